This is an optimization exercise on Yosys and OpenROAD, whose aim is small area, not a production implementation. At most, simulation tests tie the RTL to the original design; equivalence was not proved. Order is by start time. A run may have started before the one above it ended, and the first run may already hold edits. Not every run is shown, and edits may drop behaviour that the tests do not exercise. Only the layout flow was run in runs 5 to 7 and 11; the RTL was not checked for function there.

### flow/design.v
module aes_key_sched_ctrl #(
  parameter int NR = 10
) (
  input  logic         clk,
  input  logic         rst_n,
  input  logic         key_valid,
  output logic         key_ready,
  input  logic [127:0] key_in,
  output logic [31:0]  sw_out,
  input  logic [31:0]  sw_in,
  input  logic         rk_req,
  input  logic [3:0]   rk_idx,
  output logic         rk_valid,
  output logic [127:0] rk_data,
  output logic         rk_err,
  output logic         busy,
  output logic         keys_ready
);
  localparam logic [1:0] IDLE   = 2'd0;
  localparam logic [1:0] EXPAND = 2'd1;
  localparam logic [1:0] READY  = 2'd2;
  localparam logic [3:0] LAST = 4'(NR);
  logic [1:0]   state;
  logic [3:0]   r;
  logic [7:0]   rcon;
  logic [127:0] rk [0:NR];
  logic [127:0] prev_key;
  logic [127:0] next_key;
  logic [127:0] read_word;
  logic [31:0]  t, w4, w5, w6, w7;
  logic [7:0]   rcon_next;
  logic         accept;
  assign key_ready  = (state != EXPAND);
  assign busy       = (state == EXPAND);
  assign keys_ready = (state == READY);
  assign accept     = key_valid && key_ready;
  always_comb begin
    prev_key  = '0;
    read_word = '0;
    for (int i = 0; i < NR; i++) begin
      if (r == 4'(i + 1)) prev_key = rk[i];
    end
    for (int i = 0; i <= NR; i++) begin
      if (rk_idx == 4'(i)) read_word = rk[i];
    end
  end
  always_comb begin
    sw_out    = (state == EXPAND) ? {prev_key[23:0], prev_key[31:24]} : 32'h0;
    t         = sw_in ^ {rcon, 24'h0};
    w4        = prev_key[127:96] ^ t;
    w5        = prev_key[95:64]  ^ w4;
    w6        = prev_key[63:32]  ^ w5;
    w7        = prev_key[31:0]   ^ w6;
    next_key  = {w4, w5, w6, w7};
    rcon_next = {rcon[6:0], 1'b0} ^ (rcon[7] ? 8'h1b : 8'h00);
  end
  always_ff @(posedge clk or negedge rst_n) begin
    if (!rst_n) begin
      state    <= IDLE;
      r        <= 4'd0;
      rcon     <= 8'h01;
      rk_valid <= 1'b0;
      rk_err   <= 1'b0;
      rk_data  <= '0;
      for (int i = 0; i <= NR; i++) rk[i] <= '0;
    end else begin
      rk_valid <= 1'b0;
      rk_err   <= 1'b0;
      if (state == READY && rk_req) begin
        rk_valid <= 1'b1;
        if (rk_idx > LAST) begin
          rk_err  <= 1'b1;
          rk_data <= '0;
        end else begin
          rk_data <= read_word;
        end
      end
      case (state)
        IDLE, READY: begin
          if (accept) begin
            rk[0] <= key_in;
            r     <= 4'd1;
            rcon  <= 8'h01;
            state <= EXPAND;
          end
        end
        EXPAND: begin
          for (int i = 1; i <= NR; i++) begin
            if (r == 4'(i)) rk[i] <= next_key;
          end
          rcon <= rcon_next;
          r    <= r + 4'd1;
          if (r == LAST) state <= READY;
        end
        default: state <= IDLE;
      endcase
    end
  end
endmodule
### flow/run.sh
#!/bin/bash
# synth_recipe.tcl (not shown) runs the flow's synth.tcl, then flattens the netlist and writes it again
# the make line also repeats each setting of config.mk as NAME=value (left out here)
make -C /OpenROAD-flow-scripts/flow DESIGN_CONFIG=/design/flow/config.mk WORK_HOME=/design/flow/orfs CLKGATE_MAP_FILE= SYNTH_SCRIPT=/design/flow/synth_recipe.tcl finish
### flow/config.mk
export PLATFORM = sky130hd
export DESIGN_NAME = aes_key_sched_ctrl
export DESIGN_NICKNAME = aes_key_sched_ctrl
export VERILOG_FILES = /design/flow/design.v
export SDC_FILE = /design/flow/constraint.sdc
export NUM_CORES = 4
export LEC_CHECK = 0
export CAP_MARGIN = 20
export CORE_MARGIN = 2
export CORE_UTILIZATION = 40
export SLEW_MARGIN = 20
### flow/constraint.sdc
create_clock -name core_clock -period 7.5 [get_ports {clk}]
set_input_delay 1.5000 -clock core_clock [delete_from_list [all_inputs] [get_ports {clk}]]
set_output_delay 1.5000 -clock core_clock [all_outputs]
set_load 0.01 [all_outputs]
==> results of run 1 <==
## cell families (layout without fill, tap and decap cells)
group / Yosys count / after routing
xor gates and xnor gates: 154 / 154
and+or+nand+nor: 2779 / 2779
buffers and inverters: 911 / 955
adders and majority gates: 4 / 4
AOI/OAI and AO/OA: 3373 / 3373
DFF: 1552 / 1552
muxes: 259 / 259
other: 0 / 8
## state kept, by name, indices dropped and copies added, names as in the netlist
signal / flops
rk_err: 1
rk_valid: 1
rcon: 8
rk: 1408
state: 2
r: 4
rk_data: 128
## worst max-delay path by stage
| stage | from | endpoint | slack [ps] |
|---|---|---|---|
| floorplan | r[0]$_DFFE_PN0P_ | sw_out[2] | 3410 |
| global placement | r[0]$_DFFE_PN0P_ | rk[5][1]$_DFFE_PN0P_ | 1560 |
| detailed placement | r[0]$_DFFE_PN0P_ | rk[8][1]$_DFFE_PN0P_ | 1390 |
| CTS | r[0]$_DFFE_PN0P_ | sw_out[8] | 740 |
| global route | r[0]$_DFFE_PN0P_ | sw_out[8] | 530 |
| finish | r[0]$_DFFE_PN0P_ | sw_out[8] | 500 |
## layout make-up
| cell class | instances | area [sq um] |
|---|---|---|
| multi-input cells | 6569 | 37100 |
| repair buffers | 615 | 5930 |
| flip-flops and latches | 1552 | 38800 |
| inverters | 31 | 120 |
| clock buffers | 254 | 5190 |
| clock inverters | 55 | 734 |
| diodes | 8 | 20.0 |
| well taps | 2640 | 3300 |
| fillers | 19000 | 106000 |
## stage by stage
step	instances	area, sq um	setup WS [ps]
6_report	11700	91200	496
3_5_place_dp	11400	85200	1390
5_1_grt	11700	91200	529
2_1_floorplan	9032	79300	3410
4_1_cts	11700	91200	736
3_3_place_gp	11400	85200	1560
## cell usage in the layout (no fill, tap or decap), drive strengths merged, types with 10 or more instances in the layout
master,instances
a211oi,130
a21oi,450
a221o,30
a221oi,185
a22o,56
a22oi,88
a31oi,27
a32oi,20
and2,20
and3,29
buf,288
bufinv,13
clkbuf,254
clkdlybuf4s50,327
clkinv,32
dfrtp,1551
inv,35
mux2,56
mux2i,111
mux4,92
nand2,2174
nand2b,45
nand3,26
nand3b,37
nor2,354
nor2b,32
nor3,19
o2111ai,31
o211ai,77
o21a,50
o21ai,1850
o221ai,65
o22ai,204
o311a,11
o31ai,19
o32ai,10
xnor2,68
xor2,81
## routing by layer
metal / vias up / global-route usage
met3: 1549 / 0.127
met4: 14 / 0.265
li1: 31800 / -
met5: - / 0
met2: 6027 / 0.508
met1: 37100 / 0.466
## cell usage after synthesis (51+ instances only)
cell type,count,area (sq um)
buf_2,131,656
buf_4,63,473
xnor2_1,58,508
mux4_2,92,2070
o211ai_1,77,578
o22ai_1,204,1280
buf_1,51,191
mux2i_1,111,1110
clkbuf_1,626,2350
o21ai_0,1786,8940
o221ai_1,65,569
xor2_1,73,639
a211oi_1,130,976
nor2_1,350,1310
mux2_2,56,631
a221oi_1,183,1600
a21oi_1,450,2250
dfrtp_1,1551,38800
a22o_1,56,490
o21ai_1,64,320
a22oi_1,88,661
nand2_1,2173,8160
## worst max-delay path, cell delays in order, from the launching register on
cell             delay, ps
dfrtp_1                480
inv_1                  210
ha_4                   760
clkinv_2               710
and3_1                 410
a21oi_1                130
nor2_1                  50
a211oi_1               200
nor4_1                  80
a211oi_1               960
nor2_1                  80
clkdlybuf4s50_1        520
==> results.py, run 1 <==
metrics = {
    "worst_setup_path": {
        "reg2reg_to": "rk[8][1]$_DFFE_PN0P_",
        "critPathCaptureType": "primary output",
        "worstReg2RegStart": "r[0]$_DFFE_PN0P_",
        "arrival_ps": 5500,
        "rrSetupSlack_ps": 1110,
        "crit_path_max_fanout": 52,
        "worstPathRequired_ps": 6000,
        "path_class": "flip-flop to primary output",
        "startpoint_type": "flip-flop",
        "r2r_cells": 12,
    },
    "detailed_routing": {
        "wl_met2_microns": 153000,
        "drt-wirelength-per-cell_microns": 32.1,
        "num_vias": 76500,
        "met1_length_microns": 139000,
        "firstDrtPassIters": 7,
        "antenna_left": 0,
        "wirelength_microns": 377000,
        "drc": 0,
        "vias_per_cell": 6.53,
        "drtIter0Drc": 12300,
        "top_layer": "met5",
        "wl_met3_microns": 52300,
    },
    "cells_and_area": {
        "nets": 9115,
        "area_growth_pct": 15.0,
        "final_util": 0.462,
        "layout-drive-gt1-share": 0.0914,
    },
    "clocking": {
        "clock-sinks": 1552,
        "ctsResizeCount": 0,
        "holdBufCountCts": 0,
        "post-cts-setup-buffers": 0,
        "clock_latency_ps": 880,
        "cts_buffer_depth": 3,
        "htreeDepth": 4,
        "cts_made_buffers": 174,
        "clkTransAtPathRegs_ps": 60,
        "cts_tree": "done",
        "clock-root-buffer": "clkbuf_16",
    },
    "place": {
        "dp_hpwl_microns": 231000,
        "io_buffers": 332,
        "place_congestion": 0.978,
    },
    "synthesis": {
        "synth_edf_count": 0,
        "synthDistinctLibCells": 87,
        "yosysWarnings": 2,
        "synthMuxAreaShare": 0.0481,
        "synth.ff_latch_count": 1552,
        "synth_compound_area_frac": 0.252,
        "synth_xor_area_frac": 0.0196,
        "synthSimpleGateAreaFrac": 0.141,
        "yosys.area_share.adder": 0.000631,
        "async_flop_share": 1.00,
        "ys_seq_area_frac": 0.490,
        "syn-num-nets": 9204,
        "synthesis.area_sq_um": 79300,
        "synth_comb_area_leader": "compound AO/OA/AOI/OAI gates",
        "postSynthAreaPerCell_sq_um": 8.78,
        "syn_inst": 9032,
        "synthFlopType": "dfrtp_1",
    },
    "worst_hold_path": {
        "holdPathEnd": "rk[10][8]$_DFFE_PN0P_",
        "worst_hold_path_type": "flip-flop to flip-flop",
        "whs_path_depth": 2,
        "hold_start": "rk[10][8]$_DFFE_PN0P_",
    },
    "grt": {
        "grtUsageTotal": 0.364,
        "grt_pass1_wl_microns": 537000,
        "grt_max_degree": 177,
        "grt_overflow": 0,
        "antenna_found_initial": 19,
        "grt_pass1_vias": 72200,
    },
    "sta": {
        "period_share": 0.934,
        "final.setup.tns_ps": 0,
        "hold_ws_ps": 474,
        "timing.fmax_mhz": 143,
        "fin_skew_ps": 31.6,
        "hold_viol": 0,
        "rsz0062_at_grt": "no",
        "period_minus_slack_ps": 7000,
        "finalSetupViolCount": 0,
        "relSlewSlack": 0.138,
        "tightest_slew_ps": 1280,
        "slew_viol_final": 0,
    },
    "floorplanning": {
        "die-area_sq_um": 202000,
        "start_util": 0.402,
        "rows": 163,
        "die-height_microns": 449,
        "ioPinCount": 333,
        "core_sq_um": 197000,
        "dieWidth_microns": 449,
    },
    "run": {
        "maxCapViolCount": 0,
    },
    "run_status": {
        "status": "finished clean",
    },
}
Power of run 1 is not shown: the default activity estimate is doubtful for this run.
==> inputs of run 2 (changes only) <==
==> flow/design.v (replaced) <==
module aes_key_sched_ctrl #(
  parameter int NR = 10
) (
  input  logic         clk,
  input  logic         rst_n,
  input  logic         key_valid,
  output logic         key_ready,
  input  logic [127:0] key_in,
  output logic [31:0]  sw_out,
  input  logic [31:0]  sw_in,
  input  logic         rk_req,
  input  logic [3:0]   rk_idx,
  output logic         rk_valid,
  output logic [127:0] rk_data,
  output logic         rk_err,
  output logic         busy,
  output logic         keys_ready
);
  localparam int NW = NR + 4;
  logic         busy_q, ready_q;
  logic [3:0]   b;
  logic [31:0]  s [0:NW-1];
  logic         accept;
  logic [7:0]   rcon;
  logic [31:0]  w0, w1, w2, w3;
  logic [4:0]   sum;
  logic [3:0]   sel;
  logic         idx_ok;
  logic [31:0]  m0, m1, m2, m3;
  logic [31:0]  t5 [0:4];
  assign busy       = busy_q;
  assign keys_ready = ready_q;
  assign key_ready  = ~busy_q;
  assign accept     = key_valid & ~busy_q;
  assign sw_out = {s[NW-1][23:0], s[NW-1][31:24]};
  assign w0 = key_in[127:96];
  assign w1 = key_in[95:64];
  assign w2 = key_in[63:32];
  assign w3 = key_in[31:0];
  always_comb begin
    case (b)
      4'd10:   rcon = 8'h01;
      4'd9:    rcon = 8'h02;
      4'd8:    rcon = 8'h04;
      4'd7:    rcon = 8'h08;
      4'd6:    rcon = 8'h10;
      4'd5:    rcon = 8'h20;
      4'd4:    rcon = 8'h40;
      4'd3:    rcon = 8'h80;
      4'd2:    rcon = 8'h1b;
      4'd1:    rcon = 8'h36;
      default: rcon = 8'h00;
    endcase
  end
  always_comb begin
    sum    = {1'b0, b} + {1'b0, rk_idx};
    sel    = (sum >= 5'(NW)) ? 4'(sum - 5'(NW)) : sum[3:0];
    idx_ok = (rk_idx <= 4'(NR));
    for (int k = 0; k < 5; k++) t5[k] = '0;
    for (int c = 0; c < NW / 2; c++) begin
      if (idx_ok && sel[3:1] == 3'(c)) begin
        for (int k = 0; k < 5; k++) t5[k] = s[(2 * c + k) % NW];
      end
    end
    m3 = sel[0] ? t5[1] : t5[0];
    m2 = sel[0] ? t5[2] : t5[1];
    m1 = sel[0] ? t5[3] : t5[2];
    m0 = sel[0] ? t5[4] : t5[3];
  end
  always_ff @(posedge clk) begin
    rk_data <= {m0 ^ m1 ^ m2 ^ m3, m0 ^ m2, m0 ^ m1, m0};
    for (int i = 0; i < NW - 4; i++) s[i] <= s[i + 1];
    if (accept) begin
      s[NW-4] <= w0 ^ w1 ^ w2 ^ w3;
      s[NW-3] <= w1 ^ w3;
      s[NW-2] <= w2 ^ w3;
      s[NW-1] <= w3;
      b       <= 4'(NR);
    end else begin
      s[NW-4] <= s[NW-3];
      s[NW-3] <= s[NW-2];
      s[NW-2] <= s[NW-1];
      if (busy_q) s[NW-1] <= s[NW-4] ^ sw_in ^ {rcon, 24'h0};
      else        s[NW-1] <= s[0];
      b <= (b == 4'd0) ? 4'(NW - 1) : b - 4'd1;
    end
  end
  always_ff @(posedge clk or negedge rst_n) begin
    if (!rst_n) begin
      busy_q   <= 1'b0;
      ready_q  <= 1'b0;
      rk_valid <= 1'b0;
      rk_err   <= 1'b0;
    end else begin
      rk_valid <= ready_q & rk_req;
      rk_err   <= ready_q & rk_req & (rk_idx > 4'(NR));
      if (accept) begin
        busy_q  <= 1'b1;
        ready_q <= 1'b0;
      end else if (busy_q && b == 4'd1) begin
        busy_q  <= 1'b0;
        ready_q <= 1'b1;
      end
    end
  end
endmodule
==> run 2 against run 1 <==
Still clean on timing, DRC and antenna. Clock skew down 13 ps. Via count is 69% lower. Clock-buffer cell count shrank 163. Core utilization rose by 3.6 points. Die area fell by 66%. Critical path type is now primary input to flip-flop.
==> results.py, run 2 <==
metrics = {
    "run_status": {
        "status": "finished clean",
    },
    "cells_and_area": {
        "final_util": 0.498,
        "layout-drive-gt1-share": 0.0983,
        "nets": 3145,
        "layout_commonest_cell": "dfxtp_1",
        "layout_common_cells": "dfxtp_1 (580), clkdlybuf4s50_1 (331), nand2_1 (262)",
        "area_growth_pct": 23.4,
        "largest_register": "s",
        "antenna_cells": 0,
        "reg_top3": "s: 448 flops, rk_data: 128 flops, b: 4 flops",
        "fillers": 5993,
        "largest_reg_flops": 448,
        "postLayoutCellArea_sq_um": 32800,
    },
    "grt": {
        "grt_overflow": 0,
        "antenna_found_initial": 1,
        "grt_pass1_vias": 23100,
        "grt_max_degree": 171,
        "grtUsageTotal": 0.262,
        "grt_pass1_wl_microns": 139000,
    },
    "worst_setup_path": {
        "rrSetupSlack_ps": 2100,
        "worstPathRequired_ps": 8010,
        "cp_top_family": "XOR/XNOR gates",
        "crit_chain": "clkdlybuf4s50_1 > ha_4 > fa_4 > xnor2_4 > inv_4 > ha_2 > nor3_1 > a21boi_2 > nor4_4 > buf_4 > xnor2_4 > buf_12 > mux2_2 > a222oi_1 > nand3_1 > a21boi_0 > xor2_1 > xnor3_1",
        "arrival_ps": 6750,
        "cp_slowest_cell": "xnor2_4",
        "path_class": "primary input to flip-flop",
        "crit_path_max_fanout": 33,
        "crit_buf_inv": 4,
        "slowest_delay_ps": 800,
        "critPathCaptureType": "flip-flop",
        "path_common_cell": "xnor2_4",
        "startpoint_type": "primary input",
    },
    "synthesis": {
        "synth.ff_latch_count": 584,
        "synth_top_area_share": 0.436,
        "synthesis.area_sq_um": 26600,
        "yosysWarnings": 3,
        "postSynthAreaPerCell_sq_um": 9.84,
        "post-synth-top-area-cell": "dfxtp_1",
        "syn-num-nets": 2884,
        "async_flop_share": 0.00685,
        "yosys-top-cells-area": "dfxtp_1 (44%), xnor2_1 (6.7%), a21oi_1 (4.8%), mux2i_1 (4.8%), nand2_1 (3.8%)",
        "synthTopCellsByCount": "dfxtp_1 (580), nand2_1 (267), a21oi_1 (255), xnor2_1 (203), nor2_1 (144)",
        "synthDistinctLibCells": 103,
        "synthFlopType": "dfxtp_1",
        "synth_edf_count": 0,
        "syn_inst": 2705,
        "synth.most_common_cell": "dfxtp_1",
        "ys_seq_area_frac": 0.440,
    },
    "sta": {
        "fin_skew_ps": 18.3,
        "finalSetupViolCount": 0,
        "final.setup.tns_ps": 0,
        "fin_ws_ps": 1260,
        "hold_viol": 0,
        "slew_viol_final": 0,
        "period_share": 0.832,
        "tightest_slew_ps": 1060,
        "rsz0062_at_grt": "no",
        "timing.fmax_mhz": 160,
        "period_minus_slack_ps": 6240,
        "relSlewSlack": 0.289,
    },
    "floorplanning": {
        "rows": 94,
        "ioPinCount": 333,
        "dieWidth_microns": 262,
        "core_sq_um": 65900,
        "die-height_microns": 262,
        "start_util": 0.404,
        "die-area_sq_um": 68600,
    },
    "detailed_routing": {
        "drt-wirelength-per-cell_microns": 24.0,
        "firstDrtPassIters": 7,
        "drc": 0,
        "num_vias": 23500,
        "vias_per_cell": 6.07,
        "antenna_left": 0,
        "drtIter0Drc": 2709,
        "wirelength_microns": 93100,
    },
    "clocking": {
        "cts_buffer_depth": 3,
        "clock-sinks": 584,
        "clock-root-buffer": "clkbuf_16",
        "ctsResizeCount": 0,
        "holdBufCountCts": 0,
        "cts_made_buffers": 61,
        "clkTransAtPathRegs_ps": 60,
        "cts_tree": "done",
        "post-cts-setup-buffers": 0,
        "clock_latency_ps": 650,
        "htreeDepth": 2,
    },
    "place": {
        "dpl_cell_area_sq_um": 30900,
        "io_buffers": 332,
        "dp_slack_ps": 658,
        "dp_hpwl_microns": 63500,
        "place_congestion": 0.896,
    },
    "run": {
        "maxCapViolCount": 0,
    },
    "worst_hold_path": {
        "worst_hold_path_type": "flip-flop to flip-flop",
    },
}
[run 2: worst reg2reg max path, delay by kind of cell (launching register included)]
kind	cells	cell delay [ps]
xor gates and xnor gates	4	1510
AOI/OAI and AO/OA	3	860
DFF	1	700
buffers and inverters	3	600
and+or+nand+nor	3	510
adders and majority gates	2	700
muxes	1	390
[run 2: logic make-up after synthesis]
| family | synth area share |
|---|---|
| AOI/OAI and AO/OA | 0.239 |
| xor gates and xnor gates | 0.102 |
| adders and majority gates | 0.00545 |
| buffers and inverters | 0.0389 |
| and+or+nand+nor | 0.0902 |
| DFF | 0.440 |
| muxes | 0.0843 |
[run 2: layer usage]
metal / GRT usage / wire [microns]
met1: 0.335 / 38200
met2: 0.446 / 44700
met3: 0.0386 / 7020
met4: 0.102 / 3190
met5: 0 / 0
[run 2: final cells by class]
type | instances | area (sq um) | share of cell area
Multi-Input combinational cell | 1900 | 14000 | 0.427
Sequential cell | 584 | 11700 | 0.357
Timing Repair Buffer | 408 | 4020 | 0.122
Clock buffer | 91 | 1730 | 0.0527
Tap cell | 864 | 1080 | 0.0329
Clock inverter | 18 | 218 | 0.00663
Inverter | 11 | 46.3 | 0.00141
[run 2: final timing paths]
path	start	end	cells past startpoint
min	s[3][6]$_DFF_P_	s[2][6]$_DFF_P_	0
max reg2reg	b[2]$_SDFF_PP0_	rk_data[106]$_DFF_P_	16
min in group asynchronous	rst_n	rk_valid$_DFF_PN0_	1
min reg2reg	s[3][6]$_DFF_P_	s[2][6]$_DFF_P_	0
max in group asynchronous	rst_n	busy_q$_DFFE_PN0P_	1
max	rk_idx[0]	rk_data[106]$_DFF_P_	18
[run 2: metrics by stage]
stage,hold WS (ps),cells
finish,358,3876
global route,365,3876
CTS,362,3876
detailed placement,355,3767
global placement,350,3767
floorplan,341,2705
Power of run 2 is left out: the tool's default activity adds up to more than one toggle a clock period on the data nets, which glitch-free logic cannot reach.
==> inputs of run 3 (changes only) <==
--- a/flow/design.v
+++ b/flow/design.v
@@ -29,4 +29,5 @@
   logic [31:0]  m0, m1, m2, m3;
   logic [31:0]  t5 [0:4];
+  logic [NW/2-1:0] oh;
   assign busy       = busy_q;
   assign keys_ready = ready_q;
@@ -57,9 +58,8 @@
     sel    = (sum >= 5'(NW)) ? 4'(sum - 5'(NW)) : sum[3:0];
     idx_ok = (rk_idx <= 4'(NR));
-    for (int k = 0; k < 5; k++) t5[k] = '0;
-    for (int c = 0; c < NW / 2; c++) begin
-      if (idx_ok && sel[3:1] == 3'(c)) begin
-        for (int k = 0; k < 5; k++) t5[k] = s[(2 * c + k) % NW];
-      end
+    for (int c = 0; c < NW / 2; c++) oh[c] = idx_ok && sel[3:1] == 3'(c);
+    for (int k = 0; k < 5; k++) begin
+      t5[k] = '0;
+      for (int c = 0; c < NW / 2; c++) t5[k] = t5[k] | ({32{oh[c]}} & s[(2 * c + k) % NW]);
     end
     m3 = sel[0] ? t5[1] : t5[0];
==> flow/flow/run.sh (new file) <==
#!/bin/bash
# Standard ORFS layout (standard.sh, standard synthesis unchanged) with
# two changes: port buffers use the smallest buffer, and the clock tree uses
# clkbuf_16 with sink clusters of at most 25 and no dummy loads.
set -euo pipefail
export BUFFER_PORTS_ARGS="-buffer_cell sky130_fd_sc_hd__buf_1"
export CTS_ARGS="-sink_clustering_enable -repair_clock_nets -dont_use_dummy_load -buf_list sky130_fd_sc_hd__clkbuf_16 -sink_clustering_size 25 -sink_clustering_max_diameter 80"
bash standard.sh > standard.log 2>&1
==> flow/standard.sh (new file) <==
#!/bin/bash
# synth_recipe.tcl (not shown) runs the flow's synth.tcl, then flattens the netlist and writes it again
# the make line also repeats each setting of config.mk as NAME=value (left out here)
make -C /OpenROAD-flow-scripts/flow DESIGN_CONFIG=/design/flow/config.mk WORK_HOME=/design/flow/orfs CLKGATE_MAP_FILE= SYNTH_SCRIPT=/design/flow/synth_recipe.tcl "${@:-finish}"
removed: flow/run.sh
==> run 3 against run 2 <==
Clock-buffer cell count down 61. Global-route usage fell by 1.0 points. Worst hold slack worse by 5.8 ps. Die area is 4.2% lower. Wire length down 6.0%. Fmax rose by 5.9%. Largest cell class unchanged. Design area is 14% lower. First-iteration DRC count grew 13%. Register-to-register slack gained 30 ps. Core utilization fell by 5.2 points. Still clean. Synthesized cell count is 4.1% lower. Critical path type unchanged.
==> results.py, run 3 <==
metrics = {
    "run_status": {
        "status": "finished clean",
    },
    "cells_and_area": {
        "layout_common_cells": "dfxtp_1 (580), buf_1 (331), xnor2_1 (225)",
        "layout-drive-gt1-share": 0.0566,
        "antenna_cells": 0,
        "largest_register": "s",
        "area_growth_pct": 10.5,
        "layout_commonest_cell": "dfxtp_1",
        "reg_top3": "s: 448 flops, rk_data: 128 flops, b: 4 flops",
        "largest_reg_flops": 448,
        "nets": 2992,
    },
    "place": {
        "dp_hpwl_microns": 59100,
        "place_congestion": 0.884,
        "io_buffers": 332,
    },
    "worst_hold_path": {
        "whs_path_depth": 0,
        "worst_hold_path_type": "flip-flop to flip-flop",
    },
    "clocking": {
        "clock-sinks": 584,
        "cts_buffer_depth": 3,
        "clkTransAtPathRegs_ps": 100,
        "clock_latency_ps": 620,
        "htreeDepth": 1,
        "cts_tree": "done",
        "clock-root-buffer": "clkbuf_16",
        "ctsResizeCount": 0,
        "post-cts-setup-buffers": 0,
        "cts_made_buffers": 30,
        "holdBufCountCts": 0,
    },
    "worst_setup_path": {
        "rrSetupSlack_ps": 2130,
        "startpoint_type": "primary input",
        "cp_slowest_cell": "nand2_2",
        "path_class": "primary input to flip-flop",
        "slowest_delay_ps": 720,
        "critPathCaptureType": "flip-flop",
        "arrival_ps": 6430,
        "crit_chain": "buf_1 > ha_4 > fa_2 > xnor2_2 > inv_2 > ha_1 > nand2_1 > nor4_1 > or2_2 > nand2_2 > nor2_1 > nand4bb_1 > o21ai_1 > a221oi_1 > xnor2_1",
        "crit_path_max_fanout": 28,
        "worstPathRequired_ps": 8030,
        "r2r_cells": 13,
    },
    "synthesis": {
        "synth.ff_latch_count": 584,
        "synthTopCellsByCount": "dfxtp_1 (580), xnor2_1 (225), a21oi_1 (183), a22oi_1 (174), nor2_1 (166)",
        "synth.most_common_cell": "dfxtp_1",
        "synth_top_area_share": 0.456,
        "synthFlopType": "dfxtp_1",
        "syn-num-nets": 2772,
        "synthDistinctLibCells": 87,
        "ys_seq_area_frac": 0.460,
        "yosysWarnings": 3,
        "synth_edf_count": 0,
        "yosys-top-cells-area": "dfxtp_1 (46%), xnor2_1 (7.7%), a22oi_1 (5.1%), mux2i_1 (4.8%), a21oi_1 (3.6%)",
        "syn_inst": 2593,
        "synthesis.area_sq_um": 25500,
        "post-synth-top-area-cell": "dfxtp_1",
        "async_flop_share": 0.00685,
        "postSynthAreaPerCell_sq_um": 9.83,
    },
    "detailed_routing": {
        "wirelength_microns": 87600,
        "drtIter0Drc": 3050,
        "drc": 0,
        "firstDrtPassIters": 7,
        "drt-wirelength-per-cell_microns": 23.9,
        "antenna_left": 0,
        "vias_per_cell": 6.07,
        "num_vias": 22200,
    },
    "grt": {
        "antenna_found_initial": 0,
        "grtUsageTotal": 0.252,
        "grt_pass1_wl_microns": 131000,
        "grt_overflow": 0,
        "grt_pass1_vias": 22000,
        "grt_max_degree": 94,
    },
    "sta": {
        "period_minus_slack_ps": 5890,
        "hold_viol": 0,
        "finalSetupViolCount": 0,
        "fin_skew_ps": 39.5,
        "relSlewSlack": 0.259,
        "rsz0062_at_grt": "no",
        "hold_ws_ps": 352,
        "final.setup.tns_ps": 0,
        "tightest_slew_ps": 1110,
        "period_share": 0.786,
        "slew_viol_final": 0,
        "timing.fmax_mhz": 170,
    },
    "floorplanning": {
        "die-height_microns": 256,
        "rows": 92,
        "die-area_sq_um": 65700,
        "ioPinCount": 333,
        "dieWidth_microns": 256,
        "core_sq_um": 63100,
        "start_util": 0.404,
    },
    "run": {
        "maxCapViolCount": 0,
    },
}
==> run 3: worst paths after layout <==
| path | start | to |
|---|---|---|
| hold reg to reg | s[3][11]$_DFF_P_ | s[2][11]$_DFF_P_ |
| min in group asynchronous | rst_n | ready_q$_DFFE_PN0P_ |
| hold / removal | s[3][11]$_DFF_P_ | s[2][11]$_DFF_P_ |
| max in group asynchronous | rst_n | busy_q$_DFFE_PN0P_ |
| setup / recovery | rk_idx[0] | rk_data[110]$_DFF_P_ |
| setup reg to reg | b[2]$_SDFF_PP0_ | rk_data[110]$_DFF_P_ |
==> run 3: cells by family after synthesis <==
| family | after synthesis | share of synthesized area |
|---|---|---|
| compound gates | 842 | 0.246 |
| xor+xnor | 302 | 0.104 |
| fa+ha+maj | 11 | 0.00569 |
| buf+inv | 211 | 0.0387 |
| flops | 584 | 0.460 |
| mux | 132 | 0.0523 |
| simple gates | 511 | 0.0938 |
==> run 3: through the flow <==
step	cells	utilization	setup WS, ps	cell area [sq um]
2_1_floorplan	2593	-	2320	25500
6_report	3657	0.446	1610	28200
3_3_place_gp	3627	0.434	1210	27400
4_1_cts	3657	0.446	1640	28200
3_5_place_dp	3627	0.434	1010	27400
5_1_grt	3657	0.446	1340	28200
==> run 3: layout make-up <==
cell class | instances | area [sq um]
fillers | 6097 | 34900
multi-input cells | 1798 | 12900
flip-flops and latches | 584 | 11700
repair buffers | 381 | 1660
well taps | 846 | 1060
clock buffers | 30 | 751
inverters | 18 | 70.1
==> run 3: metal layers <==
| metal | up-vias | part of all wire | global-route usage |
|---|---|---|---|
| met5 | - | 0 | 0 |
| met4 | 0 | 0.031 | 0.0796 |
| met3 | 219 | 0.085 | 0.0401 |
| met2 | 1253 | 0.46 | 0.418 |
| met1 | 10700 | 0.43 | 0.335 |
| li1 | 10000 | - | - |
==> run 3: critical path: cells and delay by family <==
family	cells	cell delay (ps)
AND/OR/NAND/NOR	6	2620
adder cells (fa/ha/maj)	3	1150
AO/OA/AOI/OAI	2	450
XOR/XNOR	2	390
buffers and inverters	2	290
Power of run 3 is left out for the same reason.
==> inputs of run 4 (changes only) <==
==> flow/flow/run.sh (replaced) <==
#!/bin/bash
# Standard ORFS layout (standard.sh, standard synthesis unchanged) with
# two changes: port buffers use the smallest buffer, and the clock tree uses
# clkbuf_8 with sink clusters of at most 16 and no dummy loads.
set -euo pipefail
export BUFFER_PORTS_ARGS="-buffer_cell sky130_fd_sc_hd__buf_1"
export CTS_ARGS="-sink_clustering_enable -repair_clock_nets -dont_use_dummy_load -buf_list sky130_fd_sc_hd__clkbuf_8 -sink_clustering_size 16 -sink_clustering_max_diameter 60"
bash standard.sh > standard.log 2>&1
==> run 4 against run 3 <==
Still clean. Via count grew 0.29%. Register-to-register slack lost 40 ps. First-iteration DRC count increased by 3.2%. Sequential cell count unchanged. Non-clock buffer count is the same. Critical path type unchanged.
==> results.py, run 4 <==
metrics = {
    "clocking": {
        "post-cts-setup-buffers": 0,
        "ctsResizeCount": 0,
        "holdBufCountCts": 0,
        "cts_tree": "done",
        "cts_made_buffers": 48,
        "clock-root-buffer": "clkbuf_8",
        "cts_buffer_depth": 3,
        "clkTransAtPathRegs_ps": 100,
        "htreeDepth": 2,
        "clock-sinks": 584,
        "clock_latency_ps": 670,
    },
    "synthesis": {
        "syn_inst": 2593,
        "synth.most_common_cell": "dfxtp_1",
        "synthDistinctLibCells": 87,
        "syn-num-nets": 2772,
        "synth_edf_count": 0,
        "synthFlopType": "dfxtp_1",
        "ys_seq_area_frac": 0.460,
        "synthTopCellsByCount": "dfxtp_1 (580), xnor2_1 (225), a21oi_1 (183), a22oi_1 (174), nor2_1 (166)",
        "post-synth-top-area-cell": "dfxtp_1",
        "synth.ff_latch_count": 584,
        "synthesis.area_sq_um": 25500,
        "yosys-top-cells-area": "dfxtp_1 (46%), xnor2_1 (7.7%), a22oi_1 (5.1%), mux2i_1 (4.8%), a21oi_1 (3.6%)",
        "postSynthAreaPerCell_sq_um": 9.83,
        "yosysWarnings": 3,
        "async_flop_share": 0.00685,
        "synth_top_area_share": 0.456,
    },
    "grt": {
        "grt_overflow": 0,
        "grt_max_degree": 94,
        "grtUsageTotal": 0.255,
        "grt_pass1_wl_microns": 132000,
        "grt_pass1_vias": 22200,
        "antenna_found_initial": 0,
    },
    "worst_hold_path": {
        "worst_hold_path_type": "flip-flop to flip-flop",
    },
    "worst_setup_path": {
        "arrival_ps": 6470,
        "critPathCaptureType": "flip-flop",
        "path_class": "primary input to flip-flop",
        "crit_path_max_fanout": 28,
        "startpoint_type": "primary input",
        "worstPathRequired_ps": 8100,
    },
    "sta": {
        "relSlewSlack": 0.273,
        "rsz0062_at_grt": "no",
        "finalSetupViolCount": 0,
        "timing.fmax_mhz": 170,
        "slew_viol_final": 0,
        "period_minus_slack_ps": 5870,
        "period_share": 0.782,
        "final.setup.tns_ps": 0,
        "fin_skew_ps": 61.3,
        "tightest_slew_ps": 1090,
        "hold_viol": 0,
    },
    "cells_and_area": {
        "regArea_sq_um": 11700,
        "multiInputGateArea_sq_um": 12900,
        "fillers": 6119,
        "area_growth_pct": 10.1,
        "nets": 3010,
        "layout-drive-gt1-share": 0.0626,
        "layout_commonest_cell": "dfxtp_1",
        "reg_top3": "s: 448 flops, rk_data: 128 flops, b: 4 flops",
        "layout_common_cells": "dfxtp_1 (580), buf_1 (331), xnor2_1 (225)",
        "largest_reg_flops": 448,
        "largest_register": "s",
    },
    "detailed_routing": {
        "drtIter0Drc": 3147,
        "vias_per_cell": 6.05,
        "drc": 0,
        "wirelength_microns": 87900,
        "firstDrtPassIters": 7,
        "num_vias": 22300,
        "drt-wirelength-per-cell_microns": 23.9,
        "antenna_left": 0,
    },
    "floorplanning": {
        "ioPinCount": 333,
        "start_util": 0.404,
        "rows": 92,
        "die-height_microns": 256,
        "die-area_sq_um": 65700,
        "core_sq_um": 63100,
        "dieWidth_microns": 256,
    },
    "place": {
        "place_congestion": 0.884,
        "io_buffers": 332,
        "dp_hpwl_microns": 59100,
    },
    "run": {
        "maxCapViolCount": 0,
    },
    "run_status": {
        "status": "finished clean",
    },
}
-- run 4: cell count changes in the layout (fill, tap and decap cells not counted) --
cell       change
diode_2        +1
clkbuf_8      +48
clkbuf_16     -30
-- run 4: per-layer routing --
metal	vias to the layer above	global-route usage	routed length [microns]
met5	-	0	0
met4	0	0.0893	2770
met3	200	0.0474	7670
met2	1272	0.420	40500
met1	10700	0.334	36900
li1	10100	-	-
-- run 4: cell type report --
cell class | count | share of cell area
Multi-Input combinational cell | 1798 | 0.460
Tap cell | 846 | 0.0377
Antenna cell | 1 | 0.0000891
Timing Repair Buffer | 381 | 0.0590
Clock buffer | 48 | 0.0235
Sequential cell | 584 | 0.417
Inverter | 18 | 0.00250
-- run 4: cell families after synthesis --
logic type,Yosys count,share of synthesized area
multiplexers,132,0.0523
AO/OA/AOI/OAI,842,0.246
XOR/XNOR,302,0.104
AND/OR/NAND/NOR,511,0.0938
buffers and inverters,211,0.0387
flip-flops,584,0.460
adder cells (fa/ha/maj),11,0.00569
-- run 4: worst max-delay path, stage by stage --
cell,delay (ps)
buf_1,130
ha_4,190
fa_2,380
xnor2_2,240
inv_2,160
ha_1,570
nand2_1,130
nor4_1,590
or2_2,660
nand2_2,730
nor2_1,360
nand4bb_1,190
o21ai_1,100
a221oi_1,370
xnor2_1,150
-- run 4: path summary, 6_finish.rpt --
kind	from	end	slack, ps	cells past startpoint
setup / recovery	rk_idx[0]	rk_data[110]$_DFF_P_	1630	15
hold / removal	s[7][3]$_DFF_P_	s[6][3]$_DFF_P_	340	0
setup reg to reg	b[2]$_SDFF_PP0_	rk_data[110]$_DFF_P_	2090	13
hold reg to reg	s[7][3]$_DFF_P_	s[6][3]$_DFF_P_	340	0
max in group asynchronous	rst_n	busy_q$_DFFE_PN0P_	6610	1
min in group asynchronous	rst_n	rk_valid$_DFF_PN0_	650	1
-- run 4: per-stage QoR --
step / hold slack, ps / instances / utilization / cell area, sq um / setup WS, ps
2_1_floorplan: 323 / 2593 / - / 25500 / 2320
3_3_place_gp: 333 / 3627 / 0.434 / 27400 / 1210
3_5_place_dp: 336 / 3627 / 0.434 / 27400 / 1010
4_1_cts: 330 / 3675 / 0.445 / 28100 / 1730
5_1_grt: 324 / 3675 / 0.445 / 28100 / 1420
6_report: 340 / 3676 / 0.445 / 28100 / 1630
Power of run 4 is left out for the same reason.
==> inputs of run 5 (changes only) <==
==> flow/design.v (replaced) <==
module aes_key_sched_ctrl #(
  parameter int NR = 10
) (
  input  logic         clk,
  input  logic         rst_n,
  input  logic         key_valid,
  output logic         key_ready,
  input  logic [127:0] key_in,
  output logic [31:0]  sw_out,
  input  logic [31:0]  sw_in,
  input  logic         rk_req,
  input  logic [3:0]   rk_idx,
  output logic         rk_valid,
  output logic [127:0] rk_data,
  output logic         rk_err,
  output logic         busy,
  output logic         keys_ready
);
  localparam int NL = 7;    
  logic         busy_q, ready_q;
  logic [3:0]   cnt;        
  logic [31:0]  e [0:NL-1];
  logic [31:0]  o [0:NL-1];
  logic         accept;
  logic [7:0]   rcon;
  logic [31:0]  w0, w1, w2, w3, t;
  logic [3:0]   ridx;
  logic [2:0]   ph;
  logic [4:0]   sum;
  logic [2:0]   pa;
  logic         idx_ok, odd;
  logic [NL-1:0] ha, hb, hea, hoa;
  logic [127:0] rd;
  assign busy       = busy_q;
  assign keys_ready = ready_q;
  assign key_ready  = ~busy_q;
  assign accept     = key_valid & ~busy_q;
  assign w0 = key_in[127:96];
  assign w1 = key_in[95:64];
  assign w2 = key_in[63:32];
  assign w3 = key_in[31:0];
  always_comb begin
    case (cnt)
      4'd0:    rcon = 8'h01;
      4'd1:    rcon = 8'h02;
      4'd2:    rcon = 8'h04;
      4'd3:    rcon = 8'h08;
      4'd4:    rcon = 8'h10;
      4'd5:    rcon = 8'h20;
      4'd6:    rcon = 8'h40;
      4'd7:    rcon = 8'h80;
      4'd8:    rcon = 8'h1b;
      4'd9:    rcon = 8'h36;
      default: rcon = 8'h00;
    endcase
  end
  assign t = sw_in ^ {rcon, 24'h0};
  always_comb begin
    ridx   = busy_q ? cnt : rk_idx;
    idx_ok = (ridx <= 4'(NR));
    odd    = ridx[0];
    ph     = (cnt <= 4'd6) ? 3'(4'd6 - cnt) : 3'(4'd13 - cnt);
    sum    = {2'b00, ph} + {1'b0, ridx};
    pa     = (sum >= 5'd14) ? 3'(sum - 5'd14) : (sum >= 5'd7) ? 3'(sum - 5'd7) : sum[2:0];
    for (int i = 0; i < NL; i++) begin
      ha[i] = idx_ok && pa == 3'(i);
      hb[i] = idx_ok && pa == 3'((i + 1) % NL);
    end
    hea = odd ? ha : hb;
    hoa = odd ? hb : ha;
  end
  aes_ks_window u_window (
    .e   ({e[6], e[5], e[4], e[3], e[2], e[1], e[0]}),
    .o   ({o[6], o[5], o[4], o[3], o[2], o[1], o[0]}),
    .hea (hea),
    .hoa (hoa),
    .odd (odd),
    .rd  (rd)
  );
  assign sw_out = {rd[23:0], rd[31:24]};
  always_ff @(posedge clk) begin
    rk_data <= rd;
    for (int i = 0; i < NL - 1; i++) begin
      e[i] <= e[i + 1];
      o[i] <= o[i + 1];
    end
    e[NL-1] <= (busy_q && !cnt[0]) ? e[3] ^ t : e[0];
    o[NL-1] <= (busy_q &&  cnt[0]) ? o[3] ^ t : o[0];
    if (accept) begin
      e[3]    <= w0 ^ w1 ^ w2 ^ w3;   
      e[5]    <= w2 ^ w3;             
      o[4]    <= w1 ^ w3;             
      o[NL-1] <= w3;                  
      cnt     <= 4'd0;
    end else begin
      cnt <= (cnt == 4'd13) ? 4'd0 : cnt + 4'd1;
    end
  end
  always_ff @(posedge clk or negedge rst_n) begin
    if (!rst_n) begin
      busy_q   <= 1'b0;
      ready_q  <= 1'b0;
      rk_valid <= 1'b0;
      rk_err   <= 1'b0;
    end else begin
      rk_valid <= ready_q & rk_req;
      rk_err   <= ready_q & rk_req & (rk_idx > 4'(NR));
      if (accept) begin
        busy_q  <= 1'b1;
        ready_q <= 1'b0;
      end else if (busy_q && cnt == 4'(NR - 1)) begin
        busy_q  <= 1'b0;
        ready_q <= 1'b1;
      end
    end
  end
endmodule
module aes_ks_window (
  input  logic [223:0] e,
  input  logic [223:0] o,
  input  logic [6:0]   hea,
  input  logic [6:0]   hoa,
  input  logic         odd,
  output logic [127:0] rd
);
  logic [31:0] ea, eb, oa, ob, pe, po;
  always_comb begin
    ea = '0; eb = '0; oa = '0; ob = '0;
    for (int i = 0; i < 7; i++) begin
      ea = ea | ({32{hea[i]}} & e[32 * i +: 32]);
      eb = eb | ({32{hea[i]}} & e[32 * ((i + 5) % 7) +: 32]);
      oa = oa | ({32{hoa[i]}} & o[32 * i +: 32]);
      ob = ob | ({32{hoa[i]}} & o[32 * ((i + 5) % 7) +: 32]);
    end
    pe = ea ^ eb;
    po = oa ^ ob;
    rd = {pe ^ po, odd ? pe : po, ea ^ oa, odd ? ea : oa};
  end
endmodule
--- a/flow/config.mk
+++ b/flow/config.mk
@@ -10,2 +10,3 @@
 export CORE_UTILIZATION = 40
 export SLEW_MARGIN = 20
+export SYNTH_HIERARCHICAL = 1
==> run 5 against run 4 <==
Area after synthesis is 9.6% lower. Design area is 7.2% lower. Clock-buffer cell count is 1 lower. Sequential share of layout area is 3.8 points higher. Sequential cell count is 8 higher. Critical path depth is 4 higher. Fmax is 19% lower. Worst setup slack worse by 1400 ps. Clock skew is 38 ps higher. Via count is 19% lower. Core utilization is 1.4 points higher. Global-route usage is 4.4 points lower. Critical endpoint is now sw_out[15]. Highest routed layer unchanged.
==> results.py, run 5 <==
metrics = {
    "detailed_routing": {
        "num_vias": 18000,
        "drt-wirelength-per-cell_microns": 20.6,
        "vias_per_cell": 5.68,
        "firstDrtPassIters": 9,
        "drtIter0Drc": 2022,
        "wirelength_microns": 65000,
        "drc": 0,
        "antenna_left": 0,
    },
    "sta": {
        "slew_viol_final": 0,
        "period_minus_slack_ps": 7240,
        "rsz0062_at_grt": "no",
        "timing.fmax_mhz": 138,
        "fin_skew_ps": 99.0,
        "hold_viol": 0,
        "finalSetupViolCount": 0,
        "tightest_slew_ps": 853,
        "period_share": 0.966,
        "fin_ws_ps": 257,
        "hold_ws_ps": 299,
        "relSlewSlack": 0.431,
        "final.setup.tns_ps": 0,
    },
    "cells_and_area": {
        "area_growth_pct": 13.1,
        "layout_commonest_cell": "dfxtp_1",
        "reg_top3": "e: 224 flops, o: 224 flops, rk_data: 128 flops",
        "fin_cells": 3158,
        "layout-drive-gt1-share": 0.105,
        "layout_common_cells": "dfxtp_1 (588), buf_1 (332), a22oi_1 (265)",
        "nets": 2582,
    },
    "synthesis": {
        "synth.most_common_cell": "dfxtp_1",
        "syn_inst": 2108,
        "synth_edf_count": 0,
        "synthesis.area_sq_um": 23000,
        "yosys-top-cells-area": "dfxtp_1 (51%), a22oi_1 (8.6%), xnor2_1 (7.9%), a222oi_1 (5.6%), xnor2_2 (4.0%)",
        "postSynthAreaPerCell_sq_um": 10.9,
        "yosysWarnings": 10,
        "synthTopCellsByCount": "dfxtp_1 (588), a22oi_1 (265), xnor2_1 (207), nor2_1 (140), a222oi_1 (128)",
        "syn-num-nets": 2287,
        "synthDistinctLibCells": 49,
        "synthFlopType": "dfxtp_1",
        "async_flop_share": 0.00676,
        "synth_top_area_share": 0.511,
        "post-synth-top-area-cell": "dfxtp_1",
        "ys_seq_area_frac": 0.515,
        "synth.ff_latch_count": 592,
    },
    "grt": {
        "busiest_layer": "met2",
        "grtUsageTotal": 0.211,
        "grt_overflow": 0,
        "met3_usage": 0.0341,
        "grt_pass1_vias": 18000,
        "grt_use_met2": 0.351,
        "antenna_found_initial": 1,
        "grt_use_met1": 0.277,
        "grt_max_degree": 77,
        "grt_pass1_wl_microns": 100000,
    },
    "worst_setup_path": {
        "startpoint_type": "primary input",
        "arrival_ps": 5740,
        "crit_path_max_fanout": 20,
        "path_class": "primary input to primary output",
        "critPathCaptureType": "primary output",
        "worstPathRequired_ps": 6000,
    },
    "run_status": {
        "status": "finished clean",
    },
    "place": {
        "dp_slack_ps": -18.4,
        "io_buffers": 332,
        "dp_hpwl_microns": 43700,
        "dpl.cell_count": 3108,
        "place_congestion": 0.842,
    },
    "clocking": {
        "holdBufCountCts": 0,
        "clock-root-buffer": "clkbuf_8",
        "clock-sinks": 592,
        "clock_latency_ps": 650,
        "cts_buffer_depth": 3,
        "htreeDepth": 2,
        "cts_made_buffers": 47,
        "cts_tree": "done",
        "post-cts-setup-buffers": 0,
        "clkTransAtPathRegs_ps": 100,
    },
    "worst_hold_path": {
        "worst_hold_path_type": "flip-flop to flip-flop",
    },
    "floorplanning": {
        "dieWidth_microns": 244,
        "ioPinCount": 333,
        "die-height_microns": 244,
        "start_util": 0.406,
        "core_sq_um": 56700,
        "die-area_sq_um": 59500,
        "rows": 87,
    },
    "run": {
        "maxCapViolCount": 0,
    },
}
-- run 5: final timing paths --
path / to / from / slack [ps] / cells past startpoint
worst max-delay path: sw_out[15] / rk_idx[0] / 260 / 19
worst min-delay path: e[0][29]$_DFF_P_ / e[1][29]$_DFF_P_ / 300 / 0
worst max register to register: rk_data[65]$_DFF_P_ / busy_q$_DFFE_PN0P_ / 2320 / 19
worst min register to register: e[0][29]$_DFF_P_ / e[1][29]$_DFF_P_ / 300 / 0
max in group asynchronous: rk_err$_DFF_PN0_ / rst_n / 6580 / 1
min in group asynchronous: rk_valid$_DFF_PN0_ / rst_n / 730 / 1
-- run 5: routing by layer --
metal,wire length [microns],up-vias,share of wire
li1,-,8344,-
met1,27600,8681,0.42
met2,31100,827,0.48
met3,4710,100,0.073
met4,1570,0,0.024
met5,0,-,0
-- run 5: worst max-delay path: stages --
cell and delay [ps]:
buf_1 100, a21boi_2 220, inv_4 50, ha_1 220
fa_1 430, xor2_2 180, ha_1 240, a211o_1 240
a31oi_1 240, or2_4 180, mux2_4 320, nand3_2 210
buf_4 190, o22ai_4 80, buf_4 240, a222oi_1 360
nand3_1 240, mux2_2 350, buf_1 130
-- run 5: Yosys stat by module (local to each module, per instance) --
| module | cells | copies in the design |
|---|---|---|
| aes_ks_window | 809 | 1 |
| aes_key_sched_ctrl | 1299 | 1 |
-- run 5: through the flow --
| step | util | cell area (sq um) |
|---|---|---|
| after global placement | 0.446 | 25300 |
| after global routing | 0.459 | 26000 |
| final | 0.459 | 26100 |
| after CTS | 0.459 | 26000 |
| after detailed placement | 0.447 | 25300 |
| after floorplan | - | 23000 |
-- run 5: timing repair --
| item | 4_1_cts | 5_1_grt |
|---|---|---|
| resized for setup | 2 | 2 |
| cloned | 1 | 0 |
| setup endpoints to repair | 1 | 18 |
| pin swaps | 1 | 1 |
-- run 5: kinds of logic after synthesis --
family                   after synthesis  synth area share
multiplexers                          71            0.0331
AND/OR/NAND/NOR                      348            0.0724
AO/OA/AOI/OAI                        590             0.192
XOR/XNOR                             339             0.147
adder cells (fa/ha/maj)               11           0.00630
buffers and inverters                157            0.0334
flip-flops                           592             0.515
-- run 5: final cells by class --
cell class,instances,area [sq um]
Antenna cell,1,2.50
Fill cell,5294,30700
Sequential cell,592,11900
Multi-Input combinational cell,1360,10600
Clock buffer,47,647
Inverter,9,36.3
Tap cell,756,946
Timing Repair Buffer,393,1940
Power of run 5 is left out for the same reason.
==> inputs of run 6 (changes only) <==
--- a/flow/design.v
+++ b/flow/design.v
@@ -41,17 +41,8 @@
   assign w3 = key_in[31:0];
   always_comb begin
-    case (cnt)
-      4'd0:    rcon = 8'h01;
-      4'd1:    rcon = 8'h02;
-      4'd2:    rcon = 8'h04;
-      4'd3:    rcon = 8'h08;
-      4'd4:    rcon = 8'h10;
-      4'd5:    rcon = 8'h20;
-      4'd6:    rcon = 8'h40;
-      4'd7:    rcon = 8'h80;
-      4'd8:    rcon = 8'h1b;
-      4'd9:    rcon = 8'h36;
-      default: rcon = 8'h00;
-    endcase
+    rcon = '0;
+    if (cnt < 4'd8) rcon[cnt[2:0]] = 1'b1;
+    if (cnt == 4'd8) rcon = 8'h1b;
+    if (cnt == 4'd9) rcon = 8'h36;
   end
   assign t = sw_in ^ {rcon, 24'h0};
==> run 6 against run 5 <==
Still clean on timing, DRC and antenna. Worst hold slack better by 6.9 ps. Register-to-register slack worse by 80 ps. Critical path depth is 1 lower. Largest cell class unchanged.
==> results.py, run 6 <==
metrics = {
    "sta": {
        "finalSetupViolCount": 0,
        "rsz0062_at_grt": "no",
        "period_share": 0.971,
        "relSlewSlack": 0.338,
        "slew_viol_final": 0,
        "hold_ws_ps": 305,
        "fin_skew_ps": 69.6,
        "tightest_slew_ps": 993,
        "hold_viol": 0,
        "timing.fmax_mhz": 137,
        "period_minus_slack_ps": 7280,
    },
    "grt": {
        "grt_overflow": 0,
        "grt_pass1_wl_microns": 101000,
        "grtUsageTotal": 0.215,
        "grt_pass1_vias": 18100,
        "grt_max_degree": 89,
        "antenna_found_initial": 2,
    },
    "worst_setup_path": {
        "slowest_delay_ps": 610,
        "crit_buf_inv": 4,
        "rrSetupSlack_ps": 2240,
        "cp_top_family": "compound AO/OA/AOI/OAI gates",
        "worstPathRequired_ps": 6000,
        "critPathCaptureType": "primary output",
        "startpoint_type": "primary input",
        "crit_path_max_fanout": 14,
        "cp_slowest_cell": "fa_2",
        "path_common_cell": "buf_1",
        "path_class": "primary input to primary output",
        "crit_chain": "buf_1 > a21boi_2 > inv_4 > ha_1 > fa_2 > ha_2 > nor2_1 > o2bb2ai_1 > a31oi_1 > or3_1 > a211o_1 > or3b_1 > o22ai_4 > buf_4 > a22oi_1 > nand3_1 > mux2_2 > buf_1",
        "arrival_ps": 5780,
    },
    "cells_and_area": {
        "layout_common_cells": "dfxtp_1 (579), buf_1 (332), a22oi_1 (265)",
        "regArea_sq_um": 11700,
        "reg_top3": "e: 224 flops, o: 224 flops, rk_data: 128 flops",
        "area_growth_pct": 14.9,
        "nets": 2618,
        "layout-drive-gt1-share": 0.122,
        "fillers": 5302,
        "layout_commonest_cell": "dfxtp_1",
        "multiInputGateArea_sq_um": 10700,
    },
    "floorplanning": {
        "start_util": 0.405,
        "die-area_sq_um": 59200,
        "dieWidth_microns": 243,
        "core_sq_um": 56500,
        "ioPinCount": 333,
        "die-height_microns": 243,
        "rows": 87,
    },
    "detailed_routing": {
        "antenna_left": 0,
        "drtIter0Drc": 2389,
        "drc": 0,
        "vias_per_cell": 5.76,
        "drt-wirelength-per-cell_microns": 21.5,
        "wl_met2_microns": 32800,
        "wl_met3_microns": 5540,
        "top_layer": "met4",
        "num_vias": 18400,
        "wirelength_microns": 68500,
        "met1_length_microns": 28100,
        "firstDrtPassIters": 10,
    },
    "clocking": {
        "clkTransAtPathRegs_ps": 100,
        "holdBufCountCts": 0,
        "htreeDepth": 2,
        "clock-root-buffer": "clkbuf_8",
        "cts_made_buffers": 47,
        "cts_tree": "done",
        "clock_latency_ps": 680,
        "cts_buffer_depth": 3,
        "clock-sinks": 584,
    },
    "synthesis": {
        "postSynthAreaPerCell_sq_um": 10.9,
        "synth_top_area_share": 0.507,
        "synthDistinctLibCells": 50,
        "synthFlopType": "dfxtp_1",
        "yosysWarnings": 10,
        "async_flop_share": 0.00685,
        "post-synth-top-area-cell": "dfxtp_1",
        "yosys-top-cells-area": "dfxtp_1 (51%), a22oi_1 (8.7%), xnor2_1 (7.6%), a222oi_1 (5.6%), xnor2_2 (4.0%)",
        "synth_edf_count": 0,
        "syn_inst": 2102,
        "synth.ff_latch_count": 584,
        "syn-num-nets": 2284,
        "ys_seq_area_frac": 0.511,
        "synth.most_common_cell": "dfxtp_1",
        "synthTopCellsByCount": "dfxtp_1 (580), a22oi_1 (266), xnor2_1 (200), nor2_1 (137), a222oi_1 (128)",
        "synthesis.area_sq_um": 22900,
    },
    "run_status": {
        "status": "finished clean",
    },
    "place": {
        "dp_hpwl_microns": 44600,
        "place_congestion": 0.875,
        "io_buffers": 332,
    },
    "run": {
        "maxCapViolCount": 0,
    },
    "worst_hold_path": {
        "worst_hold_path_type": "flip-flop to flip-flop",
    },
}
-- run 6: cell type report --
cell class,count,area share
well taps,756,0.0360
repair buffers,430,0.0870
diodes,2,0.000190
clock buffers,47,0.0246
multi-input cells,1363,0.406
flip-flops and latches,584,0.445
inverters,10,0.00152
-- run 6: metrics by stage --
step | area (sq um) | utilization | cells | TNS [ps] | setup WS (ps)
6_report | 26300 | 0.466 | 3192 | 0 | 218
5_1_grt | 26300 | 0.466 | 3192 | 0 | 34.8
4_1_cts | 26100 | 0.461 | 3172 | 0 | 2.72
3_5_place_dp | 25300 | 0.448 | 3120 | -420 | -108
3_3_place_gp | 25300 | 0.448 | 3120 | 0 | 29.0
2_1_floorplan | 22900 | - | 2102 | 0 | 396
-- run 6: worst paths after layout --
| check | end | cells after the start | start |
|---|---|---|---|
| hold reg to reg | e[0][27]$_DFF_P_ | 0 | e[1][27]$_DFF_P_ |
| min in group asynchronous | busy_q$_DFFE_PN0P_ | 1 | rst_n |
| hold / removal | e[0][27]$_DFF_P_ | 0 | e[1][27]$_DFF_P_ |
| max in group asynchronous | rk_valid$_DFF_PN0_ | 1 | rst_n |
| setup reg to reg | rk_data[117]$_DFF_P_ | 20 | cnt[0]$_SDFF_PP0_ |
| setup / recovery | sw_out[7] | 18 | rk_idx[0] |
-- run 6: per-module statistics from Yosys (local to each module, per instance) --
module | area, sq um | flip-flops and latches
aes_key_sched_ctrl | 16100 | 584
aes_ks_window | 6760 | 0
-- run 6: timing repair --
| action | CTS | global route |
|---|---|---|
| setup buffers | 4 | 14 |
| endpoints found under the setup margin | 27 | 32 |
| gates cloned | 1 | 4 |
| pin swaps | 1 | 26 |
| resized for setup | 5 | 11 |
-- run 6: cells by family after synthesis --
kind of cell | Yosys count | share of synthesized area
muxes | 69 | 0.0322
DFF | 584 | 0.511
adders and majority gates | 14 | 0.00797
buffers and inverters | 156 | 0.0336
xor gates and xnor gates | 333 | 0.146
AOI/OAI and AO/OA | 604 | 0.197
and+or+nand+nor | 342 | 0.0723
-- run 6: per-layer routing --
metal,vias to the layer above,global-route usage
met4,0,0.0823
met3,135,0.0367
met2,955,0.361
li1,8423,-
met5,-,0
met1,8863,0.277
Power of run 6 is left out for the same reason.
==> inputs of run 7 (changes only) <==
--- a/flow/flow/run.sh
+++ b/flow/flow/run.sh
@@ -6,3 +6,4 @@
 export BUFFER_PORTS_ARGS="-buffer_cell sky130_fd_sc_hd__buf_1"
 export CTS_ARGS="-sink_clustering_enable -repair_clock_nets -dont_use_dummy_load -buf_list sky130_fd_sc_hd__clkbuf_8 -sink_clustering_size 16 -sink_clustering_max_diameter 60"
+export RECOVER_POWER=100
 bash standard.sh > standard.log 2>&1
==> run 7 against run 6 <==
The layout now fails its checks (max-capacitance violations, max-slew violations). Non-clock buffer count unchanged. Critical path depth increased by 1. Fmax decreased by 0.85%. Via count increased by 0.19%. Worst setup slack got worse by 63 ps. Sequential cell count unchanged. Design area decreased by 0.21%. Register-to-register slack got worse by 280 ps. Area after synthesis unchanged. Largest cell class unchanged. Highest routed layer unchanged.
==> results.py, run 7 <==
metrics = {
    "clocking": {
        "clock-sinks": 584,
        "cts_made_buffers": 47,
        "holdBufCountCts": 0,
        "clock_latency_ps": 680,
        "cts_tree": "done",
        "clock-root-buffer": "clkbuf_8",
        "clkTransAtPathRegs_ps": 100,
        "htreeDepth": 2,
        "cts_buffer_depth": 3,
    },
    "grt": {
        "grt_overflow": 0,
        "grt_pass1_wl_microns": 101000,
        "grt_pass1_vias": 18100,
        "grt_max_degree": 89,
        "antenna_found_initial": 2,
        "grtUsageTotal": 0.215,
    },
    "synthesis": {
        "synth.most_common_cell": "dfxtp_1",
        "syn-num-nets": 2284,
        "synth.ff_latch_count": 584,
        "synth_top_area_share": 0.507,
        "ys_seq_area_frac": 0.511,
        "syn_inst": 2102,
        "synthTopCellsByCount": "dfxtp_1 (580), a22oi_1 (266), xnor2_1 (200), nor2_1 (137), a222oi_1 (128)",
        "yosys-top-cells-area": "dfxtp_1 (51%), a22oi_1 (8.7%), xnor2_1 (7.6%), a222oi_1 (5.6%), xnor2_2 (4.0%)",
        "synthFlopType": "dfxtp_1",
        "synth_edf_count": 0,
        "async_flop_share": 0.00685,
        "postSynthAreaPerCell_sq_um": 10.9,
        "yosysWarnings": 10,
        "synthesis.area_sq_um": 22900,
        "post-synth-top-area-cell": "dfxtp_1",
        "synthDistinctLibCells": 50,
    },
    "sta": {
        "fin_skew_ps": 66.2,
        "hold_ws_ps": 308,
        "relSlewSlack": -0.725,
        "finalSetupViolCount": 0,
        "hold_viol": 0,
        "slew_viol_final": 333,
        "period_minus_slack_ps": 7340,
        "tightest_slew_ps": 2590,
        "timing.fmax_mhz": 136,
        "rsz0062_at_grt": "no",
        "period_share": 0.979,
    },
    "place": {
        "dp_hpwl_microns": 44600,
        "io_buffers": 332,
        "place_congestion": 0.875,
    },
    "detailed_routing": {
        "firstDrtPassIters": 7,
        "drt-wirelength-per-cell_microns": 21.6,
        "met1_length_microns": 28400,
        "top_layer": "met4",
        "num_vias": 18400,
        "drc": 0,
        "drtIter0Drc": 2259,
        "wirelength_microns": 68900,
        "wl_met3_microns": 5350,
        "vias_per_cell": 5.77,
        "antenna_left": 0,
        "wl_met2_microns": 33100,
    },
    "floorplanning": {
        "start_util": 0.405,
        "die-area_sq_um": 59200,
        "die-height_microns": 243,
        "core_sq_um": 56500,
        "ioPinCount": 333,
        "rows": 87,
        "dieWidth_microns": 243,
    },
    "cells_and_area": {
        "nets": 2618,
        "layout_commonest_cell": "dfxtp_1",
        "area_growth_pct": 14.6,
        "reg_top3": "e: 224 flops, o: 224 flops, rk_data: 128 flops",
        "layout-drive-gt1-share": 0.118,
        "layout_common_cells": "dfxtp_1 (579), buf_1 (332), a22oi_1 (265)",
        "final_util": 0.465,
    },
    "worst_setup_path": {
        "startpoint_type": "primary input",
        "worstPathRequired_ps": 6000,
        "crit_path_max_fanout": 12,
        "path_class": "primary input to primary output",
        "arrival_ps": 5840,
        "critPathCaptureType": "primary output",
    },
    "run_status": {
        "failed_checks": "max-capacitance violations, max-slew violations",
        "status": "finished with violations",
    },
    "worst_hold_path": {
        "worst_hold_path_type": "flip-flop to flip-flop",
    },
    "run": {
        "maxCapViolCount": 6,
    },
}
-- run 7: cell types whose count changed in the layout (fill, tap and decap cells not counted), sizes merged --
cell and change:
clkbuf +6, buf -6
-- run 7: timing repair --
item                       4_1_cts  5_1_grt
gates resized for setup          5       11
setup buffers                    4       14
gates cloned                     1        4
setup endpoints to repair       27       32
pin swaps                        1       26
-- run 7: final timing paths --
path,startpoint,to,slack (ps),depth (start not counted)
setup / recovery,rk_idx[0],sw_out[30],160,19
hold / removal,e[1][27]$_DFF_P_,e[0][27]$_DFF_P_,310,0
setup reg to reg,busy_q$_DFFE_PN0P_,o[6][31]$_DFF_P_,1960,6
hold reg to reg,e[1][27]$_DFF_P_,e[0][27]$_DFF_P_,310,0
max in group asynchronous,rst_n,rk_valid$_DFF_PN0_,6610,1
min in group asynchronous,rst_n,busy_q$_DFFE_PN0P_,680,1
-- run 7: logic make-up after synthesis --
logic type               Yosys count  synth area share
multiplexers                      69            0.0322
buffers and inverters            156            0.0336
AO/OA/AOI/OAI                    604             0.197
adder cells (fa/ha/maj)           14           0.00797
flip-flops                       584             0.511
AND/OR/NAND/NOR                  342            0.0723
XOR/XNOR                         333             0.146
-- run 7: worst max-delay path: stages --
cell	delay [ps]
buf_1	90
a21boi_2	230
inv_4	50
ha_1	230
fa_2	610
ha_2	230
nor2_1	60
o2bb2ai_1	150
a31oi_1	150
or3_1	350
a211o_1	380
nand3b_1	130
buf_4	190
o22ai_4	140
clkbuf_16	220
a222oi_1	360
nand3_1	300
mux2_2	360
buf_1	130
-- run 7: final cells by class --
type | count | area, sq um
clock buffer | 47 | 647
tap | 756 | 946
fill | 5317 | 30200
multi-input combinational | 1363 | 10600
timing repair buffer | 430 | 2270
antenna | 2 | 5.00
inverter | 10 | 40.0
sequential | 584 | 11700
-- run 7: per-module statistics from Yosys (local to each module, per instance) --
module              cell area [sq um]  copies in the design  cells inside
aes_key_sched_ctrl              16100                     1          1293
aes_ks_window                    6760                     1           809
-- run 7: stage by stage --
step	area, sq um	instances	setup slack, ps	setup TNS (ps)
final	26300	3192	155	0
after global routing	26300	3192	5.80	0
after CTS	26100	3172	2.72	0
after detailed placement	25300	3120	-108	-420
after global placement	25300	3120	29.0	0
after floorplan	22900	2102	396	0
-- run 7: layer usage --
| metal | vias up | GRT usage |
|---|---|---|
| met3 | 141 | 0.0367 |
| met1 | 8861 | 0.277 |
| met5 | - | 0 |
| met2 | 975 | 0.361 |
| li1 | 8434 | - |
| met4 | 0 | 0.0823 |
Power of run 7 is left out for the same reason.
==> inputs of run 8 (changes only) <==
--- a/flow/design.v
+++ b/flow/design.v
@@ -24,5 +24,5 @@
   logic         accept;
   logic [7:0]   rcon;
-  logic [31:0]  w0, w1, w2, w3, t;
+  logic [31:0]  w0, w1, w2, w3, t, sw_w;
   logic [3:0]   ridx;
   logic [2:0]   ph;
@@ -47,6 +47,8 @@
   end
   assign t = sw_in ^ {rcon, 24'h0};
+  assign sw_w   = cnt[0] ? e[NL-1] : o[NL-1];
+  assign sw_out = {sw_w[23:0], sw_w[31:24]};
   always_comb begin
-    ridx   = busy_q ? cnt : rk_idx;
+    ridx   = rk_idx;
     idx_ok = (ridx <= 4'(NR));
     odd    = ridx[0];
@@ -69,5 +71,4 @@
     .rd  (rd)
   );
-  assign sw_out = {rd[23:0], rd[31:24]};
   always_ff @(posedge clk) begin
     rk_data <= rd;
--- a/flow/flow/run.sh
+++ b/flow/flow/run.sh
@@ -6,4 +6,3 @@
 export BUFFER_PORTS_ARGS="-buffer_cell sky130_fd_sc_hd__buf_1"
 export CTS_ARGS="-sink_clustering_enable -repair_clock_nets -dont_use_dummy_load -buf_list sky130_fd_sc_hd__clkbuf_8 -sink_clustering_size 16 -sink_clustering_max_diameter 60"
-export RECOVER_POWER=100
 bash standard.sh > standard.log 2>&1
--- a/flow/config.mk
+++ b/flow/config.mk
@@ -8,5 +8,5 @@
 export CAP_MARGIN = 20
 export CORE_MARGIN = 2
-export CORE_UTILIZATION = 40
+export CORE_UTILIZATION = 65
 export SLEW_MARGIN = 20
 export SYNTH_HIERARCHICAL = 1
==> run 8 against run 7 <==
Die area down 37%. Global-route usage up 11 points. Area after synthesis is 2.2% higher. Now clean on timing, DRC and antenna.
==> results.py, run 8 <==
metrics = {
    "run_status": {
        "status": "finished clean",
    },
    "cells_and_area": {
        "layout_commonest_cell": "dfxtp_1",
        "fillers": 2701,
        "nets": 2618,
        "layout-drive-gt1-share": 0.0998,
        "reg_top3": "e: 224 flops, o: 224 flops, rk_data: 128 flops",
        "area_growth_pct": 8.96,
        "layout_common_cells": "dfxtp_1 (579), buf_1 (331), a22oi_1 (265)",
    },
    "worst_setup_path": {
        "rrSetupSlack_ps": 710,
        "crit_buf_inv": 3,
        "reg2reg_to": "rk_data[117]$_DFF_P_",
        "startpoint_type": "flip-flop",
        "crit_path_max_fanout": 37,
        "slowest_delay_ps": 850,
        "worstReg2RegStart": "cnt[2]$_SDFF_PP0_",
        "critPathCaptureType": "flip-flop",
        "cp_top_family": "simple AND/OR/NAND/NOR gates",
        "worstPathRequired_ps": 8050,
        "r2r_cells": 20,
        "arrival_ps": 7340,
        "crit_chain": "clkinv_1 > or3_1 > a31oi_1 > ha_1 > inv_1 > fa_1 > xnor2_4 > ha_1 > a21oi_1 > o31ai_1 > a22oi_1 > and4_1 > nor3b_2 > nand2b_1 > o22ai_4 > buf_4 > a22oi_1 > nand3_1 > xnor2_2 > xor2_1",
        "cp_slowest_cell": "o22ai_4",
        "path_class": "flip-flop to flip-flop",
    },
    "sta": {
        "fin_ws_ps": 710,
        "hold_viol": 0,
        "period_share": 0.905,
        "relSlewSlack": 0.224,
        "fin_skew_ps": 59.8,
        "timing.fmax_mhz": 147,
        "finalSetupViolCount": 0,
        "slew_viol_final": 0,
        "hold_ws_ps": 345,
        "period_minus_slack_ps": 6790,
        "final.setup.tns_ps": 0,
        "rsz0062_at_grt": "no",
        "tightest_slew_ps": 1160,
    },
    "worst_hold_path": {
        "holdPathEnd": "o[3][22]$_DFF_P_",
        "hold_start": "o[4][22]$_DFF_P_",
        "whs_path_depth": 0,
        "worst_hold_path_type": "flip-flop to flip-flop",
    },
    "grt": {
        "grt_pass1_vias": 18000,
        "antenna_found_initial": 0,
        "grt_max_degree": 86,
        "grt_overflow": 0,
        "grt_pass1_wl_microns": 98000,
        "grtUsageTotal": 0.324,
    },
    "synthesis": {
        "yosys-top-cells-area": "dfxtp_1 (50%), a22oi_1 (8.5%), xnor2_1 (6.5%), a222oi_1 (5.5%), xnor2_2 (3.8%)",
        "synthesis.area_sq_um": 23400,
        "synthSimpleGateAreaFrac": 0.0766,
        "syn-num-nets": 2365,
        "synth_xor_area_frac": 0.143,
        "synth_top_area_share": 0.496,
        "synth.most_common_cell": "dfxtp_1",
        "post-synth-top-area-cell": "dfxtp_1",
        "synth_edf_count": 0,
        "ys_seq_area_frac": 0.500,
        "synth_compound_area_frac": 0.192,
        "syn_inst": 2183,
        "yosys.area_share.adder": 0.00780,
        "yosysWarnings": 10,
        "synthTopCellsByCount": "dfxtp_1 (580), a22oi_1 (265), xnor2_1 (175), nor2_1 (158), a222oi_1 (128)",
        "async_flop_share": 0.00685,
        "synth.ff_latch_count": 584,
        "synthDistinctLibCells": 55,
        "postSynthAreaPerCell_sq_um": 10.7,
        "synthMuxAreaShare": 0.0453,
        "synth_comb_area_leader": "compound AO/OA/AOI/OAI gates",
        "synthFlopType": "dfxtp_1",
    },
    "place": {
        "place_congestion": 0.884,
        "io_buffers": 332,
        "dp_hpwl_microns": 41200,
        "dp_slack_ps": 837,
    },
    "detailed_routing": {
        "num_vias": 18600,
        "top_layer": "met4",
        "drtIter0Drc": 2366,
        "antenna_left": 0,
        "drt-wirelength-per-cell_microns": 21.8,
        "drc": 0,
        "vias_per_cell": 6.43,
        "wl_met3_microns": 5770,
        "firstDrtPassIters": 8,
        "wl_met2_microns": 28800,
        "met1_length_microns": 26200,
        "wirelength_microns": 63200,
    },
    "run": {
        "maxCapViolCount": 0,
    },
    "floorplanning": {
        "core_sq_um": 35500,
        "die-area_sq_um": 37500,
        "rows": 69,
        "die-height_microns": 194,
        "ioPinCount": 333,
        "start_util": 0.660,
        "dieWidth_microns": 194,
    },
    "clocking": {
        "cts_buffer_depth": 3,
        "clock-sinks": 584,
        "clock_latency_ps": 650,
        "post-cts-setup-buffers": 0,
        "htreeDepth": 2,
        "ctsResizeCount": 0,
        "cts_made_buffers": 45,
        "clock-root-buffer": "clkbuf_8",
        "cts_tree": "done",
        "holdBufCountCts": 0,
        "clkTransAtPathRegs_ps": 100,
    },
}
[run 8: worst register-to-register path, cell delays in order (launching register included)]
cell	delay (ps)
dfxtp_1	650
clkinv_1	370
or3_1	440
a31oi_1	180
ha_1	220
inv_1	60
fa_1	540
xnor2_4	260
ha_1	270
a21oi_1	60
o31ai_1	270
a22oi_1	140
and4_1	230
nor3b_2	500
nand2b_1	390
o22ai_4	850
buf_4	620
a22oi_1	200
nand3_1	160
xnor2_2	140
xor2_1	170
[run 8: cells by family after synthesis]
group	Yosys count
buffers and inverters	167
XOR/XNOR	332
AND/OR/NAND/NOR	376
adder cells (fa/ha/maj)	14
AO/OA/AOI/OAI	612
multiplexers	98
flip-flops	584
[run 8: how the worst max path moves through the flow]
| stage | depth (start not counted) | to | startpoint |
|---|---|---|---|
| after floorplan | 20 | rk_data[120]$_DFF_P_ | rk_idx[0] |
| after global placement | 18 | rk_data[64]$_DFF_P_ | rk_idx[0] |
| after detailed placement | 18 | rk_data[64]$_DFF_P_ | rk_idx[0] |
| after CTS | 20 | rk_data[117]$_DFF_P_ | cnt[2]$_SDFF_PP0_ |
| after global routing | 20 | rk_data[64]$_DFF_P_ | cnt[2]$_SDFF_PP0_ |
| final | 20 | rk_data[117]$_DFF_P_ | cnt[2]$_SDFF_PP0_ |
[run 8: metrics by stage]
step,utilization,instances,area [sq um]
3_5_place_dp,0.701,2850,24900
2_1_floorplan,-,2183,23400
4_1_cts,0.719,2895,25500
3_3_place_gp,0.701,2850,24900
6_report,0.719,2896,25500
5_1_grt,0.719,2895,25500
[run 8: cell type report]
| type | count | area [sq um] | share of cell area |
|---|---|---|---|
| Tap cell | 461 | 577 | 0.0226 |
| Antenna cell | 1 | 2.50 | 0.0000981 |
| Inverter | 14 | 52.6 | 0.00206 |
| Sequential cell | 584 | 11700 | 0.459 |
| Multi-Input combinational cell | 1432 | 11000 | 0.433 |
| Clock buffer | 45 | 619 | 0.0243 |
| Timing Repair Buffer | 359 | 1500 | 0.0589 |
[run 8: Yosys stat by module, one instance, submodules excluded]
| module | cells | area [sq um] | flip-flops and latches |
|---|---|---|---|
| aes_ks_window | 809 | 6760 | 0 |
| aes_key_sched_ctrl | 1374 | 16600 | 584 |
[run 8: metal layers]
layer	vias up	GRT usage
met5	-	0
li1	8537	-
met3	162	0.0520
met4	0	0.147
met2	1142	0.517
met1	8787	0.435
Power of run 8 is left out for the same reason.
==> inputs of run 9 (changes only) <==
--- a/flow/config.mk
+++ b/flow/config.mk
@@ -8,5 +8,5 @@
 export CAP_MARGIN = 20
 export CORE_MARGIN = 2
-export CORE_UTILIZATION = 65
+export CORE_UTILIZATION = 40
 export SLEW_MARGIN = 20
 export SYNTH_HIERARCHICAL = 1
==> run 9 against run 8 <==
Still clean. Worst setup slack gained 95 ps. Synthesized cell count is the same. Worst hold slack worse by 22 ps. Fmax grew 1.4%. Non-clock buffer count rose by 2. Sequential share of layout area is 0.77 points lower. Clock-buffer cell count is 1 higher. Critical path depth unchanged. Via count down 0.92%. Register-to-register slack gained 90 ps.
==> results.py, run 9 <==
metrics = {
    "run_status": {
        "status": "finished clean",
    },
    "worst_setup_path": {
        "startpoint_type": "flip-flop",
        "crit_chain": "clkinv_1 > or3_1 > a31oi_1 > ha_1 > inv_1 > fa_1 > xnor2_4 > ha_1 > a21oi_1 > o31ai_1 > a22o_1 > nor2_1 > mux2i_1 > nand3_1 > o22ai_4 > buf_4 > a22oi_1 > nand3_1 > xnor2_1 > xor2_1",
        "arrival_ps": 7240,
        "slowest_delay_ps": 960,
        "crit_path_max_fanout": 34,
        "cp_slowest_cell": "o22ai_4",
        "worstPathRequired_ps": 8050,
        "path_class": "flip-flop to flip-flop",
        "critPathCaptureType": "flip-flop",
    },
    "clocking": {
        "post-cts-setup-buffers": 0,
        "cts_made_buffers": 46,
        "clock-root-buffer": "clkbuf_8",
        "cts_buffer_depth": 3,
        "htreeDepth": 2,
        "cts_tree": "done",
        "clock_latency_ps": 680,
        "holdBufCountCts": 0,
        "ctsResizeCount": 0,
        "clkTransAtPathRegs_ps": 100,
        "clock-sinks": 584,
    },
    "sta": {
        "rsz0062_at_grt": "no",
        "hold_viol": 0,
        "period_share": 0.893,
        "slew_viol_final": 0,
        "fin_skew_ps": 78.6,
        "final.setup.tns_ps": 0,
        "finalSetupViolCount": 0,
        "tightest_slew_ps": 1240,
        "relSlewSlack": 0.174,
        "period_minus_slack_ps": 6700,
        "timing.fmax_mhz": 149,
    },
    "place": {
        "io_buffers": 332,
        "place_congestion": 0.882,
        "dpl_cell_area_sq_um": 25300,
        "dpl.cell_count": 3156,
        "dp_hpwl_microns": 45700,
    },
    "detailed_routing": {
        "drc": 0,
        "firstDrtPassIters": 9,
        "antenna_left": 0,
        "num_vias": 18500,
        "vias_per_cell": 5.76,
        "wirelength_microns": 70500,
        "drt-wirelength-per-cell_microns": 22.0,
        "drtIter0Drc": 2075,
    },
    "cells_and_area": {
        "area_growth_pct": 10.8,
        "layout_common_cells": "dfxtp_1 (579), buf_1 (331), a22oi_1 (265)",
        "postLayoutCellArea_sq_um": 25900,
        "layout_commonest_cell": "dfxtp_1",
        "layout-drive-gt1-share": 0.101,
        "reg_top3": "e: 224 flops, o: 224 flops, rk_data: 128 flops",
        "nets": 2621,
        "fillers": 5490,
        "fin_cells": 3204,
        "final_util": 0.449,
        "multiInputGateArea_sq_um": 11100,
        "regArea_sq_um": 11700,
    },
    "synthesis": {
        "synth_edf_count": 0,
        "synth.ff_latch_count": 584,
        "synth.most_common_cell": "dfxtp_1",
        "syn_inst": 2183,
        "post-synth-top-area-cell": "dfxtp_1",
        "synthTopCellsByCount": "dfxtp_1 (580), a22oi_1 (265), xnor2_1 (175), nor2_1 (158), a222oi_1 (128)",
        "postSynthAreaPerCell_sq_um": 10.7,
        "yosys-top-cells-area": "dfxtp_1 (50%), a22oi_1 (8.5%), xnor2_1 (6.5%), a222oi_1 (5.5%), xnor2_2 (3.8%)",
        "synthFlopType": "dfxtp_1",
        "synth_top_area_share": 0.496,
        "yosysWarnings": 10,
        "syn-num-nets": 2365,
        "ys_seq_area_frac": 0.500,
        "synthDistinctLibCells": 55,
        "synthesis.area_sq_um": 23400,
        "async_flop_share": 0.00685,
    },
    "floorplanning": {
        "die-height_microns": 246,
        "core_sq_um": 57800,
        "ioPinCount": 333,
        "die-area_sq_um": 60500,
        "rows": 88,
        "dieWidth_microns": 246,
        "start_util": 0.405,
    },
    "grt": {
        "antenna_found_initial": 2,
        "grt_overflow": 0,
        "grt_pass1_wl_microns": 105000,
        "grtUsageTotal": 0.225,
        "grt_pass1_vias": 18200,
        "grt_max_degree": 205,
    },
    "run": {
        "maxCapViolCount": 0,
    },
    "worst_hold_path": {
        "worst_hold_path_type": "flip-flop to flip-flop",
    },
}
[run 9: cell counts after synthesis]
Identical to the previous run, type by type.
[run 9: logic make-up after synthesis]
logic type	count (synthesis)	share of synthesized area
AO/OA/AOI/OAI	612	0.192
flip-flops	584	0.500
AND/OR/NAND/NOR	376	0.0766
XOR/XNOR	332	0.143
buffers and inverters	167	0.0350
multiplexers	98	0.0453
adder cells (fa/ha/maj)	14	0.00780
[run 9: per-stage QoR]
step                      setup slack [ps]  hold WS [ps]
after global routing                   326           325
after detailed placement               814           357
after global placement                1010           354
after CTS                              868           320
final                                  805           323
after floorplan                       2470           350
[run 9: worst paths after layout]
kind / start / end / slack [ps] / depth (start not counted)
worst max-delay path: cnt[2]$_SDFF_PP0_ / rk_data[97]$_DFF_P_ / 800 / 20
worst min-delay path: o[1][31]$_DFF_P_ / o[0][31]$_DFF_P_ / 320 / 0
worst max register to register: cnt[2]$_SDFF_PP0_ / rk_data[97]$_DFF_P_ / 800 / 20
worst min register to register: o[1][31]$_DFF_P_ / o[0][31]$_DFF_P_ / 320 / 0
max in group asynchronous: rst_n / rk_err$_DFF_PN0_ / 6560 / 1
min in group asynchronous: rst_n / ready_q$_DFFE_PN0P_ / 710 / 1
[run 9: layout make-up]
| class | instances | area share |
|---|---|---|
| inverter | 14 | 0.00203 |
| clock buffer | 46 | 0.0244 |
| timing repair buffer | 361 | 0.0590 |
| antenna | 2 | 0.000193 |
| tap | 765 | 0.0369 |
| sequential | 584 | 0.452 |
| multi-input combinational | 1432 | 0.426 |
[run 9: routing by layer]
layer / wire (microns) / global-route usage / vias up
met5: 0 / 0 / -
met1: 29300 / 0.286 / 8864
met2: 33400 / 0.374 / 883
met3: 5150 / 0.0367 / 161
met4: 2690 / 0.0986 / 0
li1: - / - / 8549
[run 9: worst max-delay path: cells and delay by family, from the launching register on]
family	cells	cell delay [ps]
compound gates	6	1940
fa+ha+maj	3	1030
buf+inv	3	1020
simple gates	4	1000
xor+xnor	3	660
flops	1	620
mux	1	340
[run 9: per-module statistics from Yosys, one instance, submodules excluded]
module	times used	flops+latches	area [sq um]	cells
aes_ks_window	1	0	6760	809
aes_key_sched_ctrl	1	584	16600	1374
Power of run 9 is left out for the same reason.
==> inputs of run 10 (changes only) <==
==> flow/flow/run.sh (replaced) <==
#!/bin/bash
# Standard ORFS layout (standard.sh, standard synthesis unchanged) with
# three changes:
#  - after floorplan, combinational cells are set to the smallest drive of
#    their family (flow/downsize.tcl); placement's repair_design and the later
#    repair steps resize them again where slew, capacitance or timing need it;
#  - port buffers use the smallest buffer;
#  - the clock tree uses clkbuf_8 with sink clusters of at most 16 and no
#    dummy loads.
set -euo pipefail
export BUFFER_PORTS_ARGS="-buffer_cell sky130_fd_sc_hd__buf_1"
export CTS_ARGS="-sink_clustering_enable -repair_clock_nets -dont_use_dummy_load -buf_list sky130_fd_sc_hd__clkbuf_8 -sink_clustering_size 16 -sink_clustering_max_diameter 60"
bash standard.sh floorplan > standard_floorplan.log 2>&1
DS_ODB=$(pwd)/orfs/results/sky130hd/aes_key_sched_ctrl/base/2_floorplan.odb \
DS_LIB=$FLOW_HOME/platforms/sky130hd/lib/sky130_fd_sc_hd__tt_025C_1v80.lib \
  openroad -no_init -exit flow/downsize.tcl > downsize.log 2>&1
bash standard.sh > standard.log 2>&1
==> flow/flow/downsize.tcl (new file) <==
# Downsize every combinational cell to the smallest-area cell of the same
# family (same name up to the drive-strength suffix). Flip-flops, clock cells
# and tie cells are left alone; repair_design later resizes where slew or
# capacitance calls for it.
set odb $::env(DS_ODB)
read_db $odb
read_liberty $::env(DS_LIB)
set dont_use {}
set best [dict create]
foreach lc [get_lib_cells */*] {
  set n [get_name $lc]
  if {![regexp {^(sky130_fd_sc_hd__[a-z0-9]+)_([0-9]+)$} $n -> fam drv]} continue
  if {[lsearch -exact $dont_use $n] >= 0} continue
  set m [[ord::get_db] findMaster $n]
  if {$m eq "NULL"} continue
  set a [expr {[$m getWidth] * [$m getHeight]}]
  if {![dict exists $best $fam] || $a < [lindex [dict get $best $fam] 1]} {
    dict set best $fam [list $n $a]
  }
}
set count 0
foreach inst [[ord::get_db_block] getInsts] {
  set mn [[$inst getMaster] getName]
  if {![regexp {^(sky130_fd_sc_hd__[a-z0-9]+)_([0-9]+)$} $mn -> fam drv]} continue
  if {[regexp {^sky130_fd_sc_hd__(df|ed|sdf|dl|clk|conb|tap|fill|decap|diode|buf|inv)} $mn]} continue
  if {![dict exists $best $fam]} continue
  set to [lindex [dict get $best $fam] 0]
  if {$to ne $mn} {
    replace_cell [$inst getName] $to
    incr count
  }
}
puts "downsize: replaced $count cells"
write_db $odb
==> run 10 against run 9 <==
Still clean on timing, DRC and antenna. Fmax fell by 2.6%. Non-clock buffer count rose by 3. Register-to-register slack got worse by 180 ps. Worst hold slack got worse by 15 ps. Clock skew rose by 13 ps. Design area fell by 2.1%. Synthesized cell count did not move. Critical endpoint is now rk_data[95]$_DFF_P_.
==> results.py, run 10 <==
metrics = {
    "run_status": {
        "status": "finished clean",
    },
    "cells_and_area": {
        "layout-drive-gt1-share": 0.0402,
        "multiInputGateArea_sq_um": 10400,
        "area_growth_pct": 8.47,
        "nets": 2624,
        "regArea_sq_um": 11700,
        "fin_cells": 3206,
        "layout_common_cells": "dfxtp_1 (579), buf_1 (331), a22oi_1 (265)",
        "fillers": 5501,
        "reg_top3": "e: 224 flops, o: 224 flops, rk_data: 128 flops",
        "layout_commonest_cell": "dfxtp_1",
    },
    "sta": {
        "period_minus_slack_ps": 6870,
        "final.setup.tns_ps": 0,
        "tightest_slew_ps": 1100,
        "fin_skew_ps": 91.9,
        "hold_ws_ps": 308,
        "finalSetupViolCount": 0,
        "fin_ws_ps": 629,
        "rsz0062_at_grt": "no",
        "period_share": 0.916,
        "relSlewSlack": 0.269,
        "timing.fmax_mhz": 146,
        "slew_viol_final": 0,
        "hold_viol": 0,
    },
    "floorplanning": {
        "ioPinCount": 333,
        "core_sq_um": 57800,
        "rows": 88,
        "die-height_microns": 246,
        "start_util": 0.405,
        "dieWidth_microns": 246,
        "die-area_sq_um": 60500,
    },
    "synthesis": {
        "synth_top_area_share": 0.496,
        "postSynthAreaPerCell_sq_um": 10.7,
        "syn_inst": 2183,
        "syn-num-nets": 2365,
        "ys_seq_area_frac": 0.500,
        "synthDistinctLibCells": 55,
        "synthFlopType": "dfxtp_1",
        "synth.ff_latch_count": 584,
        "synth.most_common_cell": "dfxtp_1",
        "synthTopCellsByCount": "dfxtp_1 (580), a22oi_1 (265), xnor2_1 (175), nor2_1 (158), a222oi_1 (128)",
        "async_flop_share": 0.00685,
        "yosysWarnings": 10,
        "yosys-top-cells-area": "dfxtp_1 (50%), a22oi_1 (8.5%), xnor2_1 (6.5%), a222oi_1 (5.5%), xnor2_2 (3.8%)",
        "post-synth-top-area-cell": "dfxtp_1",
        "synthesis.area_sq_um": 23400,
        "synth_edf_count": 0,
    },
    "grt": {
        "grt_pass1_vias": 18300,
        "grt_pass1_wl_microns": 105000,
        "grt_max_degree": 92,
        "antenna_found_initial": 2,
        "grtUsageTotal": 0.222,
        "grt_overflow": 0,
    },
    "clocking": {
        "cts_buffer_depth": 3,
        "cts_tree": "done",
        "htreeDepth": 2,
        "clock-root-buffer": "clkbuf_8",
        "cts_made_buffers": 46,
        "clkTransAtPathRegs_ps": 100,
        "clock-sinks": 584,
        "holdBufCountCts": 0,
        "ctsResizeCount": 0,
        "clock_latency_ps": 670,
        "post-cts-setup-buffers": 0,
    },
    "place": {
        "dpl.cell_count": 3158,
        "dp_slack_ps": 743,
        "dp_hpwl_microns": 45500,
        "io_buffers": 332,
        "place_congestion": 0.849,
    },
    "worst_setup_path": {
        "startpoint_type": "flip-flop",
        "critPathCaptureType": "flip-flop",
        "cp_slowest_cell": "o32ai_4",
        "crit_path_max_fanout": 51,
        "slowest_delay_ps": 800,
        "crit_chain": "clkinv_1 > or3_1 > a31oi_1 > ha_1 > inv_1 > fa_1 > xnor2_1 > ha_1 > a21oi_1 > o31ai_1 > a22oi_1 > and4_1 > nor3b_1 > buf_4 > nand2b_1 > o32ai_4 > buf_4 > a22oi_1 > nand3_1 > xnor2_1 > mux2i_1",
        "path_class": "flip-flop to flip-flop",
        "worstPathRequired_ps": 7940,
        "arrival_ps": 7320,
    },
    "run": {
        "maxCapViolCount": 0,
    },
    "detailed_routing": {
        "vias_per_cell": 5.76,
        "firstDrtPassIters": 10,
        "drc": 0,
        "wirelength_microns": 69000,
        "antenna_left": 0,
        "drtIter0Drc": 2028,
        "drt-wirelength-per-cell_microns": 21.5,
        "num_vias": 18500,
    },
    "worst_hold_path": {
        "worst_hold_path_type": "flip-flop to flip-flop",
    },
}
==> run 10: cell count changes in the layout (fill, tap and decap cells not counted), sizes merged <==
cell   change
diode      -1
buf        +3
==> run 10: area by class of cell <==
type,count,area share
clock buffers,46,0.0249
diodes,1,0.0000986
repair buffers,364,0.0624
inverters,14,0.00207
well taps,765,0.0377
multi-input cells,1432,0.412
flip-flops and latches,584,0.461
==> run 10: metal layers <==
metal	track usage	vias up	wire, microns
met5	0	-	11
met4	0.0870	2	2170
met3	0.0399	152	5420
met2	0.352	903	31400
met1	0.298	8855	30000
li1	-	8541	-
==> run 10: kinds of logic after synthesis <==
logic type,share of synthesized area
flip-flops,0.500
AND/OR/NAND/NOR,0.0766
adder cells (fa/ha/maj),0.00780
AO/OA/AOI/OAI,0.192
buffers and inverters,0.0350
XOR/XNOR,0.143
multiplexers,0.0453
==> run 10: modules after synthesis, one instance, submodules excluded <==
module | flip-flops and latches | area [sq um] | times used | cells
aes_key_sched_ctrl | 584 | 16600 | 1 | 1374
aes_ks_window | 0 | 6760 | 1 | 809
==> run 10: worst paths after layout <==
kind / endpoint / cells past startpoint / slack (ps) / from
min in group asynchronous: rk_err$_DFF_PN0_ / 1 / 720 / rst_n
max reg2reg: rk_data[95]$_DFF_P_ / 21 / 630 / cnt[2]$_SDFF_PP0_
min reg2reg: e[1][28]$_DFF_P_ / 0 / 310 / e[2][28]$_DFF_P_
max in group asynchronous: busy_q$_DFFE_PN0P_ / 1 / 6600 / rst_n
max: rk_data[95]$_DFF_P_ / 21 / 630 / cnt[2]$_SDFF_PP0_
min: e[1][28]$_DFF_P_ / 0 / 310 / e[2][28]$_DFF_P_
==> run 10: metrics by stage <==
step / instance area [sq um] / utilization
floorplan: 23400 / -
global placement: 24700 / 0.428
detailed placement: 24700 / 0.428
CTS: 25400 / 0.439
global route: 25400 / 0.439
finish: 25400 / 0.439
==> run 10: critical path, delay by kind of cell, from the launching register on <==
kind                     cells  cell delay (ps)
AO/OA/AOI/OAI                6             1660
buffers and inverters        4             1350
AND/OR/NAND/NOR              5             1220
adder cells (fa/ha/maj)      3             1020
XOR/XNOR                     2              670
flip-flops                   1              640
multiplexers                 1              130
Power of run 10 is left out for the same reason.
==> inputs of run 11 (changes only) <==
--- a/flow/design.v
+++ b/flow/design.v
@@ -19,4 +19,6 @@
   localparam int NL = 7;    
   logic         busy_q, ready_q;
+  logic [2:0]   ph;         
+  logic         hi;         
   logic [3:0]   cnt;        
   logic [31:0]  e [0:NL-1];
@@ -26,5 +28,4 @@
   logic [31:0]  w0, w1, w2, w3, t, sw_w;
   logic [3:0]   ridx;
-  logic [2:0]   ph;
   logic [4:0]   sum;
   logic [2:0]   pa;
@@ -40,4 +41,5 @@
   assign w2 = key_in[63:32];
   assign w3 = key_in[31:0];
+  assign cnt = hi ? 4'd13 - {1'b0, ph} : 4'd6 - {1'b0, ph};
   always_comb begin
     rcon = '0;
@@ -53,5 +55,4 @@
     idx_ok = (ridx <= 4'(NR));
     odd    = ridx[0];
-    ph     = (cnt <= 4'd6) ? 3'(4'd6 - cnt) : 3'(4'd13 - cnt);
     sum    = {2'b00, ph} + {1'b0, ridx};
     pa     = (sum >= 5'd14) ? 3'(sum - 5'd14) : (sum >= 5'd7) ? 3'(sum - 5'd7) : sum[2:0];
@@ -84,7 +85,9 @@
       o[4]    <= w1 ^ w3;             
       o[NL-1] <= w3;                  
-      cnt     <= 4'd0;
+      ph      <= 3'd6;
+      hi      <= 1'b0;
     end else begin
-      cnt <= (cnt == 4'd13) ? 4'd0 : cnt + 4'd1;
+      ph <= (ph == 3'd0) ? 3'd6 : ph - 3'd1;
+      hi <= hi ^ (ph == 3'd0);
     end
   end
==> run 11 against run 10 <==
Still clean. Area after synthesis is 0.22% higher. Critical path depth is 4 lower. First-iteration DRC count is 12% higher. Die area is 0.22% higher. Fmax is 17% higher. Clock-buffer cell count is 1 higher. Core utilization is 0.15 points higher. Critical path type is now primary input to flip-flop. Critical endpoint is now rk_data[111]$_DFF_P_. Highest routed layer unchanged.
==> results.py, run 11 <==
metrics = {
    "floorplanning": {
        "dieWidth_microns": 246,
        "rows": 88,
        "ioPinCount": 333,
        "die-height_microns": 246,
        "die-area_sq_um": 60600,
        "core_sq_um": 57800,
        "start_util": 0.406,
    },
    "cells_and_area": {
        "area_growth_pct": 8.61,
        "reg_top3": "e: 224 flops, o: 224 flops, rk_data: 128 flops",
        "layout_commonest_cell": "dfxtp_1",
        "fillers": 5592,
        "fin_cells": 3274,
        "layout-drive-gt1-share": 0.0407,
        "nets": 2693,
        "layout_common_cells": "dfxtp_1 (580), buf_1 (331), a22oi_1 (257)",
    },
    "sta": {
        "period_share": 0.783,
        "finalSetupViolCount": 0,
        "rsz0062_at_grt": "no",
        "tightest_slew_ps": 1110,
        "timing.fmax_mhz": 170,
        "hold_ws_ps": 330,
        "final.setup.tns_ps": 0,
        "relSlewSlack": 0.261,
        "slew_viol_final": 0,
        "period_minus_slack_ps": 5880,
        "hold_viol": 0,
        "fin_skew_ps": 110,
    },
    "clocking": {
        "htreeDepth": 2,
        "post-cts-setup-buffers": 0,
        "clkTransAtPathRegs_ps": 100,
        "clock_latency_ps": 680,
        "clock-root-buffer": "clkbuf_8",
        "ctsResizeCount": 0,
        "cts_tree": "done",
        "cts_buffer_depth": 3,
        "holdBufCountCts": 0,
        "cts_made_buffers": 47,
        "clock-sinks": 584,
    },
    "synthesis": {
        "synth_comb_area_leader": "compound AO/OA/AOI/OAI gates",
        "yosys-top-cells-area": "dfxtp_1 (49%), a22oi_1 (8.2%), xnor2_1 (6.7%), a222oi_1 (5.5%), xnor2_2 (3.9%)",
        "synth.ff_latch_count": 584,
        "synthMuxAreaShare": 0.0312,
        "postSynthAreaPerCell_sq_um": 10.4,
        "synth_compound_area_frac": 0.186,
        "syn-num-nets": 2429,
        "synthTopCellsByCount": "dfxtp_1 (580), a22oi_1 (257), xnor2_1 (180), nor2_1 (157), nand2_1 (155)",
        "ys_seq_area_frac": 0.499,
        "async_flop_share": 0.00685,
        "synthSimpleGateAreaFrac": 0.0970,
        "synthesis.area_sq_um": 23500,
        "yosysWarnings": 10,
        "synth_xor_area_frac": 0.144,
        "synthFlopType": "dfxtp_1",
        "synthDistinctLibCells": 62,
        "synth_edf_count": 0,
        "yosys.area_share.adder": 0.00885,
        "post-synth-top-area-cell": "dfxtp_1",
        "syn_inst": 2245,
        "synth.most_common_cell": "dfxtp_1",
        "synth_top_area_share": 0.495,
    },
    "detailed_routing": {
        "drtIter0Drc": 2271,
        "num_vias": 19000,
        "wirelength_microns": 71600,
        "drt-wirelength-per-cell_microns": 21.9,
        "antenna_left": 0,
        "drc": 0,
        "vias_per_cell": 5.80,
        "firstDrtPassIters": 9,
    },
    "worst_setup_path": {
        "crit_buf_inv": 3,
        "crit_path_max_fanout": 17,
        "crit_cells": 17,
        "crit_chain": "clkbuf_4 > ha_1 > fa_1 > xor2_1 > ha_1 > a21oi_1 > o31ai_1 > a211oi_1 > o21ai_0 > or2_0 > o22ai_4 > buf_4 > buf_4 > a222oi_1 > nand3_1 > xnor2_1 > xor2_1",
        "worstPathRequired_ps": 8100,
        "arrival_ps": 6470,
        "critPathCaptureType": "flip-flop",
        "cp_slowest_cell": "or2_0",
        "cp_top_family": "compound AO/OA/AOI/OAI gates",
        "startpoint_type": "primary input",
        "slowest_delay_ps": 570,
        "path_class": "primary input to flip-flop",
        "r2r_cells": 16,
    },
    "grt": {
        "antenna_found_initial": 3,
        "grtUsageTotal": 0.227,
        "grt_max_degree": 205,
        "grt_pass1_wl_microns": 107000,
        "grt_overflow": 0,
        "grt_pass1_vias": 18800,
    },
    "place": {
        "dp_hpwl_microns": 47100,
        "dpl.cell_count": 3225,
        "io_buffers": 332,
        "place_congestion": 0.842,
    },
    "worst_hold_path": {
        "whs_path_depth": 0,
        "worst_hold_path_type": "flip-flop to flip-flop",
    },
    "run": {
        "maxCapViolCount": 0,
    },
    "run_status": {
        "status": "finished clean",
    },
}
-- run 11: worst paths after layout --
| path | start | endpoint | slack (ps) |
|---|---|---|---|
| worst min register to register | o[1][11]$_DFF_P_ | o[0][11]$_DFF_P_ | 330 |
| worst min-delay path | o[1][11]$_DFF_P_ | o[0][11]$_DFF_P_ | 330 |
| worst max-delay path | rk_idx[0] | rk_data[111]$_DFF_P_ | 1620 |
| worst max register to register | ph[0]$_SDFF_PP0_ | rk_data[111]$_DFF_P_ | 2240 |
| max in group asynchronous | rst_n | busy_q$_DFFE_PN0P_ | 6620 |
| min in group asynchronous | rst_n | rk_err$_DFF_PN0_ | 700 |
-- run 11: layer usage --
| metal | GRT usage | part of all wire |
|---|---|---|
| met1 | 0.290 | 0.41 |
| met2 | 0.369 | 0.47 |
| met3 | 0.0438 | 0.083 |
| met4 | 0.102 | 0.035 |
| met5 | 0 | 0.00018 |
-- run 11: area by class of cell --
type / instances / area [sq um] / area share
inverters: 11 / 41.3 / 0.00162
repair buffers: 366 / 1610 / 0.0630
diodes: 2 / 5.00 / 0.000196
clock buffers: 47 / 647 / 0.0254
well taps: 765 / 957 / 0.0376
multi-input cells: 1499 / 10500 / 0.413
flip-flops and latches: 584 / 11700 / 0.460
-- run 11: kinds of logic after synthesis --
kind of cell    count (synthesis)
buf+inv                       162
xor+xnor                      333
flops                         584
fa+ha+maj                      16
mux                            69
simple gates                  491
compound gates                590
-- run 11: through the flow --
step | util | setup WS [ps] | cell area [sq um]
5_1_grt | 0.441 | 1350 | 25500
3_3_place_gp | 0.430 | 1350 | 24800
6_report | 0.441 | 1620 | 25500
4_1_cts | 0.441 | 1720 | 25500
3_5_place_dp | 0.430 | 1020 | 24800
2_1_floorplan | - | 2640 | 23500
-- run 11: per-module statistics from Yosys (local to each module, per instance) --
module,cell area [sq um],flops+latches,cells inside,copies in the design
aes_ks_window,6760,0,809,1
aes_key_sched_ctrl,16700,584,1436,1
Power of run 11 is left out for the same reason.
==> inputs of run 12 (changes only) <==
--- a/flow/design.v
+++ b/flow/design.v
@@ -19,6 +19,4 @@
   localparam int NL = 7;    
   logic         busy_q, ready_q;
-  logic [2:0]   ph;         
-  logic         hi;         
   logic [3:0]   cnt;        
   logic [31:0]  e [0:NL-1];
@@ -28,4 +26,5 @@
   logic [31:0]  w0, w1, w2, w3, t, sw_w;
   logic [3:0]   ridx;
+  logic [2:0]   ph;
   logic [4:0]   sum;
   logic [2:0]   pa;
@@ -41,5 +40,4 @@
   assign w2 = key_in[63:32];
   assign w3 = key_in[31:0];
-  assign cnt = hi ? 4'd13 - {1'b0, ph} : 4'd6 - {1'b0, ph};
   always_comb begin
     rcon = '0;
@@ -55,4 +53,5 @@
     idx_ok = (ridx <= 4'(NR));
     odd    = ridx[0];
+    ph     = (cnt <= 4'd6) ? 3'(4'd6 - cnt) : 3'(4'd13 - cnt);
     sum    = {2'b00, ph} + {1'b0, ridx};
     pa     = (sum >= 5'd14) ? 3'(sum - 5'd14) : (sum >= 5'd7) ? 3'(sum - 5'd7) : sum[2:0];
@@ -85,9 +84,7 @@
       o[4]    <= w1 ^ w3;             
       o[NL-1] <= w3;                  
-      ph      <= 3'd6;
-      hi      <= 1'b0;
+      cnt     <= 4'd0;
     end else begin
-      ph <= (ph == 3'd0) ? 3'd6 : ph - 3'd1;
-      hi <= hi ^ (ph == 3'd0);
+      cnt <= (cnt == 4'd13) ? 4'd0 : cnt + 4'd1;
     end
   end
--- a/flow/flow/run.sh
+++ b/flow/flow/run.sh
@@ -6,9 +6,9 @@
 #    repair steps resize them again where slew, capacitance or timing need it;
 #  - port buffers use the smallest buffer;
-#  - the clock tree uses clkbuf_8 with sink clusters of at most 16 and no
+#  - the clock tree uses clkbuf_4 with sink clusters of at most 10 and no
 #    dummy loads.
 set -euo pipefail
 export BUFFER_PORTS_ARGS="-buffer_cell sky130_fd_sc_hd__buf_1"
-export CTS_ARGS="-sink_clustering_enable -repair_clock_nets -dont_use_dummy_load -buf_list sky130_fd_sc_hd__clkbuf_8 -sink_clustering_size 16 -sink_clustering_max_diameter 60"
+export CTS_ARGS="-sink_clustering_enable -repair_clock_nets -dont_use_dummy_load -buf_list sky130_fd_sc_hd__clkbuf_4 -sink_clustering_size 10 -sink_clustering_max_diameter 50"
 bash standard.sh floorplan > standard_floorplan.log 2>&1
 DS_ODB=$(pwd)/orfs/results/sky130hd/aes_key_sched_ctrl/base/2_floorplan.odb \
==> run 12 against run 11 <==
Worst setup slack got worse by 970 ps. Critical path depth rose by 4. Wire length fell by 2.7%. First-iteration DRC count fell by 12%. Sequential cell count did not move. Non-clock buffer count fell by 2. Register-to-register slack got worse by 1600 ps. Die area fell by 0.22%. Design area fell by 0.56%. Synthesized cell count fell by 2.8%. Final cell count fell by 1.1%. Sequential share of layout area rose by 0.26 points.
==> results.py, run 12 <==
metrics = {
    "grt": {
        "grt_pass1_wl_microns": 106000,
        "grt_max_degree": 92,
        "grt_overflow": 0,
        "grt_pass1_vias": 18700,
        "antenna_found_initial": 2,
        "grtUsageTotal": 0.224,
    },
    "cells_and_area": {
        "area_growth_pct": 8.24,
        "reg_top3": "e: 224 flops, o: 224 flops, rk_data: 128 flops",
        "fillers": 5544,
        "layout_commonest_cell": "dfxtp_1",
        "postLayoutCellArea_sq_um": 25300,
        "nets": 2655,
        "layout_common_cells": "dfxtp_1 (579), buf_1 (331), a22oi_1 (265)",
        "layout-drive-gt1-share": 0.0522,
    },
    "clocking": {
        "ctsResizeCount": 0,
        "holdBufCountCts": 0,
        "clock_latency_ps": 840,
        "htreeDepth": 3,
        "cts_buffer_depth": 3,
        "clkTransAtPathRegs_ps": 100,
        "cts_tree": "done",
        "post-cts-setup-buffers": 0,
        "clock-sinks": 584,
        "cts_made_buffers": 77,
        "clock-root-buffer": "clkbuf_4",
    },
    "place": {
        "dp_slack_ps": 743,
        "place_congestion": 0.849,
        "io_buffers": 332,
        "dpl_cell_area_sq_um": 24700,
        "dp_hpwl_microns": 45500,
    },
    "floorplanning": {
        "rows": 88,
        "die-height_microns": 246,
        "start_util": 0.405,
        "core_sq_um": 57800,
        "ioPinCount": 333,
        "die-area_sq_um": 60500,
        "dieWidth_microns": 246,
    },
    "synthesis": {
        "ys_seq_area_frac": 0.500,
        "synthTopCellsByCount": "dfxtp_1 (580), a22oi_1 (265), xnor2_1 (175), nor2_1 (158), a222oi_1 (128)",
        "synth.most_common_cell": "dfxtp_1",
        "yosys-top-cells-area": "dfxtp_1 (50%), a22oi_1 (8.5%), xnor2_1 (6.5%), a222oi_1 (5.5%), xnor2_2 (3.8%)",
        "synth.ff_latch_count": 584,
        "async_flop_share": 0.00685,
        "syn_inst": 2183,
        "syn-num-nets": 2365,
        "synth_edf_count": 0,
        "synthesis.area_sq_um": 23400,
        "postSynthAreaPerCell_sq_um": 10.7,
        "synthDistinctLibCells": 55,
        "post-synth-top-area-cell": "dfxtp_1",
        "yosysWarnings": 10,
        "synth_top_area_share": 0.496,
        "synthFlopType": "dfxtp_1",
    },
    "detailed_routing": {
        "drc": 0,
        "wirelength_microns": 69600,
        "num_vias": 18700,
        "firstDrtPassIters": 9,
        "antenna_left": 0,
        "vias_per_cell": 5.79,
        "drtIter0Drc": 1990,
        "drt-wirelength-per-cell_microns": 21.5,
    },
    "worst_setup_path": {
        "crit_path_max_fanout": 51,
        "startpoint_type": "flip-flop",
        "worstPathRequired_ps": 8100,
        "critPathCaptureType": "flip-flop",
        "arrival_ps": 7450,
        "path_class": "flip-flop to flip-flop",
    },
    "sta": {
        "slew_viol_final": 0,
        "finalSetupViolCount": 0,
        "period_share": 0.913,
        "final.setup.tns_ps": 0,
        "tightest_slew_ps": 1090,
        "rsz0062_at_grt": "no",
        "timing.fmax_mhz": 146,
        "hold_ws_ps": 315,
        "hold_viol": 0,
        "period_minus_slack_ps": 6850,
        "relSlewSlack": 0.272,
        "fin_ws_ps": 651,
        "fin_skew_ps": 144,
    },
    "run_status": {
        "status": "finished clean",
    },
    "run": {
        "maxCapViolCount": 0,
    },
    "worst_hold_path": {
        "worst_hold_path_type": "flip-flop to flip-flop",
    },
}
run 12: final cells by class:
class / count / area, sq um / area share
well taps: 765 / 957 / 0.0378
clock buffers: 77 / 578 / 0.0228
inverters: 14 / 52.6 / 0.00207
multi-input cells: 1432 / 10400 / 0.412
repair buffers: 364 / 1590 / 0.0626
flip-flops and latches: 584 / 11700 / 0.462
diodes: 1 / 2.50 / 0.0000988
run 12: logic make-up (layout without fill, tap and decap cells):
kind of cell,after synthesis,after routing,share of synthesized area
AO/OA/AOI/OAI,612,612,0.192
XOR/XNOR,332,332,0.143
adder cells (fa/ha/maj),14,14,0.00780
buffers and inverters,167,455,0.0350
flip-flops,584,584,0.500
multiplexers,98,98,0.0453
other,0,1,0
AND/OR/NAND/NOR,376,376,0.0766
run 12: Yosys stat by module, one instance, submodules excluded:
| module | area (sq um) | cells | times used |
|---|---|---|---|
| aes_ks_window | 6760 | 809 | 1 |
| aes_key_sched_ctrl | 16600 | 1374 | 1 |
run 12: through the flow:
step,utilization,instances
final,0.438,3237
after global routing,0.438,3237
after CTS,0.438,3235
after detailed placement,0.428,3158
after global placement,0.428,3158
after floorplan,-,2183
run 12: path summary, 6_finish.rpt:
kind	cells after the start	startpoint	to	slack, ps
setup / recovery	21	cnt[2]$_SDFF_PP0_	rk_data[95]$_DFF_P_	650
hold / removal	0	o[2][20]$_DFF_P_	o[1][20]$_DFF_P_	310
setup reg to reg	21	cnt[2]$_SDFF_PP0_	rk_data[95]$_DFF_P_	650
hold reg to reg	0	o[2][20]$_DFF_P_	o[1][20]$_DFF_P_	310
max in group asynchronous	1	rst_n	busy_q$_DFFE_PN0P_	6710
min in group asynchronous	1	rst_n	ready_q$_DFFE_PN0P_	560
run 12: layer usage:
layer,vias to the layer above,global-route usage,part of all wire
met5,-,0,0.00016
met4,2,0.0966,0.028
met3,136,0.0416,0.083
met2,978,0.355,0.46
met1,8982,0.299,0.43
li1,8634,-,-
run 12: critical path, stage by stage (launching register included):
cell      delay, ps
dfxtp_1         640
clkinv_1        360
or3_1           450
a31oi_1         180
ha_1            210
inv_1            60
fa_1            490
xnor2_1         440
ha_1            330
a21oi_1          80
o31ai_1         290
a22oi_1         130
and4_1          210
nor3b_1         180
buf_4           190
nand2b_1        240
o32ai_4         800
buf_4           730
a22oi_1         190
nand3_1         140
xnor2_1         230
mux2i_1         130
Power of run 12 is left out for the same reason.
==> inputs of run 13 (changes only) <==
--- a/flow/flow/run.sh
+++ b/flow/flow/run.sh
@@ -6,9 +6,9 @@
 #    repair steps resize them again where slew, capacitance or timing need it;
 #  - port buffers use the smallest buffer;
-#  - the clock tree uses clkbuf_4 with sink clusters of at most 10 and no
+#  - the clock tree uses clkbuf_8 with sink clusters of at most 16 and no
 #    dummy loads.
 set -euo pipefail
 export BUFFER_PORTS_ARGS="-buffer_cell sky130_fd_sc_hd__buf_1"
-export CTS_ARGS="-sink_clustering_enable -repair_clock_nets -dont_use_dummy_load -buf_list sky130_fd_sc_hd__clkbuf_4 -sink_clustering_size 10 -sink_clustering_max_diameter 50"
+export CTS_ARGS="-sink_clustering_enable -repair_clock_nets -dont_use_dummy_load -buf_list sky130_fd_sc_hd__clkbuf_8 -sink_clustering_size 16 -sink_clustering_max_diameter 60"
 bash standard.sh floorplan > standard_floorplan.log 2>&1
 DS_ODB=$(pwd)/orfs/results/sky130hd/aes_key_sched_ctrl/base/2_floorplan.odb \
--- a/flow/config.mk
+++ b/flow/config.mk
@@ -8,5 +8,5 @@
 export CAP_MARGIN = 20
 export CORE_MARGIN = 2
-export CORE_UTILIZATION = 40
+export CORE_UTILIZATION = 65
 export SLEW_MARGIN = 20
 export SYNTH_HIERARCHICAL = 1
==> run 13 against run 12 <==
Synthesized cell count is the same. Die area down 38%. Design area is 1.3% lower. Highest routed layer unchanged.
==> results.py, run 13 <==
metrics = {
    "floorplanning": {
        "die-height_microns": 194,
        "dieWidth_microns": 194,
        "rows": 69,
        "die-area_sq_um": 37500,
        "start_util": 0.660,
        "core_sq_um": 35500,
        "ioPinCount": 333,
    },
    "worst_setup_path": {
        "cp_slowest_cell": "o22ai_4",
        "path_class": "flip-flop to flip-flop",
        "crit_chain": "buf_4 > ha_1 > or3_1 > a31oi_1 > ha_1 > inv_1 > fa_1 > xnor2_1 > ha_1 > a21o_1 > o21ai_0 > a221o_1 > a2bb2oi_1 > xnor2_1 > nand2b_1 > o22ai_4 > buf_4 > a22oi_1 > nand3_1 > xnor2_1 > mux2i_1",
        "slowest_delay_ps": 820,
        "crit_path_max_fanout": 38,
        "startpoint_type": "flip-flop",
        "cp_top_family": "compound AO/OA/AOI/OAI gates",
        "worstPathRequired_ps": 7950,
        "crit_buf_inv": 3,
        "arrival_ps": 7100,
        "critPathCaptureType": "flip-flop",
    },
    "place": {
        "dpl.cell_count": 2857,
        "dp_hpwl_microns": 42000,
        "io_buffers": 332,
        "dpl_cell_area_sq_um": 24400,
        "place_congestion": 0.876,
    },
    "sta": {
        "final.setup.tns_ps": 0,
        "finalSetupViolCount": 0,
        "period_share": 0.887,
        "fin_skew_ps": 68.5,
        "period_minus_slack_ps": 6650,
        "slew_viol_final": 0,
        "hold_viol": 0,
        "rsz0062_at_grt": "no",
        "relSlewSlack": 0.281,
        "tightest_slew_ps": 1080,
        "timing.fmax_mhz": 150,
    },
    "clocking": {
        "clock_latency_ps": 640,
        "cts_made_buffers": 44,
        "cts_buffer_depth": 3,
        "cts_tree": "done",
        "clkTransAtPathRegs_ps": 100,
        "ctsResizeCount": 0,
        "htreeDepth": 2,
        "clock-sinks": 584,
        "clock-root-buffer": "clkbuf_8",
        "post-cts-setup-buffers": 0,
        "holdBufCountCts": 0,
    },
    "cells_and_area": {
        "nets": 2625,
        "fillers": 2812,
        "layout_common_cells": "dfxtp_1 (579), buf_1 (331), a22oi_1 (265)",
        "postLayoutCellArea_sq_um": 25000,
        "reg_top3": "e: 224 flops, o: 224 flops, rk_data: 128 flops",
        "area_growth_pct": 6.82,
        "layout-drive-gt1-share": 0.0406,
        "fin_cells": 2904,
        "layout_commonest_cell": "dfxtp_1",
    },
    "grt": {
        "antenna_found_initial": 3,
        "grtUsageTotal": 0.330,
        "grt_pass1_wl_microns": 99100,
        "grt_pass1_vias": 18200,
        "grt_overflow": 0,
        "grt_max_degree": 100,
    },
    "synthesis": {
        "synthTopCellsByCount": "dfxtp_1 (580), a22oi_1 (265), xnor2_1 (175), nor2_1 (158), a222oi_1 (128)",
        "yosysWarnings": 10,
        "ys_seq_area_frac": 0.500,
        "synth.ff_latch_count": 584,
        "async_flop_share": 0.00685,
        "postSynthAreaPerCell_sq_um": 10.7,
        "synth_top_area_share": 0.496,
        "synth.most_common_cell": "dfxtp_1",
        "syn-num-nets": 2365,
        "yosys-top-cells-area": "dfxtp_1 (50%), a22oi_1 (8.5%), xnor2_1 (6.5%), a222oi_1 (5.5%), xnor2_2 (3.8%)",
        "synth_edf_count": 0,
        "synthesis.area_sq_um": 23400,
        "syn_inst": 2183,
        "synthDistinctLibCells": 55,
        "synthFlopType": "dfxtp_1",
        "post-synth-top-area-cell": "dfxtp_1",
    },
    "run_status": {
        "status": "finished clean",
    },
    "detailed_routing": {
        "wirelength_microns": 64400,
        "top_layer": "met5",
        "num_vias": 18600,
        "met1_length_microns": 26000,
        "wl_met2_microns": 29200,
        "antenna_left": 0,
        "drc": 0,
        "firstDrtPassIters": 10,
        "drt-wirelength-per-cell_microns": 22.2,
        "drtIter0Drc": 2357,
        "wl_met3_microns": 6890,
        "vias_per_cell": 6.41,
    },
    "worst_hold_path": {
        "worst_hold_path_type": "flip-flop to flip-flop",
    },
    "run": {
        "maxCapViolCount": 0,
    },
}
-- run 13: final timing paths --
check | start | end | slack (ps) | cells after the start
setup / recovery | cnt[2]$_SDFF_PP0_ | rk_data[95]$_DFF_P_ | 850 | 21
hold / removal | o[2][1]$_DFF_P_ | o[1][1]$_DFF_P_ | 320 | 0
setup reg to reg | cnt[2]$_SDFF_PP0_ | rk_data[95]$_DFF_P_ | 850 | 21
hold reg to reg | o[2][1]$_DFF_P_ | o[1][1]$_DFF_P_ | 320 | 0
max in group asynchronous | rst_n | busy_q$_DFFE_PN0P_ | 6550 | 1
min in group asynchronous | rst_n | rk_valid$_DFF_PN0_ | 750 | 1
-- run 13: metal layers --
metal	GRT usage	vias to the layer above
met5	0	-
met3	0.0751	153
li1	-	8555
met4	0.151	2
met1	0.440	8723
met2	0.512	1188
-- run 13: cells by family after synthesis --
| logic type | count (synthesis) | share of synthesized area |
|---|---|---|
| DFF | 584 | 0.500 |
| and+or+nand+nor | 376 | 0.0766 |
| muxes | 98 | 0.0453 |
| adders and majority gates | 14 | 0.00780 |
| xor gates and xnor gates | 332 | 0.143 |
| AOI/OAI and AO/OA | 612 | 0.192 |
| buffers and inverters | 167 | 0.0350 |
-- run 13: worst reg2reg max path, stage by stage (launching register included) --
cell	delay [ps]
dfxtp_1	310
buf_4	180
ha_1	230
or3_1	350
a31oi_1	250
ha_1	250
inv_1	60
fa_1	490
xnor2_1	410
ha_1	310
a21o_1	130
o21ai_0	70
a221o_1	310
a2bb2oi_1	140
xnor2_1	520
nand2b_1	380
o22ai_4	820
buf_4	640
a22oi_1	190
nand3_1	180
xnor2_1	180
mux2i_1	110
-- run 13: area by class of cell --
cell class / count / area [sq um] / share of cell area
sequential: 584 / 11700 / 0.468
multi-input combinational: 1432 / 10400 / 0.418
timing repair buffer: 367 / 1610 / 0.0643
clock buffer: 44 / 606 / 0.0242
tap: 461 / 577 / 0.0231
inverter: 14 / 52.6 / 0.00210
antenna: 2 / 5.00 / 0.000200
-- run 13: through the flow --
| step | hold WS [ps] | util | setup slack [ps] |
|---|---|---|---|
| 2_1_floorplan | 350 | - | 2470 |
| 3_3_place_gp | 353 | 0.687 | 773 |
| 3_5_place_dp | 357 | 0.687 | 614 |
| 4_1_cts | 314 | 0.704 | 951 |
| 5_1_grt | 318 | 0.705 | 409 |
| 6_report | 317 | 0.705 | 846 |
-- run 13: modules after synthesis (local to each module, per instance) --
module	flops+latches	cells
aes_ks_window	0	809
aes_key_sched_ctrl	584	1374
Power of run 13 is left out for the same reason.

separate check: timing with driven ports:
In the flow no input, the clock included, has a driving cell. The finished layouts below were timed again as built, in two steps. Step 1: set_driving_cell puts a clkbuf_16 on clk and a buf_2 on each other input, an assumption about the parent block. Step 2 adds t to the input delays and takes it off the output delays; t is the mean of the earliest and latest rising clock arrival at the registers after step 1. Input paths then give back, and output paths get back, about the clock's delay inside the block. a / b / c = ideal / step 1 / step 2; a / b = the first two.
run | t, ns | setup slack, ns | worst setup path at the end | latest minus earliest clock arrival (ns) | worst register clock-pin slew, ns
run 1 | 0.947 | 0.496 / 0.415 / 1.108 | register to register | 0.033 / 0.033 | 0.07 / 0.07
run 2 | 0.695 | 1.256 / 1.290 / 0.595 | input to register | 0.021 / 0.022 | 0.07 / 0.07
run 3 | 0.663 | 1.606 / 1.644 / 0.981 | input to register | 0.047 / 0.047 | 0.11 / 0.11
run 4 | 0.699 | 1.632 / 1.666 / 0.967 | input to register | 0.080 / 0.080 | 0.11 / 0.11
run 5 | 0.675 | 0.257 / 0.234 / 0.234 | input to output | 0.130 / 0.129 | 0.11 / 0.11
run 6 | 0.691 | 0.218 / 0.195 / 0.195 | input to output | 0.088 / 0.087 | 0.11 / 0.11
run 7 | 0.690 | 0.155 / 0.133 / 0.133 | input to output | 0.085 / 0.085 | 0.11 / 0.11
run 8 | 0.673 | 0.710 / 0.710 / 0.710 | register to register | 0.060 / 0.060 | 0.10 / 0.10
run 9 | 0.692 | 0.805 / 0.805 / 0.747 | input to register | 0.079 / 0.079 | 0.11 / 0.11
run 10 | 0.672 | 0.629 / 0.629 / 0.622 | input to register | 0.092 / 0.093 | 0.11 / 0.11
run 11 | 0.677 | 1.624 / 1.658 / 0.981 | input to register | 0.110 / 0.110 | 0.10 / 0.10
run 12 | 0.820 | 0.651 / 0.651 / 0.622 | input to register | 0.145 / 0.144 | 0.12 / 0.12
run 13 | 0.651 | 0.846 / 0.846 / 0.576 | input to register | 0.075 / 0.075 | 0.11 / 0.11
For run 4, which loses most, drivers alone change the setup slack by +0.034 ns; drivers and shift together by -0.665 ns.
